This design comes from an exercise in tuning for small area and a short achievable clock period on the open sky130 flow, not from production work. At most, simulation tests tie the RTL to the original design; equivalence was not proved. Runs are listed by start time; runs that overlapped did not see each other's results, and the first one shown may already differ from the original design. The series may have gaps, and a smaller design here may also do less where the tests do not look. Function not checked in runs 2, 7 and 9: the RTL went through the layout flow alone.

===== flow/config.mk =====
export PLATFORM = sky130hd
export DESIGN_NAME = pwl_func_mc
export DESIGN_NICKNAME = pwl_func_mc
export VERILOG_FILES = /design/flow/design.v
export SDC_FILE = /design/flow/constraint.sdc
export NUM_CORES = 4
export LEC_CHECK = 0
export CAP_MARGIN = 20
export CORE_MARGIN = 2
export CORE_UTILIZATION = 45
export PLACE_DENSITY = 0.6
export SLEW_MARGIN = 20

===== flow/constraint.sdc =====
create_clock -name core_clock -period 8.2 [get_ports {clk}]
set_input_delay 1.6400 -clock core_clock [delete_from_list [all_inputs] [get_ports {clk}]]
set_output_delay 1.6400 -clock core_clock [all_outputs]
set_load 0.01 [all_outputs]

===== flow/design.v =====
package pwl_func_pkg;
  localparam int SEG_BITS  = 4;
  localparam int FRAC_BITS = 8;
  localparam int N_SEG     = 1 << SEG_BITS;
  localparam int SPAN      = 1 << (SEG_BITS + FRAC_BITS);
  typedef enum logic {INIT = 1'b0, RUN = 1'b1} state_t;
  typedef enum logic {SEL_OFFSET = 1'b0, SEL_SLOPE = 1'b1} cfg_sel_t;
  function automatic logic signed [31:0] sat_to_out(input logic signed [31:0] v, input int ow);
    logic signed [31:0] hi, lo;
    hi = (32'sd1 <<< (ow - 1)) - 32'sd1;
    lo = -hi - 32'sd1;
    if (v > hi)      sat_to_out = hi;
    else if (v < lo) sat_to_out = lo;
    else             sat_to_out = v;
  endfunction
endpackage
module pwl_coef_ram #(
  parameter int CW = 18,
  parameter int AW = 4
) (
  input  logic          clk,
  input  logic          we,
  input  logic [1:0]    be,
  input  logic [AW-1:0] waddr,
  input  logic [2*CW-1:0] wdata,
  input  logic          re,
  input  logic [AW-1:0] raddr,
  output logic [2*CW-1:0] rdata
);
  logic [2*CW-1:0] mem [1<<AW];
  always_ff @(posedge clk) begin
    if (we && be[0]) mem[waddr][CW-1:0]    <= wdata[CW-1:0];
    if (we && be[1]) mem[waddr][2*CW-1:CW] <= wdata[2*CW-1:CW];
    if (re)          rdata <= mem[raddr];
  end
endmodule
module pwl_func_mc #(
  parameter int N_CH       = 4,
  parameter int IN_WIDTH   = 16,
  parameter int SEG_BITS   = 4,
  parameter int FRAC_BITS  = 8,
  parameter int X_MIN      = -2048,
  parameter int COEF_WIDTH = 18,
  parameter int OUT_WIDTH  = 16
) (
  input  logic                  clk,
  input  logic                  rst,
  input  logic                  in_valid,
  output logic                  in_ready,
  input  logic [$clog2(N_CH)-1:0] in_ch,
  input  logic [IN_WIDTH-1:0]   in_,
  output logic                  out_valid,
  input  logic                  out_ready,
  output logic [$clog2(N_CH)-1:0] out_ch,
  output logic [OUT_WIDTH-1:0]  out,
  output logic [1:0]            out_flags,
  input  logic                  cfg_we,
  output logic                  cfg_ready,
  input  logic [$clog2(N_CH)-1:0] cfg_ch,
  input  logic                  cfg_sel,
  input  logic [SEG_BITS-1:0]   cfg_addr,
  input  logic [COEF_WIDTH-1:0] cfg_data
);
  localparam int CHW    = (N_CH > 1) ? $clog2(N_CH) : 1;
  localparam int STAGES = 3;
  localparam int PW     = COEF_WIDTH + FRAC_BITS + 1;
  localparam logic [0:0] ST_INIT = pwl_func_pkg::INIT;
  localparam logic [0:0] ST_RUN  = pwl_func_pkg::RUN;
  localparam logic signed [IN_WIDTH:0] XMIN_W = (IN_WIDTH+1)'(X_MIN);
  localparam logic signed [IN_WIDTH:0] SPAN_W = (IN_WIDTH+1)'(1 << (SEG_BITS + FRAC_BITS));
  logic [0:0]          state;
  logic [SEG_BITS-1:0] cnt;
  logic                run, init, stall, in_fire;
  logic [STAGES:1]     vld_pipe;
  assign run   = (state == ST_RUN);
  assign init  = (state == ST_INIT);
  assign stall = vld_pipe[STAGES] & ~out_ready;
  assign in_ready  = run & ~stall;
  assign cfg_ready = run;
  assign out_valid = vld_pipe[STAGES];
  assign in_fire = in_valid & in_ready;
  always_ff @(posedge clk) begin
    if (rst) begin
      state <= ST_INIT;
      cnt   <= '0;
    end else if (init) begin
      cnt <= cnt + 1'b1;
      if (&cnt) state <= ST_RUN;
    end
  end
  always_ff @(posedge clk) begin
    if (rst)         vld_pipe <= '0;
    else if (!stall) vld_pipe <= {vld_pipe[STAGES-1:1], in_fire};
  end
  logic signed [IN_WIDTH:0] x_off;
  logic [CHW-1:0]       s1_ch, s2_ch;
  logic [SEG_BITS-1:0]  s1_seg;
  logic [FRAC_BITS-1:0] s1_frac, s2_frac;
  logic                 s1_clamp, s2_clamp;
  assign x_off = $signed({in_[IN_WIDTH-1], in_}) - XMIN_W;
  always_ff @(posedge clk) begin
    if (!stall) begin
      s1_ch <= in_ch;
      if (x_off[IN_WIDTH]) begin
        s1_seg <= '0; s1_frac <= '0; s1_clamp <= 1'b1;
      end else if (x_off >= SPAN_W) begin
        s1_seg <= '1; s1_frac <= '1; s1_clamp <= 1'b1;
      end else begin
        s1_seg   <= x_off[FRAC_BITS +: SEG_BITS];
        s1_frac  <= x_off[FRAC_BITS-1:0];
        s1_clamp <= 1'b0;
      end
      s2_ch    <= s1_ch;
      s2_frac  <= s1_frac;
      s2_clamp <= s1_clamp;
    end
  end
  logic [N_CH-1:0]                     ram_we;
  logic [1:0]                          ram_be;
  logic [SEG_BITS-1:0]                 ram_waddr;
  logic [2*COEF_WIDTH-1:0]             ram_wdata;
  logic [N_CH-1:0][2*COEF_WIDTH-1:0]   rd_data;
  assign ram_be    = init ? 2'b11 : ((cfg_sel == pwl_func_pkg::SEL_SLOPE) ? 2'b10 : 2'b01);
  assign ram_waddr = init ? cnt : cfg_addr;
  assign ram_wdata = init ? '0 : {2{cfg_data}};
  for (genvar c = 0; c < N_CH; c++) begin : g_ch
    assign ram_we[c] = init | (run & cfg_we & (cfg_ch == CHW'(c)));
    pwl_coef_ram #(.CW(COEF_WIDTH), .AW(SEG_BITS)) u_ram (
      .clk(clk), .we(ram_we[c]), .be(ram_be), .waddr(ram_waddr), .wdata(ram_wdata),
      .re(~stall), .raddr(s1_seg), .rdata(rd_data[c])
    );
  end
  logic signed [COEF_WIDTH-1:0] s2_off, s2_slope;
  logic signed [PW-1:0]         prod;
  logic signed [COEF_WIDTH:0]   sum;
  logic signed [31:0]           clip;
  logic                         sat;
  assign s2_off   = rd_data[s2_ch][COEF_WIDTH-1:0];
  assign s2_slope = rd_data[s2_ch][2*COEF_WIDTH-1:COEF_WIDTH];
  assign prod = PW'(s2_slope) * PW'($signed({1'b0, s2_frac}));
  assign sum  = $signed({s2_off[COEF_WIDTH-1], s2_off}) + (COEF_WIDTH+1)'(prod >>> FRAC_BITS);
  assign clip = pwl_func_pkg::sat_to_out(32'(sum), OUT_WIDTH);
  assign sat  = (clip != 32'(sum));
  always_ff @(posedge clk) begin
    if (rst) begin
      out       <= '0;
      out_ch    <= '0;
      out_flags <= '0;
    end else if (!stall) begin
      out       <= clip[OUT_WIDTH-1:0];
      out_ch    <= s2_ch;
      out_flags <= {sat, s2_clamp};
    end
  end
endmodule

===== flow/run.sh =====
#!/bin/bash
# synth_recipe.tcl (not shown) runs the flow's synth.tcl, then flattens the netlist and writes it again
# the make line also repeats each setting of config.mk as NAME=value (left out here)
make -C /OpenROAD-flow-scripts/flow DESIGN_CONFIG=/design/flow/config.mk WORK_HOME=/design/flow/orfs CLKGATE_MAP_FILE= SYNTH_SCRIPT=/design/flow/synth_recipe.tcl finish

==> results.toml, run 1 <==
[sta]
worstMarginPinSlew_ps = 1080
slew_viol_final = 0
finalSetupViolCount = 0
hold_slack_ps = 418
skew_ps = 40.6
rsz0062_at_grt = "yes"
slew_headroom_pct = 27.7
fin_crit_ps = 7840
fmax_mhz = 128
timing.final.hold_violations = 0
period_share_pct = 95.6

[drt]
first_pass_iters = 12
drt_wl_total_mm = 250
via_per_inst = 5.89
final_antenna_net_count = 0
first_iter_violations = 5815
drc_errors = 0
vias = 47400
wire_per_inst_um = 31.1

[floorplan]
core_area_um2 = 222000
dieWidth_um = 476
ios = 71
rows = 173
dieArea_um2 = 226000
initial_core_util_pct = 45.2
die_h_um = 476

[grt]
antenna_found_initial = 16
grt_max_degree = 134
overflow = 0
grt_pass1_wl_mm = 354
track_usage_pct = 22.2
first_global_vias = 47300

[place]
place_congestion = 0.837
portBuffers = 70
dp_hpwl_mm = 145

[synth]
syn_nets = 4764
yosysSeqAreaShare_pct = 74.7
synth_warnings = 2
ys_seq_elements = 2502
synth-async-reset-ratio_pct = 0
syn_inst = 4530
yosys_most_used_dff = "edfxtp_1"
synth_edf_count = 2474
yosysUniqueCellTypes = 65
syn_avg_cell_area_um2 = 22.1
synth_area_um2 = 100000

[final_layout]
fin_util_pct = 51.4
drive_gt1_share_pct = 29.2
syn_to_final_growth_pct = 13.8
fill_cells = 17300
final_common_cell = "edfxtp_1"
final_nets = 5087
final_cell_mix = "edfxtp_1, mux4_2, clkbuf_16"

[setup_path]
path_class = "reg2reg"
endpoint_kind = "flip-flop"
cp-start-kind = "flip-flop"
cp_max_fo = 12
crit_arrival_ps = 8630
slowest_delay_ps = 630
crit_slowest_cell = "mux4_2"
worstPathRequired_ps = 8980
crit_top_cell = "fa_1"

[job]
maxCapViolCount = 0

[clock_tree]
numClockSinks = 2502
cts.hold.buffers_added = 0
cts_buffers = 241
cts_tree = "built"
clk_latency_ps = 900
cts-htree-levels = 4
path_clk_slew_ps = 60
cts_root_buf = "clkbuf_16"
clock_path_buffers = 3

[min_path]
hp-class = "reg2reg"

[run_status]
outcome = "no timing/DRC/antenna violations"
-- cells in the mapped netlist (3+ instances only) --
library cell,instances,area [µm²]
edfxtp_1,2474,74300
mux4_2,730,16400
nor2_1,195,732
inv_1,151,567
clkbuf_1,140,526
nand2_1,131,492
fa_1,114,2280
and2_1,88,551
ha_1,72,901
buf_1,61,229
a21oi_1,58,290
nor2b_1,29,181
a211oi_1,28,210
dfxtp_1,28,561
mux2i_1,28,280
o21a_1,26,195
xnor2_1,21,184
nand2b_1,17,106
o21ai_0,14,70.1
xor2_1,13,114
a211oi_2,11,138
buf_2,9,45.0
nor3_1,8,40.0
a21o_1,6,45.0
nand4_1,6,37.5
o31a_1,6,52.6
nand3_1,5,25.0
o21bai_1,4,30.0
o22ai_1,4,25.0
o32ai_1,4,35.0
or2_2,4,25.0
a31oi_1,3,18.8
o2111ai_1,3,26.3
-- kinds of logic (layout without fill, tap and decap cells) --
kind of cell / count (synthesis) / in the layout / synth area share (%)
AO/OA/AOI/OAI: 188 / 188 / 1.36
XOR/XNOR: 36 / 36 / 0.341
adder cells (fa/ha/maj): 186 / 186 / 3.18
buffers and inverters: 364 / 897 / 1.39
flip-flops: 2502 / 2502 / 74.7
multiplexers: 758 / 758 / 16.7
other: 0 / 6 / 0
AND/OR/NAND/NOR: 496 / 496 / 2.29
-- final timing paths --
kind | start | end | slack [ps] | depth (start not counted)
max | s2_ch[0] | out[2] | 360 | 31
min | s1_frac[7] | s2_frac[7] | 420 | 0
max reg2reg | s2_ch[0] | out[2] | 360 | 31
min reg2reg | s1_frac[7] | s2_frac[7] | 420 | 0
-- metrics by stage --
stage / std cells / TNS (ps) / setup slack [ps] / instance area (µm²)
after CTS: 8027 / 0 / 7.39 / 114000
after floorplan: 4530 / 0 / 68.6 / 100000
after detailed placement: 7574 / 0 / 53.7 / 106000
final: 8044 / 0 / 358 / 114000
after global routing: 8039 / -194 / -45.5 / 114000
after global placement: 7574 / 0 / 57.9 / 106000
-- area by class of cell --
cell class / instances / area (µm²) / area share (%)
clock buffer: 311 / 6370 / 5.59
timing repair buffer: 292 / 2530 / 2.22
clock inverter: 142 / 1300 / 1.14
inverter: 152 / 578 / 0.507
antenna: 6 / 15.0 / 0.0132
multi-input combinational: 1664 / 24600 / 21.6
tap: 2975 / 3720 / 3.27
sequential: 2502 / 74900 / 65.7
-- worst max-delay path: cells and delay by family, from the launching register on --
family                   cells  cell delay [ps]
adder cells (fa/ha/maj)      7             2780
AO/OA/AOI/OAI                8             1520
AND/OR/NAND/NOR              8             1280
multiplexers                 1              630
XOR/XNOR                     3              570
buffers and inverters        4              550
flip-flops                   1              390
-- sequential cells by signal, indices dropped and copies added (netlist names), 2 cells and up --
name and cells:
vld_pipe 3, s2_ch 2, out 16, cnt 4
s1_seg 4, s2_frac 8, s1_frac 8, g_ch.u_ram.mem 2304
out_ch 2, out_flags 2, g_ch.u_ram.rdata 144, s1_ch 2
-- repair_timing --
action,CTS,global route
setup buffers,0,10
endpoints found under the setup margin,0,17
gates resized for setup,0,23
-- per-layer routing --
metal | wire (µm) | part of all wire, % | global-route usage (%) | vias to the layer above
met1 | 108000 | 43 | 33.3 | 25900
met2 | 118000 | 47 | 34.4 | 1901
li1 | - | - | - | 19300
met5 | 289 | 0.12 | 0 | -
met3 | 18700 | 7.5 | 3.48 | 292
met4 | 5120 | 2.1 | 5.20 | 8
Power of run 1 is not shown: the default activity estimate is doubtful for this run.
==> inputs of run 2 (changes only) <==
==> flow/design.v (replaced) <==
package pwl_func_pkg;
  localparam int SEG_BITS  = 4;
  localparam int FRAC_BITS = 8;
  localparam int N_SEG     = 1 << SEG_BITS;
  localparam int SPAN      = 1 << (SEG_BITS + FRAC_BITS);
  typedef enum logic {INIT = 1'b0, RUN = 1'b1} state_t;
  typedef enum logic {SEL_OFFSET = 1'b0, SEL_SLOPE = 1'b1} cfg_sel_t;
  function automatic logic signed [31:0] sat_to_out(input logic signed [31:0] v, input int ow);
    logic signed [31:0] hi, lo;
    hi = (32'sd1 <<< (ow - 1)) - 32'sd1;
    lo = -hi - 32'sd1;
    if (v > hi)      sat_to_out = hi;
    else if (v < lo) sat_to_out = lo;
    else             sat_to_out = v;
  endfunction
endpackage
module pwl_coef_ram #(
  parameter int CW = 18,
  parameter int NW = 64,
  parameter int NG = 2
) (
  input  logic             clk,
  input  logic             clr,
  input  logic [NW-1:0]    we_off,
  input  logic [NW-1:0]    we_slope,
  input  logic [CW-1:0]    wdata,
  input  logic [NW-1:0]    rsel_off,
  input  logic [NW-1:0]    rsel_slope,
  input  logic             fwd_off,
  input  logic             fwd_slope,
  input  logic [CW-1:0]    fdata,
  output logic [NG-1:0][CW-1:0] rd_off,
  output logic [NG-1:0][CW-1:0] rd_slope
);
  localparam int GW = NW / NG;
  logic [NW-1:0][CW-1:0] m_off, m_slope;
  logic [CW-1:0] wd;
  assign wd = clr ? '0 : wdata;
  always_ff @(posedge clk) begin
    for (int i = 0; i < NW; i++) begin
      if (clr | we_off[i])   m_off[i]   <= wd;
      if (clr | we_slope[i]) m_slope[i] <= wd;
    end
  end
  always_comb begin
    for (int g = 0; g < NG; g++) begin
      rd_off[g]   = (g == 0) ? (fdata & {CW{fwd_off}})   : '0;
      rd_slope[g] = (g == 0) ? (fdata & {CW{fwd_slope}}) : '0;
      for (int i = g * GW; i < (g + 1) * GW; i++) begin
        rd_off[g]   = rd_off[g]   | (m_off[i]   & {CW{rsel_off[i]}});
        rd_slope[g] = rd_slope[g] | (m_slope[i] & {CW{rsel_slope[i]}});
      end
    end
  end
endmodule
module pwl_func_mc #(
  parameter int N_CH       = 4,
  parameter int IN_WIDTH   = 16,
  parameter int SEG_BITS   = 4,
  parameter int FRAC_BITS  = 8,
  parameter int X_MIN      = -2048,
  parameter int COEF_WIDTH = 18,
  parameter int OUT_WIDTH  = 16
) (
  input  logic                  clk,
  input  logic                  rst,
  input  logic                  in_valid,
  output logic                  in_ready,
  input  logic [$clog2(N_CH)-1:0] in_ch,
  input  logic [IN_WIDTH-1:0]   in_,
  output logic                  out_valid,
  input  logic                  out_ready,
  output logic [$clog2(N_CH)-1:0] out_ch,
  output logic [OUT_WIDTH-1:0]  out,
  output logic [1:0]            out_flags,
  input  logic                  cfg_we,
  output logic                  cfg_ready,
  input  logic [$clog2(N_CH)-1:0] cfg_ch,
  input  logic                  cfg_sel,
  input  logic [SEG_BITS-1:0]   cfg_addr,
  input  logic [COEF_WIDTH-1:0] cfg_data
);
  localparam int CHW    = (N_CH > 1) ? $clog2(N_CH) : 1;
  localparam int AW     = CHW + SEG_BITS;
  localparam int NW     = 1 << AW;
  localparam int STAGES = 3;
  localparam int CW     = COEF_WIDTH;
  localparam int SW     = COEF_WIDTH + 1;           
  localparam int AccW   = SW + FRAC_BITS;           
  localparam int ND     = FRAC_BITS / 2;            
  localparam logic [0:0] ST_INIT = pwl_func_pkg::INIT;
  localparam logic [0:0] ST_RUN  = pwl_func_pkg::RUN;
  logic [0:0]          state;
  logic [SEG_BITS-1:0] cnt;
  logic                run, init, stall, in_fire;
  logic [STAGES:1]     vld_pipe;
  assign run   = (state == ST_RUN);
  assign init  = (state == ST_INIT);
  assign stall = vld_pipe[STAGES] & ~out_ready;
  logic rdy_idle;
  assign in_ready  = rdy_idle | (run & out_ready);
  assign cfg_ready = run;
  assign out_valid = vld_pipe[STAGES];
  assign in_fire = in_valid & in_ready;
  always_ff @(posedge clk) begin
    if (rst) begin
      state <= ST_INIT;
      cnt   <= '0;
    end else if (init) begin
      cnt <= cnt + 1'b1;
      if (&cnt) state <= ST_RUN;
    end
  end
  always_ff @(posedge clk) begin
    if (rst)         vld_pipe <= '0;
    else if (!stall) vld_pipe <= {vld_pipe[STAGES-1:1], in_fire};
  end
  always_ff @(posedge clk) begin
    if (rst) rdy_idle <= 1'b0;
    else     rdy_idle <= (run | (init & (&cnt))) & (stall ? ~vld_pipe[STAGES] : ~vld_pipe[STAGES-1]);
  end
  localparam int XW = SEG_BITS + FRAC_BITS;
  logic [SEG_BITS-1:0]  in_seg;
  logic [FRAC_BITS-1:0] in_frac;
  logic                 in_clamp, in_sgn;
  assign in_sgn   = in_[IN_WIDTH-1];
  assign in_clamp = (in_[IN_WIDTH-1:XW-1] != '0) & (in_[IN_WIDTH-1:XW-1] != '1);
  assign in_seg   = {~in_sgn, in_clamp ? {(SEG_BITS-1){~in_sgn}} : in_[FRAC_BITS +: SEG_BITS-1]};
  assign in_frac  = in_clamp ? {FRAC_BITS{~in_sgn}} : in_[FRAC_BITS-1:0];
  logic [ND-1:0] in_one, in_two, in_neg;
  logic          in_top;
  always_comb begin
    for (int i = 0; i < ND; i++) begin
      logic b2, b1, b0;
      b2 = in_frac[2*i+1];
      b1 = in_frac[2*i];
      b0 = (i == 0) ? 1'b0 : in_frac[2*i-1];
      in_one[i] = b1 ^ b0;
      in_two[i] = (b2 & ~b1 & ~b0) | (~b2 & b1 & b0);
      in_neg[i] = b2 & ~(b1 & b0);
    end
    in_top = in_frac[FRAC_BITS-1];
  end
  logic [NW-1:0] we_off, we_slope, rsel;
  localparam int NG = 2;                            
  logic [NG-1:0][CW-1:0] rd_off, rd_slope;
  logic [AW-1:0] cfg_a, in_a, s1_a;
  logic          cfg_w;
  assign cfg_a = {cfg_ch, cfg_addr};
  assign in_a  = {in_ch, in_seg};
  assign cfg_w = cfg_we & run;
  logic hit_in_off, hit_in_slope, hit_s1_off, hit_s1_slope;
  logic take_off, take_slope, en_off, en_slope;
  assign hit_in_off   = cfg_w & (cfg_a == in_a) & (cfg_sel != pwl_func_pkg::SEL_SLOPE);
  assign hit_in_slope = cfg_w & (cfg_a == in_a) & (cfg_sel == pwl_func_pkg::SEL_SLOPE);
  assign hit_s1_off   = cfg_w & (cfg_a == s1_a) & (cfg_sel != pwl_func_pkg::SEL_SLOPE);
  assign hit_s1_slope = cfg_w & (cfg_a == s1_a) & (cfg_sel == pwl_func_pkg::SEL_SLOPE);
  assign take_off     = stall | hit_in_off;
  assign take_slope   = stall | hit_in_slope;
  assign en_off       = ~stall | hit_s1_off;
  assign en_slope     = ~stall | hit_s1_slope;
  for (genvar w = 0; w < NW; w++) begin : g_w
    assign we_off[w]   = cfg_we & (cfg_a == AW'(w)) & (cfg_sel != pwl_func_pkg::SEL_SLOPE);
    assign we_slope[w] = cfg_we & (cfg_a == AW'(w)) & (cfg_sel == pwl_func_pkg::SEL_SLOPE);
    assign rsel[w]     = (in_a == AW'(w));
  end
  pwl_coef_ram #(.CW(CW), .NW(NW), .NG(NG)) u_ram (
    .clk(clk), .clr(init), .we_off(we_off), .we_slope(we_slope), .wdata(cfg_data),
    .rsel_off(rsel & {NW{~take_off}}), .rsel_slope(rsel & {NW{~take_slope}}),
    .fwd_off(take_off), .fwd_slope(take_slope), .fdata(cfg_data),
    .rd_off(rd_off), .rd_slope(rd_slope)
  );
  logic [CHW-1:0]  s1_ch, s2_ch;
  logic [NG-1:0][CW-1:0] s1_offp, s1_slopep;
  logic [CW-1:0]   s1_off, s1_slope;
  logic [ND-1:0]   s1_one, s1_two, s1_neg;
  logic            s1_top, s1_clamp, s2_clamp;
  assign s1_ch = s1_a[AW-1 -: CHW];
  always_comb begin
    s1_off   = '0;
    s1_slope = '0;
    for (int g = 0; g < NG; g++) begin
      s1_off   = s1_off   | s1_offp[g];
      s1_slope = s1_slope | s1_slopep[g];
    end
  end
  always_ff @(posedge clk) begin
    if (!stall) begin
      s1_a     <= in_a;
      s1_one   <= in_one;
      s1_two   <= in_two;
      s1_neg   <= in_neg;
      s1_top   <= in_top;
      s1_clamp <= in_clamp;
    end
    if (en_off)   s1_offp   <= rd_off;
    if (en_slope) s1_slopep <= rd_slope;
  end
  localparam int RW = CW + 1;
  function automatic logic [AccW-1:0] booth_row(input logic [CW-1:0] s, input logic one,
                                                input logic two, input logic neg);
    logic [RW-1:0] m;
    m = one ? {s[CW-1], s} : (two ? {s, 1'b0} : '0);
    booth_row = AccW'({~(m[RW-1] ^ neg), m[RW-2:0] ^ {(RW-1){neg}}});
  endfunction
  logic [AccW-1:0] r [6];
  logic [AccW-1:0] e0;
  logic [CW-1:0]   g;
  always_comb begin
    e0 = booth_row(s1_slope, s1_one[0], s1_two[0], s1_neg[0]);
    r[0] = AccW'(e0[RW-2:0]);
    r[0][RW-1] = ~e0[RW-1];
    r[0][RW]   = ~e0[RW-1];
    r[0][RW+1] = e0[RW-1];
    r[0][RW+2] = 1'b1;
    r[0][RW+4] = 1'b1;
    r[0][RW+6] = 1'b1;
    for (int i = 1; i < ND; i++) begin
      r[i] = booth_row(s1_slope, s1_one[i], s1_two[i], s1_neg[i]) << (2*i);
      r[i][2*(i-1)] = s1_neg[i-1];
    end
    g = s1_slope & {CW{s1_top}};
    r[ND] = AccW'({~g[CW-1], g[CW-2:0]}) << FRAC_BITS;
    r[ND][2*(ND-1)] = s1_neg[ND-1];
    r[ND+1] = AccW'({~s1_off[CW-1], s1_off[CW-2:0]}) << FRAC_BITS;
  end
  function automatic logic [2*AccW-1:0] csa(input logic [AccW-1:0] a, input logic [AccW-1:0] b,
                                            input logic [AccW-1:0] c);
    logic [AccW-1:0] s, cy;
    s  = a ^ b ^ c;
    cy = ((a & b) | (a & c) | (b & c)) << 1;
    csa = {cy, s};
  endfunction
  logic [AccW-1:0] sa, ca, sb, cb, sc, cc, sd, cd;
  assign {ca, sa} = csa(r[0], r[1], r[2]);
  assign {cb, sb} = csa(r[3], r[4], r[5]);
  assign {cc, sc} = csa(sa, ca, sb);
  assign {cd, sd} = csa(sc, cc, cb);
  logic [AccW-1:0] s2_ps, s2_pc;
  always_ff @(posedge clk) begin
    if (!stall) begin
      s2_ps    <= sd;
      s2_pc    <= cd;
      s2_ch    <= s1_ch;
      s2_clamp <= s1_clamp;
    end
  end
  logic [AccW-1:0]    acc;
  logic [SW-1:0]      sum;
  logic signed [31:0] clip;
  logic               sat;
  assign acc  = s2_ps + s2_pc;
  assign sum  = acc[FRAC_BITS +: SW];
  assign clip = pwl_func_pkg::sat_to_out(32'($signed(sum)), OUT_WIDTH);
  assign sat  = (clip != 32'($signed(sum)));
  always_ff @(posedge clk) begin
    if (!stall) begin
      out       <= clip[OUT_WIDTH-1:0];
      out_ch    <= s2_ch;
      out_flags <= {sat, s2_clamp};
    end
  end
endmodule
--- a/flow/config.mk
+++ b/flow/config.mk
@@ -8,5 +8,9 @@
 export CAP_MARGIN = 20
 export CORE_MARGIN = 2
-export CORE_UTILIZATION = 45
-export PLACE_DENSITY = 0.6
+export CORE_UTILIZATION = 50
+export CTS_BUF_LIST = sky130_fd_sc_hd__clkbuf_16
+export CTS_CLUSTER_DIAMETER = 100
+export CTS_CLUSTER_SIZE = 25
+export PLACE_DENSITY = 0.65
+export SETUP_SLACK_MARGIN = 4.45
 export SLEW_MARGIN = 20
==> results.toml, run 2 <==
[run_status]
outcome = "no timing/DRC/antenna violations"

[synth]
synth_warnings = 3
syn_inst = 5448
synth_area_um2 = 94600
synthTopCellsByCount = "edfxtp_1, a22oi_1, clkbuf_1"
yosysSeqAreaShare_pct = 78.5
synth_edf_count = 2466
yosys_most_used_dff = "edfxtp_1"
yosysMostFrequentCell = "edfxtp_1"
yosys.area.top_type = "edfxtp_1"
synth-async-reset-ratio_pct = 0
ys_seq_elements = 2475
syn_nets = 5601
yosysUniqueCellTypes = 74
ys_top_cells_by_area = "edfxtp_1, a22oi_1, a221oi_1, a22o_1, fa_1"
yosysTopAreaCellShare_pct = 78.3
syn_avg_cell_area_um2 = 17.4

[sta]
setup_tns_ps = 0
fmax_mhz = 241
worst_slack_ps = 4060
worstMarginPinSlew_ps = 1260
fin_crit_ps = 4140
skew_ps = 49.3
finalSetupViolCount = 0
period_share_pct = 50.5
timing.final.hold_violations = 0
slew_viol_final = 0
slew_headroom_pct = 16.3
hold_slack_ps = 432
rsz0062_at_grt = "yes"

[place]
dp_hpwl_mm = 168
portBuffers = 70
pre_cts_ws_ps = 2010
place_congestion = 0.923
placed_area_um2 = 100000

[clock_tree]
cts_buffers = 111
cts_root_buf = "clkbuf_16"
path_clk_slew_ps = 100
clock_path_buffers = 3
numClockSinks = 2475
cts.hold.buffers_added = 0
clk_latency_ps = 810
cts_tree = "built"
cts-htree-levels = 3

[floorplan]
rows = 159
initial_core_util_pct = 50.4
core_area_um2 = 188000
ios = 71
dieWidth_um = 439
dieArea_um2 = 193000
die_h_um = 439

[grt]
overflow = 0
grt_pass1_wl_mm = 429
track_usage_pct = 31.8
grt_max_degree = 100
first_global_vias = 53900
antenna_found_initial = 21

[setup_path]
crit_top_cell = "nand3_1"
crit_slowest_cell = "a222oi_1"
slowest_delay_ps = 500
path_cells = "buf_6, and4_4, buf_4, nand3_4, nor2_4, buf_12, a222oi_1, nand3_1, a221oi_2, o2bb2ai_1, a211oi_1, nand3_1"
crit_arrival_ps = 4680
path_class = "in2reg"
endpoint_kind = "flip-flop"
cp-start-kind = "input port"
worstPathRequired_ps = 8740
cp_max_fo = 86

[drt]
vias = 58400
first_iter_violations = 11500
wire_per_inst_um = 38.6
via_per_inst = 7.11
final_antenna_net_count = 0
first_pass_iters = 19
drt_wl_total_mm = 316
drc_errors = 0

[final_layout]
fill_cells = 13900
finalInstanceArea_um2 = 107000
syn_to_final_growth_pct = 13.3
final_cell_mix = "edfxtp_1, a22oi_1, buf_4"
final_common_cell = "edfxtp_1"
multi_input_area_um2 = 20900
top_regs = "u_ram.m_off x1152, u_ram.m_slope x1152"
drive_gt1_share_pct = 16.4
final_nets = 5836
seq_area_um2 = 74200

[min_path]
hp-class = "reg2reg"

[job]
maxCapViolCount = 0
==> run 2: routing by layer <==
layer	share of wire, %	up-vias	global-route usage (%)
li1	-	22800	-
met1	36	29700	44.3
met2	44	5017	47.0
met3	14	816	8.24
met4	5.5	6	14.9
met5	0.013	-	0
==> run 2: final timing paths <==
kind	start	end	slack, ps	cells past startpoint
max reg2reg	state	u_ram.m_slope[160]	4520	3
min	s2_clamp	out_flags[0]	430	0
max	in_[11]	s1_offp[12]	4060	12
min reg2reg	s2_clamp	out_flags[0]	430	0
==> run 2: final cells by class <==
type,instances,share of cell area [%]
Multi-Input combinational cell,2531,19.5
Sequential cell,2475,69.3
Inverter,94,0.336
Tap cell,2495,2.91
Timing Repair Buffer,470,5.12
Clock inverter,16,0.169
Antenna cell,13,0.0304
Clock buffer,113,2.64
==> run 2: critical path: cells and delay by family <==
family,cells,cell delay (ps)
AO/OA/AOI/OAI,4,1240
AND/OR/NAND/NOR,5,810
buffers and inverters,3,480
==> run 2: logic make-up after synthesis <==
kind of cell               synth area share, %
adders and majority gates                 1.94
and+or+nand+nor                           3.82
xor gates and xnor gates                  1.00
DFF                                       78.5
AOI/OAI and AO/OA                         12.7
buffers and inverters                     1.83
muxes                                    0.191
==> run 2: per-stage QoR <==
stage                     cells  utilization, %
after floorplan            5448               -
after global placement     7850            53.2
after detailed placement   7852            53.2
after CTS                  8123            56.2
after global routing       8202            57.0
final                      8207            57.1
==> run 2: what timing repair did <==
action                     4_1_cts  5_1_grt
setup endpoints to repair     1077      520
pin swaps                       73       85
cloned                          18       13
resized for setup              189      156
setup buffers                  124       56
Power of run 2 is not shown: the default activity estimate is doubtful for this run.
==> inputs of run 3 (changes only) <==
--- a/flow/design.v
+++ b/flow/design.v
@@ -98,6 +98,5 @@
   assign init  = (state == ST_INIT);
   assign stall = vld_pipe[STAGES] & ~out_ready;
-  logic rdy_idle;
-  assign in_ready  = rdy_idle | (run & out_ready);
+  assign in_ready  = run & ~stall;
   assign cfg_ready = run;
   assign out_valid = vld_pipe[STAGES];
@@ -115,8 +114,4 @@
     if (rst)         vld_pipe <= '0;
     else if (!stall) vld_pipe <= {vld_pipe[STAGES-1:1], in_fire};
-  end
-  always_ff @(posedge clk) begin
-    if (rst) rdy_idle <= 1'b0;
-    else     rdy_idle <= (run | (init & (&cnt))) & (stall ? ~vld_pipe[STAGES] : ~vld_pipe[STAGES-1]);
   end
   localparam int XW = SEG_BITS + FRAC_BITS;
--- a/flow/config.mk
+++ b/flow/config.mk
@@ -13,4 +13,4 @@
 export CTS_CLUSTER_SIZE = 25
 export PLACE_DENSITY = 0.65
-export SETUP_SLACK_MARGIN = 4.45
+export SETUP_SLACK_MARGIN = 4.2
 export SLEW_MARGIN = 20
==> results.toml, run 3 <==
[sta]
period_share_pct = 49.9
setup_tns_ps = 0
slew_viol_final = 0
timing.final.hold_violations = 0
rsz0062_at_grt = "yes"
skew_ps = 56.4
fin_crit_ps = 4090
slew_headroom_pct = 15.4
worst_slack_ps = 4110
finalSetupViolCount = 0
fmax_mhz = 244
worstMarginPinSlew_ps = 1270

[setup_path]
path_class = "in2reg"
crit_top_cell = "buf_4"
worstPathRequired_ps = 8880
timing.rr.start = "s1_one[3]"
crit_arrival_ps = 4770
path_cells = "buf_4, clkinvlp_4, buf_4, nor3_2, buf_4, nand2_1, o22ai_1, nand2_1, nand3_1"
r2r.worst_path.cells = 9
cp_max_fo = 27
endpoint_kind = "flip-flop"
r2r_setup_slack_ps = 4370
crit_slowest_cell = "nand2_1"
worstSetupStartpoint = "in_[15]"
slowest_delay_ps = 650
cp-start-kind = "input port"
r2r-end = "s2_ps[10]"

[min_path]
hp-class = "reg2reg"
hp-start = "s1_clamp"
hold_depth = 0
hold_path_end = "s2_clamp"

[final_layout]
top_regs = "u_ram.m_off x1152, u_ram.m_slope x1152"
fin_util_pct = 55.8
fill_cells = 14200
drive_gt1_share_pct = 12.2
final_nets = 5738
final_common_cell = "edfxtp_1"
final_cell_mix = "edfxtp_1, a22oi_1, a22o_1"
seq_area_um2 = 74200
multi_input_area_um2 = 20200
syn_to_final_growth_pct = 10.6

[drt]
drc_errors = 0
first_iter_violations = 10700
drt_wl_total_mm = 307
via_per_inst = 7.09
first_pass_iters = 11
wire_per_inst_um = 37.8
final_antenna_net_count = 0
vias = 57500

[floorplan]
dieArea_um2 = 193000
core_area_um2 = 188000
rows = 159
die_h_um = 439
initial_core_util_pct = 50.4
dieWidth_um = 439
ios = 71

[grt]
grt_pass1_wl_mm = 415
first_global_vias = 53600
grt_max_degree = 103
overflow = 0
track_usage_pct = 30.5
antenna_found_initial = 13

[clock_tree]
clk_latency_ps = 820
clock_path_buffers = 3
cts-htree-levels = 3
cts.hold.buffers_added = 0
cts_tree = "built"
path_clk_slew_ps = 90
cts_root_buf = "clkbuf_16"
cts_buffers = 110
numClockSinks = 2474

[run_status]
outcome = "no timing/DRC/antenna violations"

[synth]
yosysUniqueCellTypes = 75
synth_area_um2 = 94800
synth_edf_count = 2466
ys_seq_elements = 2474
synth-async-reset-ratio_pct = 0
ys_top_cells_by_area = "edfxtp_1, a22oi_1, a22o_1, a221oi_1, fa_1"
yosys.area.top_type = "edfxtp_1"
yosysSeqAreaShare_pct = 78.3
synth_warnings = 3
syn_inst = 5490
yosys_most_used_dff = "edfxtp_1"
syn_avg_cell_area_um2 = 17.3
syn_nets = 5643
synthTopCellsByCount = "edfxtp_1, a22oi_1, o21ai_0"
yosysMostFrequentCell = "edfxtp_1"
yosysTopAreaCellShare_pct = 78.1

[place]
portBuffers = 70
pre_cts_ws_ps = 1690
place_congestion = 0.942
dp_hpwl_mm = 160

[job]
maxCapViolCount = 0
[run 3: cell types whose count changed after synthesis, sizes merged, moves of 38 or more]
cell    change
a221oi     -42
a22oi     +108
buf        +68
clkbuf     -50
nor2       -50
o21ai      +38
[run 3: kinds of logic (layout without fill, tap and decap cells)]
group                      after synthesis  in the layout  share of synthesized area, %
xor gates and xnor gates               100            100                         0.924
other                                    0             14                             0
buffers and inverters                  469            588                          1.98
and+or+nand+nor                        705            706                          3.90
AOI/OAI and AO/OA                     1619           1620                          12.8
adders and majority gates              105            105                          1.93
DFF                                   2474           2474                          78.3
muxes                                   18             18                         0.199
[run 3: layer usage]
layer	up-vias	routed length [µm]	track usage (%)
met5	-	12	0
met4	2	15300	12.5
met3	662	41700	6.87
met2	4516	139000	47.0
met1	29600	111000	42.4
li1	22700	-	-
[run 3: area by class of cell]
cell class                 instances  share of cell area (%)
clock inverter                    25                   0.193
tap                             2495                    2.98
clock buffer                     113                    2.70
timing repair inverter             1                 0.00835
antenna                           14                  0.0334
timing repair buffer             354                    3.71
multi-input combinational       2549                    19.2
sequential                      2474                    70.8
inverter                          95                   0.359
[run 3: worst max-delay path: cells and delay by family]
family	cells	cell delay, ps
buffers and inverters	4	1560
AOI/OAI and AO/OA	1	360
and+or+nand+nor	4	1140
[run 3: timing repair]
| item | in CTS | in global routing |
|---|---|---|
| pin swaps | 36 | 24 |
| setup buffers | 66 | 30 |
| gates cloned | 7 | 11 |
| setup endpoints to repair | 632 | 353 |
| gates resized for setup | 81 | 57 |
[run 3: how the worst max path moves through the flow]
stage,to,slack (ps),cells after the start
2_1_floorplan,s1_slopep[0],3730,5
5_1_grt,s1_offp[8],4110,10
3_3_place_gp,s1_slopep[16],1800,8
6_report,s1_offp[33],4110,9
3_5_place_dp,s1_slopep[16],1690,8
4_1_cts,s1_offp[10],4100,8
[run 3: per-stage QoR]
step	instance area (µm²)	instances	hold WS [ps]
CTS	104000	8065	429
finish	105000	8120	435
global route	105000	8110	450
floorplan	94800	5490	400
detailed placement	99800	7854	406
global placement	99800	7853	405
Power of run 3 is not shown: the default activity estimate is doubtful for this run.
==> inputs of run 4 (changes only) <==
--- a/flow/design.v
+++ b/flow/design.v
@@ -98,6 +98,7 @@
   assign init  = (state == ST_INIT);
   assign stall = vld_pipe[STAGES] & ~out_ready;
-  assign in_ready  = run & ~stall;
-  assign cfg_ready = run;
+  logic rdy_idle;
+  assign in_ready  = rdy_idle | (run & out_ready);
+  assign cfg_ready = run_o;
   assign out_valid = vld_pipe[STAGES];
   assign in_fire = in_valid & in_ready;
@@ -111,7 +112,16 @@
     end
   end
+  logic run_o;
+  always_ff @(posedge clk) begin
+    if (rst)                run_o <= 1'b0;
+    else if (init & (&cnt)) run_o <= 1'b1;
+  end
   always_ff @(posedge clk) begin
     if (rst)         vld_pipe <= '0;
     else if (!stall) vld_pipe <= {vld_pipe[STAGES-1:1], in_fire};
+  end
+  always_ff @(posedge clk) begin
+    if (rst) rdy_idle <= 1'b0;
+    else     rdy_idle <= (run | (init & (&cnt))) & (stall ? ~vld_pipe[STAGES] : ~vld_pipe[STAGES-1]);
   end
   localparam int XW = SEG_BITS + FRAC_BITS;
--- a/flow/config.mk
+++ b/flow/config.mk
@@ -13,4 +13,4 @@
 export CTS_CLUSTER_SIZE = 25
 export PLACE_DENSITY = 0.65
-export SETUP_SLACK_MARGIN = 4.2
+export SETUP_SLACK_MARGIN = 4.55
 export SLEW_MARGIN = 20
==> results.toml, run 4 <==
[run_status]
outcome = "no timing/DRC/antenna violations"

[floorplan]
initial_core_util_pct = 50.4
die_h_um = 439
rows = 159
core_area_um2 = 188000
dieArea_um2 = 193000
dieWidth_um = 439
ios = 71

[clock_tree]
path_clk_slew_ps = 100
cts.hold.buffers_added = 0
numClockSinks = 2476
cts_buffers = 110
clk_latency_ps = 810
clock_path_buffers = 3
cts_root_buf = "clkbuf_16"
cts-htree-levels = 3
cts_tree = "built"

[setup_path]
worstPathRequired_ps = 8760
path_class = "in2reg"
endpoint_kind = "flip-flop"
r2r_setup_slack_ps = 4570
crit_arrival_ps = 4500
cp_max_fo = 36
cp-start-kind = "input port"

[grt]
track_usage_pct = 32.6
antenna_found_initial = 34
first_global_vias = 54600
overflow = 0
grt_pass1_wl_mm = 438
grt_max_degree = 98

[sta]
skew_ps = 56.5
slew_viol_final = 0
period_share_pct = 48.0
hold_slack_ps = 437
fmax_mhz = 254
finalSetupViolCount = 0
setup_tns_ps = 0
fin_crit_ps = 3940
worstMarginPinSlew_ps = 1270
worst_slack_ps = 4260
timing.final.hold_violations = 0
rsz0062_at_grt = "yes"
slew_headroom_pct = 15.1

[synth]
ys_seq_elements = 2476
yosysSeqAreaShare_pct = 78.3
yosys.area_share.adder_pct = 1.93
synthMuxAreaShare_pct = 0.448
yosysMostFrequentCell = "edfxtp_1"
synth_area_um2 = 94800
synth_edf_count = 2466
synth_warnings = 3
synth-simple-area-share_pct = 3.77
syn_avg_cell_area_um2 = 17.5
yosysUniqueCellTypes = 77
ys_top_cells_by_area = "edfxtp_1, a22oi_1, a221oi_1, a22o_1, fa_1"
yosysTopAreaCellShare_pct = 78.1
synth-async-reset-ratio_pct = 0
synth_xor_area_share_pct = 0.970
synth-compound-area-share_pct = 12.5
yosys.area.top_type = "edfxtp_1"
syn_nets = 5576
yosys_most_used_dff = "edfxtp_1"
synthTopCellsByCount = "edfxtp_1, a22oi_1, o21ai_0"
syn_inst = 5423
synth_comb_area_leader = "compound AO/OA/AOI/OAI gates"

[job]
maxCapViolCount = 0

[drt]
first_pass_iters = 9
drc_errors = 0
vias = 59000
first_iter_violations = 11900
wire_per_inst_um = 39.9
via_per_inst = 7.17
drt_wl_total_mm = 328
final_antenna_net_count = 0

[place]
pre_cts_ws_ps = 2280
dp_hpwl_mm = 171
portBuffers = 70
place_congestion = 0.919

[final_layout]
final_common_cell = "edfxtp_1"
syn_to_final_growth_pct = 13.1
drive_gt1_share_pct = 16.5
top_regs = "u_ram.m_off x1152, u_ram.m_slope x1152"
final_cell_mix = "edfxtp_1, a22oi_1, buf_4"
final_nets = 5837

[min_path]
hp-class = "reg2reg"
## run 4: changes by cell type after synthesis, moves of 18 or more
cell	change
clkbuf_1	-33
a22oi_1	-144
a221oi_1	+30
a22o_1	+20
buf_1	-21
nand4_1	-25
a221o_1	+18
buf_2	+26
nor2_1	+32
## run 4: through the flow
stage / instance area, µm² / util [%] / cells
after floorplan: 95200 / - / 5423
after global placement: 100000 / 53.2 / 7842
after detailed placement: 100000 / 53.3 / 7843
after CTS: 106000 / 56.3 / 8130
after global routing: 107000 / 57.0 / 8213
final: 107000 / 57.0 / 8225
## run 4: repair_timing
item,4_1_cts,5_1_grt
cloned,21,13
pin swaps,71,67
gates resized for setup,182,116
setup buffers,130,59
endpoints found under the setup margin,1324,597
## run 4: logic make-up after synthesis
group,Yosys count
muxes,38
buffers and inverters,449
adders and majority gates,105
AOI/OAI and AO/OA,1564
DFF,2476
xor gates and xnor gates,105
and+or+nand+nor,686
## run 4: cell type report
type                            count  area (µm²)
Fill cell                       14000       80800
Multi-Input combinational cell   2507       20700
Clock buffer                      111        2780
Inverter                           90         367
Clock inverter                     25         199
Tap cell                         2495        3120
Sequential cell                  2476       74300
Antenna cell                       22        55.1
Timing Repair Buffer              499        5710
## run 4: metal layers
layer  GRT usage, %  vias to the layer above  wire [µm]
li1               -                    22800          -
met1           43.4                    29900     111000
met2           49.5                     5209     147000
met3           8.15                      964      47500
met4           17.8                       24      21600
met5              0                        -        344
## run 4: worst max-delay path, cell delays in order
cell and delay, ps:
clkdlybuf4s15_2 240, nand4_4 230, buf_4 170, nor4_4 40, buf_4 180, buf_12 160, a22o_1 380, a221o_1 310
a221oi_2 280, o22ai_1 160, a222oi_1 340, nand4_1 130
## run 4: path summary, 6_finish.rpt
path / end / cells past startpoint / startpoint
max: s1_slopep[2] / 12 / in_[13]
min reg2reg: out_ch[0] / 0 / s2_ch[0]
min: out_ch[0] / 0 / s2_ch[0]
max reg2reg: u_ram.m_slope[676] / 3 / state
Power of run 4 is not shown: the default activity estimate is doubtful for this run.
==> inputs of run 5 (changes only) <==
--- a/flow/config.mk
+++ b/flow/config.mk
@@ -13,4 +13,4 @@
 export CTS_CLUSTER_SIZE = 25
 export PLACE_DENSITY = 0.65
-export SETUP_SLACK_MARGIN = 4.55
+export SETUP_SLACK_MARGIN = 4.8
 export SLEW_MARGIN = 20
==> results.toml, run 5 <==
[sta]
skew_ps = 54.6
fin_crit_ps = 3800
fmax_mhz = 263
worstMarginPinSlew_ps = 1150
period_share_pct = 46.3
slew_viol_final = 0
timing.final.hold_violations = 0
hold_slack_ps = 429
rsz0062_at_grt = "yes"
worst_slack_ps = 4400
finalSetupViolCount = 0
setup_tns_ps = 0
slew_headroom_pct = 23.6

[setup_path]
endpoint_kind = "flip-flop"
crit_arrival_ps = 4380
cp_max_fo = 75
cp-start-kind = "input port"
path_class = "in2reg"
worstPathRequired_ps = 8790

[drt]
wire_per_inst_um = 42.9
vias = 62700
drc_errors = 0
drt_wl_total_mm = 363
via_per_inst = 7.40
first_pass_iters = 9
first_iter_violations = 14000
final_antenna_net_count = 0

[floorplan]
initial_core_util_pct = 50.4
dieWidth_um = 439
rows = 159
die_h_um = 439
ios = 71
core_area_um2 = 188000
dieArea_um2 = 193000

[grt]
track_usage_pct = 35.8
grt_pass1_wl_mm = 473
grt_max_degree = 112
first_global_vias = 56200
overflow = 0
antenna_found_initial = 43

[synth]
synth_area_um2 = 94800
syn_inst = 5423
synthTopCellsByCount = "edfxtp_1, a22oi_1, o21ai_0"
yosysSeqAreaShare_pct = 78.3
ys_seq_elements = 2476
yosysUniqueCellTypes = 77
syn_nets = 5576
synth-compound-area-share_pct = 12.5
synth_edf_count = 2466
yosys_most_used_dff = "edfxtp_1"
synth_comb_area_leader = "compound AO/OA/AOI/OAI gates"
ys_top_cells_by_area = "edfxtp_1, a22oi_1, a221oi_1, a22o_1, fa_1"
synth_xor_area_share_pct = 0.970
yosys.area.top_type = "edfxtp_1"
yosysTopAreaCellShare_pct = 78.1
yosysMostFrequentCell = "edfxtp_1"
syn_avg_cell_area_um2 = 17.5
yosys.area_share.adder_pct = 1.93
synth-async-reset-ratio_pct = 0
synth_warnings = 3
synthMuxAreaShare_pct = 0.448
synth-simple-area-share_pct = 3.77

[run_status]
outcome = "no timing/DRC/antenna violations"

[place]
pre_cts_ws_ps = 2220
portBuffers = 70
dp_hpwl_mm = 169
place_congestion = 0.934

[job]
maxCapViolCount = 0

[clock_tree]
cts-htree-levels = 3
cts_buffers = 110
clk_latency_ps = 850
numClockSinks = 2476
path_clk_slew_ps = 100
clock_path_buffers = 3
cts.hold.buffers_added = 0
cts_root_buf = "clkbuf_16"
cts_tree = "built"

[final_layout]
top_regs = "u_ram.m_off x1152, u_ram.m_slope x1152"
final_cell_mix = "edfxtp_1, a22oi_1, buf_4"
final_nets = 6061
syn_to_final_growth_pct = 18.5
drive_gt1_share_pct = 21.7
final_common_cell = "edfxtp_1"

[min_path]
hp-class = "reg2reg"
-- run 5: cell counts after synthesis --
No cell type changed its count.
-- run 5: kinds of logic (layout without fill, tap and decap cells) --
family	Yosys count	after routing
flip-flops	2476	2476
AO/OA/AOI/OAI	1564	1564
AND/OR/NAND/NOR	686	698
buffers and inverters	449	943
adder cells (fa/ha/maj)	105	105
XOR/XNOR	105	105
multiplexers	38	38
other	0	45
-- run 5: path summary, 6_finish.rpt --
check / start / end / slack (ps) / depth (start not counted)
worst max-delay path: in_[9] / s1_offp[7] / 4400 / 13
worst min-delay path: s2_clamp / out_flags[0] / 430 / 0
worst max register to register: s2_ps[6] / out_flags[1] / 4830 / 13
worst min register to register: s2_clamp / out_flags[0] / 430 / 0
-- run 5: what timing repair did --
item,CTS,global route
resized for setup,439,192
setup endpoints to repair,3363,1488
pin swaps,199,132
cloned,62,19
setup buffers,322,83
-- run 5: stage by stage --
stage | utilization (%) | instances | cell area, µm²
2_1_floorplan | - | 5423 | 95700
3_3_place_gp | 53.2 | 7803 | 100000
3_5_place_dp | 53.3 | 7804 | 100000
4_1_cts | 58.7 | 8321 | 110000
5_1_grt | 59.7 | 8435 | 112000
6_report | 59.7 | 8469 | 112000
-- run 5: layout make-up --
cell class              count  area, µm²
repair inverters            2       32.5
diodes                     45        113
inverters                  90        375
well taps                2495       3120
multi-input cells        2510      21700
flip-flops and latches   2476      74300
fillers                 13200      75700
clock buffers             112       2800
repair buffers            718       9730
clock inverters            21        175
-- run 5: worst max-delay path, stage by stage --
cell      delay (ps)
buf_16           120
buf_12           140
nand2b_4         140
buf_12           130
buf_4            130
nor4_4            50
buf_12           190
a22o_1           410
a221oi_2         170
nand4_1          290
a22oi_2          290
o21ai_0          130
a311o_1          280
-- run 5: routing by layer --
metal	up-vias	track usage (%)	routed length, µm
met5	-	0.422	449
met1	31300	46.4	119000
met3	1462	12.6	59800
met2	6539	51.0	153000
met4	30	23.6	30500
li1	23400	-	-
Power of run 5 is not shown: the default activity estimate is doubtful for this run.
==> inputs of run 6 (changes only) <==
--- a/flow/design.v
+++ b/flow/design.v
@@ -25,9 +25,5 @@
   input  logic [NW-1:0]    we_slope,
   input  logic [CW-1:0]    wdata,
-  input  logic [NW-1:0]    rsel_off,
-  input  logic [NW-1:0]    rsel_slope,
-  input  logic             fwd_off,
-  input  logic             fwd_slope,
-  input  logic [CW-1:0]    fdata,
+  input  logic [NW-1:0]    rsel,
   output logic [NG-1:0][CW-1:0] rd_off,
   output logic [NG-1:0][CW-1:0] rd_slope
@@ -45,9 +41,9 @@
   always_comb begin
     for (int g = 0; g < NG; g++) begin
-      rd_off[g]   = (g == 0) ? (fdata & {CW{fwd_off}})   : '0;
-      rd_slope[g] = (g == 0) ? (fdata & {CW{fwd_slope}}) : '0;
+      rd_off[g]   = '0;
+      rd_slope[g] = '0;
       for (int i = g * GW; i < (g + 1) * GW; i++) begin
-        rd_off[g]   = rd_off[g]   | (m_off[i]   & {CW{rsel_off[i]}});
-        rd_slope[g] = rd_slope[g] | (m_slope[i] & {CW{rsel_slope[i]}});
+        rd_off[g]   = rd_off[g]   | (m_off[i]   & {CW{rsel[i]}});
+        rd_slope[g] = rd_slope[g] | (m_slope[i] & {CW{rsel[i]}});
       end
     end
@@ -172,7 +168,5 @@
   pwl_coef_ram #(.CW(CW), .NW(NW), .NG(NG)) u_ram (
     .clk(clk), .clr(init), .we_off(we_off), .we_slope(we_slope), .wdata(cfg_data),
-    .rsel_off(rsel & {NW{~take_off}}), .rsel_slope(rsel & {NW{~take_slope}}),
-    .fwd_off(take_off), .fwd_slope(take_slope), .fdata(cfg_data),
-    .rd_off(rd_off), .rd_slope(rd_slope)
+    .rsel(rsel), .rd_off(rd_off), .rd_slope(rd_slope)
   );
   logic [CHW-1:0]  s1_ch, s2_ch;
@@ -199,6 +193,8 @@
       s1_clamp <= in_clamp;
     end
-    if (en_off)   s1_offp   <= rd_off;
-    if (en_slope) s1_slopep <= rd_slope;
+    for (int g = 0; g < NG; g++) begin
+      if (en_off)   s1_offp[g]   <= take_off   ? ((g == 0) ? cfg_data : '0) : rd_off[g];
+      if (en_slope) s1_slopep[g] <= take_slope ? ((g == 0) ? cfg_data : '0) : rd_slope[g];
+    end
   end
   localparam int RW = CW + 1;
--- a/flow/config.mk
+++ b/flow/config.mk
@@ -13,4 +13,4 @@
 export CTS_CLUSTER_SIZE = 25
 export PLACE_DENSITY = 0.65
-export SETUP_SLACK_MARGIN = 4.8
+export SETUP_SLACK_MARGIN = 4.55
 export SLEW_MARGIN = 20
==> results.toml, run 6 <==
[synth]
yosysSeqAreaShare_pct = 79.2
yosysMostFrequentCell = "edfxtp_1"
yosys_most_used_dff = "edfxtp_1"
syn_avg_cell_area_um2 = 18.2
ys_seq_elements = 2476
synth_warnings = 3
synth_area_um2 = 93700
synthTopCellsByCount = "edfxtp_1, a22oi_1, a221oi_1"
syn_inst = 5138
synth-async-reset-ratio_pct = 0
yosysTopAreaCellShare_pct = 79.0
ys_top_cells_by_area = "edfxtp_1, a22oi_1, a221oi_1, a22o_1, a222oi_1"
synth_edf_count = 2466
syn_nets = 5291
yosysUniqueCellTypes = 74
yosys.area.top_type = "edfxtp_1"

[sta]
slew_headroom_pct = 23.2
fmax_mhz = 263
rsz0062_at_grt = "yes"
slew_viol_final = 0
finalSetupViolCount = 0
worstMarginPinSlew_ps = 1150
timing.final.hold_violations = 0
setup_tns_ps = 0
fin_crit_ps = 3800
period_share_pct = 46.4
skew_ps = 39.8

[setup_path]
r2r-end = "out_flags[1]"
slowest_delay_ps = 750
worstSetupStartpoint = "cfg_addr[1]"
crit_slowest_cell = "clkdlybuf4s50_1"
path_cells = "clkdlybuf4s50_1, nor2b_1, nand2_1, o21ai_2, buf_4"
r2r.worst_path.cells = 14
path_class = "in2reg"
worstPathRequired_ps = 8650
r2r_setup_slack_ps = 4680
endpoint = "u_ram.m_slope[473]"
cp_max_fo = 18
timing.rr.start = "s2_pc[14]"
crit_arrival_ps = 4250
cp-start-kind = "input port"
endpoint_kind = "flip-flop"

[place]
place_congestion = 0.891
dp_hpwl_mm = 170
portBuffers = 70
placed_area_um2 = 99100

[final_layout]
seq_area_um2 = 74300
fill_cells = 13700
syn_to_final_growth_pct = 12.7
finalInstanceArea_um2 = 106000
multi_input_area_um2 = 19700
final_cell_mix = "edfxtp_1, a22oi_1, buf_4"
drive_gt1_share_pct = 17.2
top_regs = "u_ram.m_off x1152, u_ram.m_slope x1152"
final_common_cell = "edfxtp_1"
final_nets = 5606

[floorplan]
rows = 158
dieArea_um2 = 191000
die_h_um = 437
initial_core_util_pct = 50.4
ios = 71
core_area_um2 = 186000
dieWidth_um = 437

[clock_tree]
cts_root_buf = "clkbuf_16"
cts_tree = "built"
numClockSinks = 2476
cts.hold.buffers_added = 0
clock_path_buffers = 3
cts_buffers = 109
clk_latency_ps = 810
path_clk_slew_ps = 90
cts-htree-levels = 3

[drt]
wire_per_inst_um = 38.8
first_iter_violations = 10900
first_pass_iters = 9
drc_errors = 0
via_per_inst = 7.09
drt_wl_total_mm = 310
final_antenna_net_count = 0
vias = 56600

[job]
maxCapViolCount = 0

[grt]
grt_util_met1_pct = 43.4
antenna_found_initial = 26
grt_pass1_wl_mm = 424
overflow = 0
grt_max_degree = 99
busiest_layer = "met2"
met3_usage_pct = 7.34
track_usage_pct = 31.8
grt.met2_usage_pct = 47.3
first_global_vias = 53100

[run_status]
outcome = "no timing/DRC/antenna violations"

[min_path]
hp-class = "reg2reg"
-- run 6: cell types whose count changed in the layout (fill, tap and decap cells not counted), sizes merged, moves of 79 or more --
cell,delta
a221oi,+84
a22o,+83
nand3,-79
buf,-179
a22oi,-114
nand2,-92
-- run 6: timing repair --
item | in CTS | in global routing
resized for setup | 175 | 90
gates cloned | 11 | 0
pin swaps | 111 | 43
setup buffers | 177 | 37
setup endpoints to repair | 1441 | 1175
-- run 6: metrics by stage --
step / cells / utilization, % / hold WS [ps] / setup slack (ps)
after floorplan: 5138 / - / 400 / 4060
after global placement: 7593 / 53.3 / 406 / 2240
after detailed placement: 7595 / 53.3 / 405 / 2220
after CTS: 7922 / 56.5 / 428 / 4250
after global routing: 7972 / 56.8 / 431 / 4270
final: 7982 / 56.9 / 429 / 4400
-- run 6: worst min path at each step --
stage	from	to	slack, ps	cells after the start
global placement	s1_clamp	s2_clamp	410	0
CTS	s1_clamp	s2_clamp	430	0
floorplan	s2_ch[0]	out_ch[0]	400	0
global route	s1_clamp	s2_clamp	430	0
finish	s2_clamp	out_flags[0]	430	0
detailed placement	s2_ch[0]	out_ch[0]	410	0
-- run 6: cell type report --
class / count / share of cell area (%)
antenna: 21 / 0.0497
tap: 2480 / 2.94
clock inverter: 27 / 0.140
sequential: 2476 / 70.3
timing repair buffer: 498 / 4.96
multi-input combinational: 2277 / 18.7
clock buffer: 112 / 2.65
inverter: 91 / 0.329
-- run 6: logic make-up (layout without fill, tap and decap cells) --
logic type      after synthesis  after routing  synth area share, %
xor+xnor                    108            108                 1.02
other cells                   0             21                    0
buf+inv                     391            728                 1.82
compound gates             1443           1443                 12.3
mux                           4              4               0.0427
simple gates                611            617                 3.65
fa+ha+maj                   105            105                 1.95
flops                      2476           2476                 79.2
-- run 6: per-layer routing --
metal,part of all wire (%),vias up
met2,44,4855
met4,6.6,12
met1,35,28800
met3,14,814
met5,0.026,-
li1,-,22100
-- run 6: critical path: cells and delay by family --
family	cells	cell delay (ps)
buffers and inverters	2	1200
and+or+nand+nor	2	1060
AOI/OAI and AO/OA	1	310
Power of run 6 is not shown: the default activity estimate is doubtful for this run.
==> inputs of run 7 (changes only) <==
--- a/flow/design.v
+++ b/flow/design.v
@@ -247,18 +247,20 @@
     end
   end
-  logic [AccW-1:0]    acc;
-  logic [SW-1:0]      sum;
-  logic signed [31:0] clip;
-  logic               sat;
-  assign acc  = s2_ps + s2_pc;
-  assign sum  = acc[FRAC_BITS +: SW];
-  assign clip = pwl_func_pkg::sat_to_out(32'($signed(sum)), OUT_WIDTH);
-  assign sat  = (clip != 32'($signed(sum)));
+  logic [AccW-1:0]      acc;
+  logic [SW-1:0]        sum;
+  logic                 sat;
+  logic [OUT_WIDTH-1:0] s3_low;
+  logic                 s3_sgn;
+  assign acc = s2_ps + s2_pc;
+  assign sum = acc[FRAC_BITS +: SW];
+  assign sat = (sum[SW-1:OUT_WIDTH-1] != '0) & (sum[SW-1:OUT_WIDTH-1] != '1);
   always_ff @(posedge clk) begin
     if (!stall) begin
-      out       <= clip[OUT_WIDTH-1:0];
+      s3_low    <= sum[OUT_WIDTH-1:0];
+      s3_sgn    <= sum[SW-1];
       out_ch    <= s2_ch;
       out_flags <= {sat, s2_clamp};
     end
   end
+  assign out = out_flags[1] ? {s3_sgn, {(OUT_WIDTH-1){~s3_sgn}}} : s3_low;
 endmodule
==> flow/flow/run.sh (new file) <==
#!/bin/bash
# Layout: the standard ORFS flow (standard.sh, unchanged synthesis and
# steps), except that the port buffers that global placement inserts are
# buf_4 cells instead of buffer_ports' default pick, a slow delay cell that
# the resizer often leaves on input paths. Every port still gets its buffer.
# ORFS's full output goes to orfs_flow.log in this folder.
set -euo pipefail
export BUFFER_PORTS_ARGS="-buffer_cell sky130_fd_sc_hd__buf_4"
bash standard.sh > orfs_flow.log 2>&1
==> flow/standard.sh (new file) <==
#!/bin/bash
# synth_recipe.tcl (not shown) runs the flow's synth.tcl, then flattens the netlist and writes it again
# the make line also repeats each setting of config.mk as NAME=value (left out here)
make -C /OpenROAD-flow-scripts/flow DESIGN_CONFIG=/design/flow/config.mk WORK_HOME=/design/flow/orfs CLKGATE_MAP_FILE= SYNTH_SCRIPT=/design/flow/synth_recipe.tcl "${@:-finish}"
removed: flow/run.sh
==> results.toml, run 7 <==
[setup_path]
worstPathRequired_ps = 8790
cp-start-kind = "input port"
path_cells = "buf_8, or4_4, o21ai_4, buf_12, nor3_4, buf_12, buf_12, a222oi_1, nand2_1, nor4_4, o21ai_1"
path_class = "in2reg"
crit_slowest_cell = "or4_4"
path_delay_family = "simple AND/OR/NAND/NOR gates"
cp_max_fo = 9
endpoint_kind = "flip-flop"
worst-path-buf-inv = 4
slowest_delay_ps = 590
crit_top_cell = "buf_12"
crit_arrival_ps = 4520
r2r_setup_slack_ps = 4600

[sta]
fmax_mhz = 254
fin_crit_ps = 3930
setup_tns_ps = 0
rsz0062_at_grt = "yes"
slew_headroom_pct = 18.2
slew_viol_final = 0
timing.final.hold_violations = 0
worstMarginPinSlew_ps = 1220
period_share_pct = 47.9
skew_ps = 54.1
finalSetupViolCount = 0

[place]
dp_hpwl_mm = 162
place_congestion = 0.884
portBuffers = 70

[synth]
synth-async-reset-ratio_pct = 0
synth_area_um2 = 94500
synth_warnings = 3
syn_nets = 5565
yosysMostFrequentCell = "edfxtp_1"
yosysUniqueCellTypes = 72
yosys_most_used_dff = "edfxtp_1"
yosys.area.top_type = "edfxtp_1"
ys_top_cells_by_area = "edfxtp_1, a22oi_1, a22o_1, a221oi_1, fa_1"
yosysSeqAreaShare_pct = 78.6
synth_edf_count = 2467
yosysTopAreaCellShare_pct = 78.4
synthTopCellsByCount = "edfxtp_1, a22oi_1, nand2_1"
syn_avg_cell_area_um2 = 17.5
ys_seq_elements = 2477
syn_inst = 5413

[run_status]
outcome = "no timing/DRC/antenna violations"

[drt]
vias = 56200
final_antenna_net_count = 0
first_pass_iters = 19
drt_wl_total_mm = 287
wl_met2_mm = 135
dr_wl_met3_mm = 32.0
wire_per_inst_um = 34.4
drc_errors = 0
wl_met1_mm = 105
first_iter_violations = 9184
via_per_inst = 6.74
top_layer_used = "met5"

[floorplan]
initial_core_util_pct = 50.3
core_area_um2 = 188000
dieArea_um2 = 192000
dieWidth_um = 439
ios = 71
die_h_um = 439
rows = 159

[grt]
grt_max_degree = 95
grt_pass1_wl_mm = 396
track_usage_pct = 28.9
first_global_vias = 52400
antenna_found_initial = 20
overflow = 0

[final_layout]
final_nets = 5956
top_regs = "u_ram.m_off x1152, u_ram.m_slope x1152"
syn_to_final_growth_pct = 16.0
final_cell_mix = "edfxtp_1, a22oi_1, buf_4"
drive_gt1_share_pct = 22.7
final_common_cell = "edfxtp_1"
fill_cells = 13700

[clock_tree]
numClockSinks = 2477
cts_tree = "built"
path_clk_slew_ps = 100
clock_path_buffers = 3
cts_root_buf = "clkbuf_16"
cts_buffers = 110
cts.hold.buffers_added = 0
cts-htree-levels = 3
clk_latency_ps = 860

[job]
maxCapViolCount = 0

[min_path]
hp-class = "reg2reg"
[run 7: cell count changes after synthesis, moves of 50 or more]
| cell | before | now |
|---|---|---|
| nand2_1 | 68 | 255 |
| a221oi_1 | 301 | 184 |
| a22oi_1 | 411 | 525 |
| nand4_1 | 155 | 69 |
| nand3_1 | 79 | 133 |
| a22o_1 | 300 | 248 |
| a222oi_1 | 139 | 89 |
[run 7: layout make-up]
type	instances	area [µm²]	area share, %
Sequential cell	2477	74300	67.8
Multi-Input combinational cell	2516	22100	20.2
Timing Repair Buffer	591	6640	6.06
Tap cell	2495	3120	2.85
Clock buffer	110	2750	2.51
Inverter	108	422	0.385
Clock inverter	24	280	0.256
Antenna cell	13	32.5	0.0297
[run 7: logic make-up (layout without fill, tap and decap cells)]
kind of cell               after synthesis  in the layout  share of synthesized area, %
DFF                                   2477           2477                          78.6
buffers and inverters                  422            833                          1.97
and+or+nand+nor                        867            868                          4.83
muxes                                    2              2                        0.0225
other                                    0             13                             0
adders and majority gates              104            104                          1.93
AOI/OAI and AO/OA                     1443           1444                          11.7
xor gates and xnor gates                98             98                         0.908
[run 7: routing by layer]
layer  vias up  GRT usage [%]
met5         -              0
met4         8           13.0
met3       567           5.33
met2      3734           45.4
met1     29000           39.5
li1      22900              -
[run 7: per-stage QoR]
stage                     instance area [µm²]  cells  util [%]  worst slack (ps)  hold WS, ps
after floorplan                         95400   5413         -              4070          400
after global placement                  99600   7905      53.1              1900          403
after detailed placement                99800   7907      53.1              1820          406
after CTS                              107000   8212      57.1              4350          415
after global routing                   110000   8331      58.4              4290          430
final                                  110000   8334      58.4              4270          427
[run 7: worst reg2reg max path, stage by stage, from the launching register on]
cell and delay, ps:
dfxtp_4 560, buf_4 890, and2_4 1020, buf_4 700
[run 7: path summary, 6_finish.rpt]
path	from	end	cells past startpoint
worst max-delay path	in_[14]	s1_slopep[3]	11
worst min-delay path	s2_ch[0]	out_ch[0]	0
worst max register to register	state	u_ram.m_off[963]	3
worst min register to register	s2_ch[0]	out_ch[0]	0
[run 7: what timing repair did]
action	CTS	global route
pin swaps	209	224
gates cloned	25	16
endpoints found under the setup margin	120	140
setup buffers	146	92
resized for setup	516	194
Power of run 7 is not shown: the default activity estimate is doubtful for this run.
==> inputs of run 8 (changes only) <==
--- a/flow/design.v
+++ b/flow/design.v
@@ -247,20 +247,18 @@
     end
   end
-  logic [AccW-1:0]      acc;
-  logic [SW-1:0]        sum;
-  logic                 sat;
-  logic [OUT_WIDTH-1:0] s3_low;
-  logic                 s3_sgn;
-  assign acc = s2_ps + s2_pc;
-  assign sum = acc[FRAC_BITS +: SW];
-  assign sat = (sum[SW-1:OUT_WIDTH-1] != '0) & (sum[SW-1:OUT_WIDTH-1] != '1);
+  logic [AccW-1:0]    acc;
+  logic [SW-1:0]      sum;
+  logic signed [31:0] clip;
+  logic               sat;
+  assign acc  = s2_ps + s2_pc;
+  assign sum  = acc[FRAC_BITS +: SW];
+  assign clip = pwl_func_pkg::sat_to_out(32'($signed(sum)), OUT_WIDTH);
+  assign sat  = (clip != 32'($signed(sum)));
   always_ff @(posedge clk) begin
     if (!stall) begin
-      s3_low    <= sum[OUT_WIDTH-1:0];
-      s3_sgn    <= sum[SW-1];
+      out       <= clip[OUT_WIDTH-1:0];
       out_ch    <= s2_ch;
       out_flags <= {sat, s2_clamp};
     end
   end
-  assign out = out_flags[1] ? {s3_sgn, {(OUT_WIDTH-1){~s3_sgn}}} : s3_low;
 endmodule
==> results.toml, run 8 <==
[final_layout]
multi_input_area_um2 = 19500
final_cell_mix = "edfxtp_1, a22oi_1, buf_4"
top_regs = "u_ram.m_off x1152, u_ram.m_slope x1152"
final_nets = 5502
fill_cells = 14100
final_common_cell = "edfxtp_1"
drive_gt1_share_pct = 15.8
syn_to_final_growth_pct = 10.4
seq_area_um2 = 74300

[grt]
antenna_found_initial = 16
first_global_vias = 51800
grt_max_degree = 129
grt.met2_usage_pct = 48.1
met3_usage_pct = 6.16
track_usage_pct = 31.4
grt_util_met1_pct = 42.5
grt_pass1_wl_mm = 418
overflow = 0
busiest_layer = "met2"

[place]
dp_hpwl_mm = 169
pre_cts_ws_ps = 2680
portBuffers = 70
place_congestion = 0.889

[clock_tree]
cts_tree = "built"
cts_root_buf = "clkbuf_16"
cts_buffers = 109
numClockSinks = 2476
clock_path_buffers = 3
cts.hold.buffers_added = 0
clk_latency_ps = 800
cts-htree-levels = 3
path_clk_slew_ps = 100

[drt]
drc_errors = 0
first_pass_iters = 7
wire_per_inst_um = 39.0
vias = 55500
via_per_inst = 7.06
final_antenna_net_count = 0
drt_wl_total_mm = 307
first_iter_violations = 10400

[synth]
syn_avg_cell_area_um2 = 18.2
syn_inst = 5138
syn_nets = 5291
synth-async-reset-ratio_pct = 0
yosys_most_used_dff = "edfxtp_1"
synth_area_um2 = 93700
ys_top_cells_by_area = "edfxtp_1, a22oi_1, a221oi_1, a22o_1, a222oi_1"
yosysUniqueCellTypes = 74
synth_edf_count = 2466
ys_seq_elements = 2476
synthTopCellsByCount = "edfxtp_1, a22oi_1, a221oi_1"
yosys.area.top_type = "edfxtp_1"
yosysTopAreaCellShare_pct = 79.0
yosysSeqAreaShare_pct = 79.2
synth_warnings = 3
yosysMostFrequentCell = "edfxtp_1"

[job]
maxCapViolCount = 0

[sta]
slew_headroom_pct = 19.6
rsz0062_at_grt = "yes"
timing.final.hold_violations = 0
period_share_pct = 45.1
finalSetupViolCount = 0
fmax_mhz = 270
worst_slack_ps = 4500
slew_viol_final = 0
fin_crit_ps = 3700
setup_tns_ps = 0
worstMarginPinSlew_ps = 1200
skew_ps = 31.9

[setup_path]
path_cells = "buf_4, nor2_1, nand3_2, nor2_4, buf_4, a222oi_1, nand3_1, nor3_2, a21oi_1"
cp_max_fo = 36
r2r-end = "out_flags[1]"
path_class = "in2reg"
slowest_delay_ps = 660
crit_slowest_cell = "buf_4"
worstPathRequired_ps = 8850
crit_top_cell = "buf_4"
path_delay_family = "simple AND/OR/NAND/NOR gates"
worst-path-buf-inv = 2
endpoint_kind = "flip-flop"
timing.rr.start = "s2_pc[9]"
cp-start-kind = "input port"
crit_arrival_ps = 4350
r2r.worst_path.cells = 14
r2r_setup_slack_ps = 4570

[floorplan]
ios = 71
dieWidth_um = 437
initial_core_util_pct = 50.4
die_h_um = 437
core_area_um2 = 186000
dieArea_um2 = 191000
rows = 158

[min_path]
hold_depth = 0
hp-start = "s1_clamp"
hp-class = "reg2reg"
hold_path_end = "s2_clamp"

[run_status]
outcome = "no timing/DRC/antenna violations"
==> run 8: cell count changes after synthesis, sizes merged, moves of 30 or more <==
cell,change
nor4,-30
a221o,-42
nand4,+87
a221oi,+118
nor3,-33
nand2,-189
a22oi,-116
nand3,-52
a22o,+52
a222oi,+50
==> run 8: worst max path at each step <==
| stage | startpoint | cells past startpoint | slack [ps] | end |
|---|---|---|---|---|
| finish | in_ch[0] | 9 | 4500 | s1_slopep[17] |
| global route | s2_ps[9] | 14 | 4390 | out_flags[1] |
| CTS | out_ready | 3 | 4520 | in_ready |
| detailed placement | in_[12] | 9 | 2680 | s1_offp[9] |
| global placement | in_[12] | 9 | 2720 | s1_offp[9] |
| floorplan | cfg_addr[0] | 4 | 4060 | u_ram.m_off[378] |
==> run 8: metal layers <==
metal / vias to the layer above / wire length (µm)
met4: 8 / 19300
met5: - / 54
met1: 28400 / 109000
li1: 21900 / -
met3: 773 / 39000
met2: 4460 / 139000
==> run 8: cells by family after synthesis <==
kind of cell | after synthesis | synth area share, %
adder cells (fa/ha/maj) | 105 | 1.95
XOR/XNOR | 108 | 1.02
multiplexers | 4 | 0.0427
AND/OR/NAND/NOR | 611 | 3.65
buffers and inverters | 391 | 1.82
flip-flops | 2476 | 79.2
AO/OA/AOI/OAI | 1443 | 12.3
==> run 8: through the flow <==
step                utilization [%]  cell area (µm²)  hold slack (ps)  cells
floorplan                         -            93900              400   5138
global placement               53.2            98800              404   7581
detailed placement             53.2            98800              409   7581
CTS                            55.4           103000              433   7821
global route                   55.7           103000              451   7866
finish                         55.7           103000              432   7871
==> run 8: repair_timing <==
item | 4_1_cts | 5_1_grt
cloned | 13 | 1
pin swaps | 59 | 15
setup buffers | 89 | 31
gates resized for setup | 64 | 32
endpoints found under the setup margin | 116 | 78
endpoints found under the hold margin | 0 | 0
==> run 8: area by class of cell <==
type | instances | share of cell area [%]
clock buffer | 112 | 2.71
timing repair buffer | 387 | 3.17
inverter | 91 | 0.334
multi-input combinational | 2284 | 18.8
clock inverter | 26 | 0.142
tap | 2480 | 3.00
sequential | 2476 | 71.8
antenna | 15 | 0.0363
Power of run 8 is not shown: the default activity estimate is doubtful for this run.
==> inputs of run 9 (changes only) <==
--- a/flow/design.v
+++ b/flow/design.v
@@ -247,18 +247,20 @@
     end
   end
-  logic [AccW-1:0]    acc;
-  logic [SW-1:0]      sum;
-  logic signed [31:0] clip;
-  logic               sat;
-  assign acc  = s2_ps + s2_pc;
-  assign sum  = acc[FRAC_BITS +: SW];
-  assign clip = pwl_func_pkg::sat_to_out(32'($signed(sum)), OUT_WIDTH);
-  assign sat  = (clip != 32'($signed(sum)));
+  logic [AccW-1:0]      acc;
+  logic [SW-1:0]        sum;
+  logic                 sat;
+  logic [OUT_WIDTH-1:0] s3_low;
+  logic                 s3_sgn;
+  assign acc = s2_ps + s2_pc;
+  assign sum = acc[FRAC_BITS +: SW];
+  assign sat = (sum[SW-1:OUT_WIDTH-1] != '0) & (sum[SW-1:OUT_WIDTH-1] != '1);
   always_ff @(posedge clk) begin
     if (!stall) begin
-      out       <= clip[OUT_WIDTH-1:0];
+      s3_low    <= sum[OUT_WIDTH-1:0];
+      s3_sgn    <= sum[SW-1];
       out_ch    <= s2_ch;
       out_flags <= {sat, s2_clamp};
     end
   end
+  assign out = out_flags[1] ? {s3_sgn, {(OUT_WIDTH-1){~s3_sgn}}} : s3_low;
 endmodule
--- a/flow/config.mk
+++ b/flow/config.mk
@@ -13,4 +13,4 @@
 export CTS_CLUSTER_SIZE = 25
 export PLACE_DENSITY = 0.65
-export SETUP_SLACK_MARGIN = 4.55
+export SETUP_SLACK_MARGIN = 4.4
 export SLEW_MARGIN = 20
==> results.toml, run 9 <==
[run_status]
outcome = "no timing/DRC/antenna violations"

[synth]
yosysUniqueCellTypes = 72
syn_nets = 5565
ys_top_cells_by_area = "edfxtp_1, a22oi_1, a22o_1, a221oi_1, fa_1"
yosys.area.top_type = "edfxtp_1"
synthMuxAreaShare_pct = 0.0225
synth_comb_area_leader = "compound AO/OA/AOI/OAI gates"
synth_xor_area_share_pct = 0.908
synth_warnings = 3
yosys.area_share.adder_pct = 1.93
yosysMostFrequentCell = "edfxtp_1"
synth_edf_count = 2467
synthTopCellsByCount = "edfxtp_1, a22oi_1, nand2_1"
syn_avg_cell_area_um2 = 17.5
yosys_most_used_dff = "edfxtp_1"
ys_seq_elements = 2477
synth-simple-area-share_pct = 4.83
synth_area_um2 = 94500
syn_inst = 5413
yosysSeqAreaShare_pct = 78.6
yosysTopAreaCellShare_pct = 78.4
synth-async-reset-ratio_pct = 0
synth-compound-area-share_pct = 11.7

[drt]
drt_wl_total_mm = 275
drc_errors = 0
final_antenna_net_count = 0
first_iter_violations = 8745
first_pass_iters = 7
wire_per_inst_um = 33.2
vias = 54800
via_per_inst = 6.62

[sta]
fmax_mhz = 251
setup_tns_ps = 0
fin_crit_ps = 3980
rsz0062_at_grt = "yes"
period_share_pct = 48.5
skew_ps = 36.0
timing.final.hold_violations = 0
worstMarginPinSlew_ps = 1310
finalSetupViolCount = 0
slew_viol_final = 0
slew_headroom_pct = 12.4

[clock_tree]
cts-htree-levels = 3
cts_tree = "built"
path_clk_slew_ps = 100
cts_buffers = 109
clock_path_buffers = 3
clk_latency_ps = 810
cts_root_buf = "clkbuf_16"
cts.hold.buffers_added = 0
numClockSinks = 2477

[floorplan]
dieArea_um2 = 192000
initial_core_util_pct = 50.3
dieWidth_um = 439
rows = 159
ios = 71
die_h_um = 439
core_area_um2 = 188000

[final_layout]
seq_area_um2 = 74300
final_nets = 5898
multi_input_area_um2 = 21000
drive_gt1_share_pct = 20.2
final_cell_mix = "edfxtp_1, a22oi_1, buf_4"
top_regs = "u_ram.m_off x1152, u_ram.m_slope x1152"
fin_cells = 8269
final_common_cell = "edfxtp_1"
syn_to_final_growth_pct = 13.3
fill_cells = 14100

[job]
maxCapViolCount = 0

[grt]
first_global_vias = 51700
grt_max_degree = 89
grt_pass1_wl_mm = 382
overflow = 0
track_usage_pct = 27.6
antenna_found_initial = 16

[setup_path]
endpoint_kind = "flip-flop"
r2r_setup_slack_ps = 4690
cp_max_fo = 17
path_class = "in2reg"
crit_arrival_ps = 4510
cp-start-kind = "input port"
worstPathRequired_ps = 8730

[place]
portBuffers = 70
placed_cells = 7915
place_congestion = 0.912
dp_hpwl_mm = 157

[min_path]
hp-class = "reg2reg"
-- run 9: cell types whose count changed in the layout (fill, tap and decap cells not counted), moves of 50 or more --
cell and delta:
a22oi_1 +83, a22o_1 -54, buf_4 +51, nand2_1 +186, nand4_1 -86, a221oi_1 -155, a222oi_1 -50
-- run 9: final cells by class --
cell class,count,area share [%]
Multi-Input combinational cell,2519,19.6
Clock inverter,18,0.106
Sequential cell,2477,69.4
Tap cell,2495,2.92
Inverter,108,0.394
Clock buffer,113,2.64
Timing Repair Buffer,531,4.94
Antenna cell,8,0.0187
-- run 9: cells by family (layout without fill, tap and decap cells) --
group	after synthesis	after routing
adders and majority gates	104	104
AOI/OAI and AO/OA	1443	1444
muxes	2	2
and+or+nand+nor	867	871
buffers and inverters	422	770
other	0	8
xor gates and xnor gates	98	98
DFF	2477	2477
-- run 9: what timing repair did --
action	in CTS	in global routing
cloned	11	12
resized for setup	263	168
setup buffers	131	61
hold endpoints to repair	0	0
setup endpoints to repair	134	74
pin swaps	77	119
-- run 9: worst max-delay path, stage by stage --
cell and delay, ps:
buf_8 100, or4_4 590, a21o_4 280, buf_12 130, nand2_8 100, nor3_4 70, buf_4 240, a22o_1 220
a221oi_2 220, nand3_2 200, nor4_4 480, o21ai_2 180
-- run 9: metrics by stage --
step,util (%),cell area [µm²],hold WS [ps],setup WS [ps]
after floorplan,-,95200,400,3730
after global placement,53.1,99700,408,1990
after detailed placement,53.1,99700,412,2020
after CTS,56.1,105000,437,4250
after global routing,57.0,107000,453,4140
final,57.0,107000,439,4220
-- run 9: routing by layer --
layer | vias to the layer above | share of wire [%] | GRT usage [%]
li1 | 22700 | - | -
met1 | 28400 | 37 | 38.0
met2 | 3152 | 48 | 44.5
met3 | 471 | 10 | 4.52
met4 | 6 | 4.3 | 10.6
met5 | - | 0.015 | 0
-- run 9: path summary, 6_finish.rpt --
check	startpoint	endpoint	depth (start not counted)
max	in_[11]	s1_slopep[7]	12
min	s2_ch[1]	out_ch[1]	0
min reg2reg	s2_ch[1]	out_ch[1]	0
max reg2reg	s1_one[2]	s2_ps[7]	8
Power of run 9 is not shown: the default activity estimate is doubtful for this run.
==> inputs of run 10 (changes only) <==
--- a/flow/design.v
+++ b/flow/design.v
@@ -247,20 +247,18 @@
     end
   end
-  logic [AccW-1:0]      acc;
-  logic [SW-1:0]        sum;
-  logic                 sat;
-  logic [OUT_WIDTH-1:0] s3_low;
-  logic                 s3_sgn;
-  assign acc = s2_ps + s2_pc;
-  assign sum = acc[FRAC_BITS +: SW];
-  assign sat = (sum[SW-1:OUT_WIDTH-1] != '0) & (sum[SW-1:OUT_WIDTH-1] != '1);
+  logic [AccW-1:0]    acc;
+  logic [SW-1:0]      sum;
+  logic signed [31:0] clip;
+  logic               sat;
+  assign acc  = s2_ps + s2_pc;
+  assign sum  = acc[FRAC_BITS +: SW];
+  assign clip = pwl_func_pkg::sat_to_out(32'($signed(sum)), OUT_WIDTH);
+  assign sat  = (clip != 32'($signed(sum)));
   always_ff @(posedge clk) begin
     if (!stall) begin
-      s3_low    <= sum[OUT_WIDTH-1:0];
-      s3_sgn    <= sum[SW-1];
+      out       <= clip[OUT_WIDTH-1:0];
       out_ch    <= s2_ch;
       out_flags <= {sat, s2_clamp};
     end
   end
-  assign out = out_flags[1] ? {s3_sgn, {(OUT_WIDTH-1){~s3_sgn}}} : s3_low;
 endmodule
==> results.toml, run 10 <==
[run_status]
outcome = "no timing/DRC/antenna violations"

[sta]
setup_tns_ps = 0
fmax_mhz = 259
timing.final.hold_violations = 0
period_share_pct = 47.1
fin_crit_ps = 3860
rsz0062_at_grt = "yes"
slew_viol_final = 0
skew_ps = 41.2
slew_headroom_pct = 10.1
finalSetupViolCount = 0
worstMarginPinSlew_ps = 1350

[synth]
ys_top_cells_by_area = "edfxtp_1, a22oi_1, a221oi_1, a22o_1, a222oi_1"
yosysSeqAreaShare_pct = 79.2
ys_seq_elements = 2476
synthTopCellsByCount = "edfxtp_1, a22oi_1, a221oi_1"
yosys_most_used_dff = "edfxtp_1"
syn_nets = 5291
yosysMostFrequentCell = "edfxtp_1"
yosys.area.top_type = "edfxtp_1"
syn_avg_cell_area_um2 = 18.2
yosysTopAreaCellShare_pct = 79.0
synth_edf_count = 2466
synth_area_um2 = 93700
syn_inst = 5138
synth-async-reset-ratio_pct = 0
synth_warnings = 3
yosysUniqueCellTypes = 74

[clock_tree]
clk_latency_ps = 830
path_clk_slew_ps = 90
clock_path_buffers = 3
cts_tree = "built"
cts_buffers = 109
cts-htree-levels = 3
cts_root_buf = "clkbuf_16"
numClockSinks = 2476

[floorplan]
ios = 71
core_area_um2 = 186000
dieArea_um2 = 191000
die_h_um = 437
dieWidth_um = 437
rows = 158
initial_core_util_pct = 50.4

[drt]
first_iter_violations = 11500
first_pass_iters = 8
dr_wl_met3_mm = 45.6
wl_met2_mm = 137
final_antenna_net_count = 0
top_layer_used = "met5"
vias = 56400
via_per_inst = 7.16
wl_met1_mm = 110
drt_wl_total_mm = 311
wire_per_inst_um = 39.6
drc_errors = 0

[job]
maxCapViolCount = 0

[final_layout]
top_regs = "u_ram.m_off x1152, u_ram.m_slope x1152"
drive_gt1_share_pct = 15.5
final_cell_mix = "edfxtp_1, a22oi_1, buf_4"
final_nets = 5489
syn_to_final_growth_pct = 10.4
final_common_cell = "edfxtp_1"
fill_cells = 14000

[setup_path]
cp.depth = 11
cp_max_fo = 27
r2r.worst_path.cells = 13
path_delay_family = "simple AND/OR/NAND/NOR gates"
path_cells = "buf_4, nor4_4, buf_12, nand3_2, nor2_4, buf_6, a22o_1, a221oi_1, nand4_1, nor3_1, a21oi_1"
cp-start-kind = "input port"
crit_arrival_ps = 4520
worstPathRequired_ps = 8850
crit_slowest_cell = "nor2_4"
endpoint_kind = "flip-flop"
slowest_delay_ps = 520
worst-path-buf-inv = 3
path_class = "in2reg"

[grt]
first_global_vias = 52100
track_usage_pct = 32.0
antenna_found_initial = 38
overflow = 0
grt_max_degree = 102
grt_pass1_wl_mm = 424

[place]
place_congestion = 0.895
dp_hpwl_mm = 175
portBuffers = 70

[min_path]
hp-class = "reg2reg"
hold_depth = 0
-- run 10: kinds of logic after synthesis --
family          Yosys count  share of synthesized area (%)
compound gates         1443                           12.3
flops                  2476                           79.2
mux                       4                         0.0427
xor+xnor                108                           1.02
simple gates            611                           3.65
buf+inv                 391                           1.82
fa+ha+maj               105                           1.95
-- run 10: layout make-up --
cell class / count / area (µm²) / area share (%)
tap: 2480 / 3100 / 3.00
clock buffer: 111 / 2780 / 2.69
clock inverter: 26 / 193 / 0.186
antenna: 32 / 80.1 / 0.0774
multi-input combinational: 2279 / 19400 / 18.8
timing repair buffer: 379 / 3250 / 3.14
sequential: 2476 / 74300 / 71.8
inverter: 91 / 345 / 0.334
-- run 10: path summary, 6_finish.rpt --
check | from | slack [ps] | to
worst max-delay path | in_[12] | 4340 | s1_slopep[2]
worst min-delay path | s2_clamp | 430 | out_flags[0]
worst max register to register | s2_ps[5] | 4530 | out_flags[1]
worst min register to register | s2_clamp | 430 | out_flags[0]
-- run 10: routing by layer --
layer / GRT usage, % / vias up
met4: 17.1 / 18
met3: 8.30 / 811
li1: - / 21800
met2: 46.8 / 4993
met5: 0 / -
met1: 44.1 / 28700
-- run 10: timing repair --
action,4_1_cts,5_1_grt
setup buffers,77,36
pin swaps,38,16
cloned,8,0
hold buffers,0,0
setup endpoints to repair,100,63
gates resized for setup,26,29
-- run 10: per-stage QoR --
step	hold slack, ps	setup slack [ps]	instances	instance area, µm²	util [%]
final	429	4340	7874	103000	55.7
after global routing	439	4290	7860	103000	55.6
after CTS	429	4410	7802	103000	55.3
after detailed placement	407	2800	7580	98900	53.2
after global placement	404	2780	7576	98800	53.2
after floorplan	400	4020	5138	93800	-
Power of run 10 is not shown: the default activity estimate is doubtful for this run.
==> inputs of run 11 (changes only) <==
--- a/flow/config.mk
+++ b/flow/config.mk
@@ -13,4 +13,5 @@
 export CTS_CLUSTER_SIZE = 25
 export PLACE_DENSITY = 0.65
-export SETUP_SLACK_MARGIN = 4.4
+export SETUP_SLACK_MARGIN = 4.55
 export SLEW_MARGIN = 20
+export TNS_END_PERCENT = 30
==> results.toml, run 11 <==
[final_layout]
fin_cells = 7847
final_common_cell = "edfxtp_1"
seq_area_um2 = 74300
finalInstanceArea_um2 = 104000
final_cell_mix = "edfxtp_1, a22oi_1, buf_4"
top_regs = "u_ram.m_off x1152, u_ram.m_slope x1152"
drive_gt1_share_pct = 15.8
final_nets = 5483
fill_cells = 14000
syn_to_final_growth_pct = 10.5
multi_input_area_um2 = 19600

[grt]
track_usage_pct = 31.7
grt_max_degree = 104
first_global_vias = 51600
grt_pass1_wl_mm = 419
antenna_found_initial = 30
overflow = 0

[drt]
wire_per_inst_um = 39.6
first_iter_violations = 11400
drc_errors = 0
first_pass_iters = 10
vias = 56000
final_antenna_net_count = 0
drt_wl_total_mm = 311
via_per_inst = 7.13

[synth]
yosysTopAreaCellShare_pct = 79.0
yosys.area.top_type = "edfxtp_1"
ys_top_cells_by_area = "edfxtp_1, a22oi_1, a221oi_1, a22o_1, a222oi_1"
syn_avg_cell_area_um2 = 18.2
synth_edf_count = 2466
synth_warnings = 3
ys_seq_elements = 2476
yosysMostFrequentCell = "edfxtp_1"
yosysUniqueCellTypes = 74
synthTopCellsByCount = "edfxtp_1, a22oi_1, a221oi_1"
yosys_most_used_dff = "edfxtp_1"
synth-async-reset-ratio_pct = 0
yosysSeqAreaShare_pct = 79.2
syn_inst = 5138
syn_nets = 5291
synth_area_um2 = 93700

[clock_tree]
path_clk_slew_ps = 90
clk_latency_ps = 800
cts.hold.buffers_added = 0
numClockSinks = 2476
cts-htree-levels = 3
cts_root_buf = "clkbuf_16"
cts_buffers = 109
cts_tree = "built"
clock_path_buffers = 3

[place]
placed_area_um2 = 98800
pre_cts_ws_ps = 2630
placed_cells = 7566
place_congestion = 0.911
dp_hpwl_mm = 172
portBuffers = 70

[sta]
period_share_pct = 45.8
skew_ps = 29.6
fmax_mhz = 266
fin_crit_ps = 3760
worstMarginPinSlew_ps = 1220
timing.final.hold_violations = 0
worst_slack_ps = 4440
setup_tns_ps = 0
slew_headroom_pct = 18.5
finalSetupViolCount = 0
slew_viol_final = 0
rsz0062_at_grt = "yes"

[min_path]
hp-class = "reg2reg"

[run_status]
outcome = "no timing/DRC/antenna violations"

[floorplan]
die_h_um = 437
dieWidth_um = 437
dieArea_um2 = 191000
ios = 71
initial_core_util_pct = 50.4
core_area_um2 = 186000
rows = 158

[setup_path]
cp_max_fo = 18
endpoint_kind = "flip-flop"
crit_arrival_ps = 4160
path_class = "in2reg"
cp-start-kind = "input port"
worstPathRequired_ps = 8600

[job]
maxCapViolCount = 0
-- run 11: changes by cell type in the layout (fill, tap and decap cells not counted), sizes merged, moves of 2 or more --
cell,before,now
nor2,122,126
a21oi,48,46
clkinv,4,1
diode,32,21
buf,379,367
inv,112,107
-- run 11: cell families after synthesis --
group / count (synthesis) / share of synthesized area, %
buf+inv: 391 / 1.82
simple gates: 611 / 3.65
mux: 4 / 0.0427
compound gates: 1443 / 12.3
xor+xnor: 108 / 1.02
fa+ha+maj: 105 / 1.95
flops: 2476 / 79.2
-- run 11: repair_timing --
item / in CTS / in global routing
gates resized for setup: 63 / 73
endpoints found under the setup margin: 121 / 259
cloned: 10 / 5
setup buffers: 86 / 29
pin swaps: 49 / 28
-- run 11: cell type report --
| class | count | share of cell area [%] |
|---|---|---|
| Tap cell | 2480 | 3.00 |
| Inverter | 91 | 0.335 |
| Timing Repair Buffer | 369 | 3.21 |
| Multi-Input combinational cell | 2283 | 18.9 |
| Clock buffer | 109 | 2.63 |
| Antenna cell | 21 | 0.0508 |
| Sequential cell | 2476 | 71.7 |
| Clock inverter | 18 | 0.114 |
-- run 11: worst max-delay path, cell delays in order --
cell     delay (ps)
buf_4           160
nor2_1          240
nand3_1         810
o21ai_4        1290
-- run 11: final timing paths --
check                                   endpoint        start  cells after the start  slack (ps)
worst max-delay path            u_ram.m_off[219]  cfg_addr[0]                      4        4440
worst min-delay path                out_flags[0]     s2_clamp                      0         440
worst max register to register  u_ram.m_off[915]        state                      3        4470
worst min register to register      out_flags[0]     s2_clamp                      0         440
-- run 11: stage by stage --
step                      utilization, %  hold WS (ps)
after floorplan                        -           400
after global placement              53.1           405
after detailed placement            53.2           411
after CTS                           55.3           442
after global routing                55.7           437
final                               55.7           440
-- run 11: per-layer routing --
layer  vias up  global-route usage (%)  part of all wire, %
li1      21800                       -                    -
met1     28400                    43.5                   35
met2      4979                    46.6                   44
met3       725                    9.21                   15
met4        12                    15.4                  5.3
met5         -                       0                0.030
Power of run 11 is not shown: the default activity estimate is doubtful for this run.
==> inputs of run 12 (changes only) <==
--- a/flow/config.mk
+++ b/flow/config.mk
@@ -12,6 +12,5 @@
 export CTS_CLUSTER_DIAMETER = 100
 export CTS_CLUSTER_SIZE = 25
-export PLACE_DENSITY = 0.65
+export PLACE_DENSITY = 0.72
 export SETUP_SLACK_MARGIN = 4.55
 export SLEW_MARGIN = 20
-export TNS_END_PERCENT = 30
==> results.toml, run 12 <==
[synth]
synth_edf_count = 2466
yosysSeqAreaShare_pct = 79.2
syn_inst = 5138
synthTopCellsByCount = "edfxtp_1, a22oi_1, a221oi_1"
yosysMostFrequentCell = "edfxtp_1"
ys_seq_elements = 2476
yosysUniqueCellTypes = 74
ys_top_cells_by_area = "edfxtp_1, a22oi_1, a221oi_1, a22o_1, a222oi_1"
synth_warnings = 3
yosys.area.top_type = "edfxtp_1"
yosys_most_used_dff = "edfxtp_1"
synth_area_um2 = 93700
syn_avg_cell_area_um2 = 18.2
syn_nets = 5291
synth-async-reset-ratio_pct = 0
yosysTopAreaCellShare_pct = 79.0

[drt]
wire_per_inst_um = 38.7
vias = 56200
drc_errors = 0
first_pass_iters = 9
drt_wl_total_mm = 303
final_antenna_net_count = 0
first_iter_violations = 11900
via_per_inst = 7.17

[grt]
first_global_vias = 52800
grt_pass1_wl_mm = 414
antenna_found_initial = 16
grt_max_degree = 108
overflow = 0
track_usage_pct = 31.0

[setup_path]
path_class = "in2reg"
r2r_setup_slack_ps = 4660
cp_max_fo = 26
cp-start-kind = "input port"
endpoint_kind = "flip-flop"
worstPathRequired_ps = 8750
crit_arrival_ps = 4410

[sta]
fin_crit_ps = 3850
timing.final.hold_violations = 0
finalSetupViolCount = 0
period_share_pct = 47.0
worstMarginPinSlew_ps = 1220
slew_headroom_pct = 18.3
rsz0062_at_grt = "yes"
worst_slack_ps = 4350
setup_tns_ps = 0
hold_slack_ps = 432
skew_ps = 47.5
fmax_mhz = 259
slew_viol_final = 0

[clock_tree]
cts.hold.buffers_added = 0
path_clk_slew_ps = 100
cts_tree = "built"
cts_buffers = 109
cts-htree-levels = 3
cts_root_buf = "clkbuf_16"
clk_latency_ps = 810
clock_path_buffers = 3
numClockSinks = 2476

[final_layout]
drive_gt1_share_pct = 15.8
final_common_cell = "edfxtp_1"
final_cell_mix = "edfxtp_1, a22oi_1, buf_4"
top_regs = "u_ram.m_off x1152, u_ram.m_slope x1152"
syn_to_final_growth_pct = 10.6
final_nets = 5479
fin_cells = 7843

[run_status]
outcome = "no timing/DRC/antenna violations"

[place]
portBuffers = 70
place_congestion = 0.907
dp_hpwl_mm = 165
placed_cells = 7564
pre_cts_ws_ps = 2520

[floorplan]
dieWidth_um = 437
dieArea_um2 = 191000
die_h_um = 437
initial_core_util_pct = 50.4
rows = 158
core_area_um2 = 186000
ios = 71

[min_path]
hp-class = "reg2reg"

[job]
maxCapViolCount = 0
-- run 12: cell counts after synthesis --
No cell type changed its count.
-- run 12: layer usage --
layer / up-vias / GRT usage (%) / share of wire (%)
met5: - / 0 / 0.029
met4: 12 / 20.2 / 7.8
met3: 1102 / 8.76 / 16
met2: 5464 / 46.7 / 45
met1: 27800 / 39.5 / 32
li1: 21800 / - / -
-- run 12: worst paths after layout --
check,to,start,cells past startpoint
max reg2reg,out_flags[1],s2_ps[9],14
min,out_ch[0],s2_ch[0],0
min reg2reg,out_ch[0],s2_ch[0],0
max,s1_slopep[23],in_[12],9
-- run 12: timing repair --
item | in CTS | in global routing
setup buffers | 80 | 32
cloned | 13 | 3
resized for setup | 80 | 61
endpoints found under the setup margin | 88 | 320
pin swaps | 52 | 26
-- run 12: cell type report --
cell class	count	area, µm²
well taps	2480	3100
flip-flops and latches	2476	74300
fillers	13600	82100
multi-input cells	2285	19800
inverters	91	345
diodes	8	20.0
clock buffers	111	2780
repair buffers	363	3180
clock inverters	29	180
-- run 12: logic make-up (layout without fill, tap and decap cells) --
kind of cell / Yosys count / count (layout) / share of synthesized area, %
AOI/OAI and AO/OA: 1443 / 1446 / 12.3
xor gates and xnor gates: 108 / 108 / 1.02
adders and majority gates: 105 / 105 / 1.95
and+or+nand+nor: 611 / 622 / 3.65
other: 0 / 8 / 0
muxes: 4 / 4 / 0.0427
buffers and inverters: 391 / 594 / 1.82
DFF: 2476 / 2476 / 79.2
-- run 12: worst max-delay path: stages --
cell and delay, ps:
buf_4 130, nor4_4 500, buf_6 240, a21o_4 210, nor2b_4 90, buf_6 240
a222oi_1 360, nand3_1 510, o31a_1 440
-- run 12: stage by stage --
step	util (%)	instance area, µm²
4_1_cts	55.4	103000
3_5_place_dp	53.2	98800
2_1_floorplan	-	93900
6_report	55.8	104000
5_1_grt	55.8	104000
3_3_place_gp	53.1	98700
Power of run 12 is not shown: the default activity estimate is doubtful for this run.
==> inputs of run 13 (changes only) <==
--- a/flow/config.mk
+++ b/flow/config.mk
@@ -12,5 +12,5 @@
 export CTS_CLUSTER_DIAMETER = 100
 export CTS_CLUSTER_SIZE = 25
-export PLACE_DENSITY = 0.72
+export PLACE_DENSITY = 0.6
 export SETUP_SLACK_MARGIN = 4.55
 export SLEW_MARGIN = 20
==> results.toml, run 13 <==
[run_status]
outcome = "no timing/DRC/antenna violations"

[grt]
antenna_found_initial = 29
track_usage_pct = 32.7
grt_pass1_wl_mm = 432
grt_max_degree = 97
first_global_vias = 52400
overflow = 0

[final_layout]
final_nets = 5495
multi_input_area_um2 = 19600
drive_gt1_share_pct = 16.0
final_cell_mix = "edfxtp_1, a22oi_1, buf_4"
fill_cells = 14100
top_regs = "u_ram.m_off x1152, u_ram.m_slope x1152"
final_common_cell = "edfxtp_1"
syn_to_final_growth_pct = 10.6
seq_area_um2 = 74300

[synth]
synth_area_um2 = 93700
yosysMostFrequentCell = "edfxtp_1"
ys_seq_elements = 2476
syn_inst = 5138
synth_edf_count = 2466
syn_nets = 5291
yosysUniqueCellTypes = 74
yosysSeqAreaShare_pct = 79.2
synth_warnings = 3
ys_top_cells_by_area = "edfxtp_1, a22oi_1, a221oi_1, a22o_1, a222oi_1"
syn_avg_cell_area_um2 = 18.2
synth-async-reset-ratio_pct = 0
synthTopCellsByCount = "edfxtp_1, a22oi_1, a221oi_1"
yosys_most_used_dff = "edfxtp_1"
yosysTopAreaCellShare_pct = 79.0
yosys.area.top_type = "edfxtp_1"

[clock_tree]
clk_latency_ps = 830
cts.hold.buffers_added = 0
path_clk_slew_ps = 100
cts-htree-levels = 3
cts_buffers = 110
numClockSinks = 2476
clock_path_buffers = 3
cts_tree = "built"
cts_root_buf = "clkbuf_16"

[setup_path]
cp_max_fo = 36
endpoint_kind = "flip-flop"
cp-start-kind = "input port"
timing.rr.start = "s2_pc[16]"
r2r_setup_slack_ps = 4540
r2r-end = "out_flags[1]"
path_class = "in2reg"
crit_arrival_ps = 4240
worstPathRequired_ps = 8730
r2r.worst_path.cells = 14

[sta]
hold_slack_ps = 433
period_share_pct = 45.3
worstMarginPinSlew_ps = 1180
timing.final.hold_violations = 0
finalSetupViolCount = 0
setup_tns_ps = 0
fmax_mhz = 269
rsz0062_at_grt = "yes"
skew_ps = 43.3
slew_viol_final = 0
slew_headroom_pct = 20.8
fin_crit_ps = 3710

[floorplan]
die_h_um = 437
dieArea_um2 = 191000
dieWidth_um = 437
initial_core_util_pct = 50.4
core_area_um2 = 186000
rows = 158
ios = 71

[drt]
drt_wl_total_mm = 319
via_per_inst = 7.12
vias = 56000
drc_errors = 0
first_pass_iters = 8
first_iter_violations = 10800
wire_per_inst_um = 40.5
final_antenna_net_count = 0

[min_path]
hp-class = "reg2reg"
hold_path_end = "s2_clamp"
hp-start = "s1_clamp"
hold_depth = 0

[place]
portBuffers = 70
place_congestion = 0.856
dp_hpwl_mm = 175

[job]
maxCapViolCount = 0
[run 13: cell counts after synthesis]
Identical to the previous run, type by type.
[run 13: cell families (layout without fill, tap and decap cells)]
kind of cell	Yosys count	after routing	synth area share, %
compound gates	1443	1443	12.3
xor+xnor	108	108	1.02
fa+ha+maj	105	105	1.95
buf+inv	391	607	1.82
flops	2476	2476	79.2
mux	4	4	0.0427
other cells	0	21	0
simple gates	611	622	3.65
[run 13: layout make-up]
cell class / count / area share [%]
multi-input cells: 2282 / 18.9
repair buffers: 381 / 3.24
clock inverters: 22 / 0.139
flip-flops and latches: 2476 / 71.6
diodes: 21 / 0.0507
inverters: 91 / 0.333
well taps: 2480 / 2.99
clock buffers: 113 / 2.73
[run 13: how the worst max path moves through the flow]
stage / start / endpoint / slack (ps) / cells after the start
after floorplan: cfg_addr[0] / u_ram.m_off[378] / 4060 / 4
after global placement: in_[12] / s1_slopep[10] / 2740 / 9
after detailed placement: in_[12] / s1_slopep[10] / 2730 / 9
after CTS: in_[13] / s1_slopep[35] / 4460 / 9
after global routing: s2_ps[13] / out_flags[1] / 4370 / 14
final: in_[15] / s1_slopep[12] / 4490 / 11
[run 13: critical path: stages]
cell      delay [ps]
buf_4            240
inv_2            200
nor2_4           250
buf_12           150
nor3_4            40
buf_6            310
a22o_1           280
a221oi_1         470
nand4_1          260
nor3_1           270
a21oi_1          100
[run 13: metal layers]
metal	GRT usage, %	wire length, µm	vias to the layer above
met3	7.27	41800	694
met2	50.2	146000	4395
li1	-	-	21900
met4	15.5	16000	10
met1	44.8	115000	29100
met5	0	58	-
[run 13: stage by stage]
step / std cells / cell area [µm²] / util (%) / setup WS [ps]
detailed placement: 7583 / 98800 / 53.2 / 2730
CTS: 7822 / 103000 / 55.5 / 4460
floorplan: 5138 / 93900 / - / 4060
finish: 7866 / 104000 / 55.8 / 4490
global placement: 7583 / 98800 / 53.2 / 2740
global route: 7861 / 104000 / 55.8 / 4370
[run 13: repair_timing]
item,in CTS,in global routing
gates cloned,11,0
pin swaps,56,27
endpoints found under the setup margin,90,130
setup buffers,93,20
gates resized for setup,67,55
hold endpoints to repair,0,0
Power of run 13 is not shown: the default activity estimate is doubtful for this run.
==> inputs of run 14 (changes only) <==
--- a/flow/config.mk
+++ b/flow/config.mk
@@ -8,5 +8,5 @@
 export CAP_MARGIN = 20
 export CORE_MARGIN = 2
-export CORE_UTILIZATION = 50
+export CORE_UTILIZATION = 45
 export CTS_BUF_LIST = sky130_fd_sc_hd__clkbuf_16
 export CTS_CLUSTER_DIAMETER = 100
==> results.toml, run 14 <==
[clock_tree]
clock_path_buffers = 3
cts_root_buf = "clkbuf_16"
cts-htree-levels = 3
cts_tree = "built"
cts_buffers = 109
path_clk_slew_ps = 100
numClockSinks = 2476
clk_latency_ps = 820

[place]
place_congestion = 0.890
portBuffers = 70
dp_hpwl_mm = 178

[sta]
skew_ps = 29.9
slew_headroom_pct = 20.4
rsz0062_at_grt = "yes"
worstMarginPinSlew_ps = 1190
setup_tns_ps = 0
finalSetupViolCount = 0
fmax_mhz = 272
slew_viol_final = 0
fin_crit_ps = 3680
period_share_pct = 44.8
timing.final.hold_violations = 0

[floorplan]
dieWidth_um = 460
rows = 167
initial_core_util_pct = 45.3
core_area_um2 = 207000
ios = 71
dieArea_um2 = 212000
die_h_um = 460

[synth]
yosysMostFrequentCell = "edfxtp_1"
yosysSeqAreaShare_pct = 79.2
syn_avg_cell_area_um2 = 18.2
synth_edf_count = 2466
synthTopCellsByCount = "edfxtp_1, a22oi_1, a221oi_1"
yosysTopAreaCellShare_pct = 79.0
yosys.area.top_type = "edfxtp_1"
synth_area_um2 = 93700
syn_nets = 5291
synth_warnings = 3
yosysUniqueCellTypes = 74
ys_top_cells_by_area = "edfxtp_1, a22oi_1, a221oi_1, a22o_1, a222oi_1"
yosys_most_used_dff = "edfxtp_1"
synth-async-reset-ratio_pct = 0
ys_seq_elements = 2476
syn_inst = 5138

[run_status]
outcome = "no timing/DRC/antenna violations"

[grt]
grt_pass1_wl_mm = 429
first_global_vias = 52700
overflow = 0
grt_util_met1_pct = 39.7
antenna_found_initial = 24
busiest_layer = "met2"
grt.met2_usage_pct = 45.0
grt_max_degree = 101
track_usage_pct = 29.3
met3_usage_pct = 5.54

[setup_path]
r2r-end = "out_flags[1]"
timing.rr.start = "s2_ps[14]"
r2r.worst_path.cells = 13
crit_arrival_ps = 4210
r2r_setup_slack_ps = 4520
worstPathRequired_ps = 8730
path_class = "reg2reg"
cp_max_fo = 18
endpoint_kind = "flip-flop"
cp-start-kind = "flip-flop"

[final_layout]
fin_util_pct = 50.1
top_regs = "u_ram.m_off x1152, u_ram.m_slope x1152"
fill_cells = 16700
syn_to_final_growth_pct = 10.6
drive_gt1_share_pct = 15.7
final_common_cell = "edfxtp_1"
final_nets = 5499
final_cell_mix = "edfxtp_1, a22oi_1, buf_4"

[min_path]
hold_path_end = "s2_clamp"
hp-class = "reg2reg"
hp-start = "s1_clamp"
hold_depth = 0

[drt]
first_pass_iters = 10
final_antenna_net_count = 0
first_iter_violations = 10100
drt_wl_total_mm = 316
wire_per_inst_um = 38.7
vias = 55500
via_per_inst = 6.79
drc_errors = 0

[job]
maxCapViolCount = 0
==> run 14: cell counts after synthesis <==
No cell type changed its count.
==> run 14: critical path, stage by stage (launching register included) <==
cell and delay [ps]:
edfxtp_1 380, ha_1 410, and4_1 260, a221oi_1 270, o211a_1 230, a21oi_2 100, a31o_2 300, a211o_1 290
and4_1 190, inv_1 60, ha_2 350, nand2b_1 180, o32ai_1 290, a41oi_1 90
==> run 14: cell families after synthesis <==
| family | synth area share, % |
|---|---|
| multiplexers | 0.0427 |
| AO/OA/AOI/OAI | 12.3 |
| XOR/XNOR | 1.02 |
| AND/OR/NAND/NOR | 3.65 |
| flip-flops | 79.2 |
| adder cells (fa/ha/maj) | 1.95 |
| buffers and inverters | 1.82 |
==> run 14: per-stage QoR <==
stage               cell area, µm²  instances  setup slack [ps]  hold slack [ps]
CTS                         103000       8138              4540              443
finish                      104000       8173              4520              448
global route                104000       8167              4430              461
floorplan                    93900       5138              4060              400
detailed placement           99300       7917              2750              416
global placement             99200       7911              2630              409
==> run 14: how the worst max path moves through the flow <==
stage	depth (start not counted)	start	slack, ps	end
after CTS	9	in_[12]	4540	s1_slopep[3]
after global placement	10	in_[12]	2630	s1_offp[2]
after global routing	13	s2_ps[11]	4430	out_flags[1]
after detailed placement	10	in_[12]	2750	s1_slopep[7]
final	13	s2_ps[14]	4520	out_flags[1]
after floorplan	4	cfg_addr[0]	4060	u_ram.m_off[378]
==> run 14: area by class of cell <==
cell class                 instances  area (µm²)  share of cell area [%]
clock inverter                    20         116                   0.112
clock buffer                     111        2780                    2.68
tap                             2788        3490                    3.36
inverter                          91         345                   0.333
sequential                      2476       74300                    71.6
multi-input combinational       2279       19300                    18.6
antenna                           19        47.5                  0.0459
timing repair buffer             389        3360                    3.24
==> run 14: repair_timing <==
| item | 4_1_cts | 5_1_grt |
|---|---|---|
| pin swaps | 52 | 6 |
| endpoints found under the setup margin | 117 | 112 |
| setup buffers | 82 | 14 |
| gates resized for setup | 64 | 23 |
| hold buffers | 0 | 0 |
| gates cloned | 8 | 0 |
==> run 14: layer usage <==
layer | up-vias | routed length (µm)
li1 | 21900 | -
met1 | 28900 | 116000
met2 | 4080 | 145000
met3 | 691 | 36900
met4 | 6 | 18500
met5 | - | 46
Power of run 14 is not shown: the default activity estimate is doubtful for this run.
==> inputs of run 15 (changes only) <==
--- a/flow/config.mk
+++ b/flow/config.mk
@@ -8,9 +8,9 @@
 export CAP_MARGIN = 20
 export CORE_MARGIN = 2
-export CORE_UTILIZATION = 45
+export CORE_UTILIZATION = 40
 export CTS_BUF_LIST = sky130_fd_sc_hd__clkbuf_16
 export CTS_CLUSTER_DIAMETER = 100
 export CTS_CLUSTER_SIZE = 25
-export PLACE_DENSITY = 0.6
+export PLACE_DENSITY = 0.55
 export SETUP_SLACK_MARGIN = 4.55
 export SLEW_MARGIN = 20
==> results.toml, run 15 <==
[setup_path]
r2r-end = "u_ram.m_off[673]"
endpoint_kind = "output pin"
path_class = "in2out"
worstPathRequired_ps = 6560
timing.rr.start = "state"
cp-start-kind = "input port"
r2r.worst_path.cells = 4
crit_arrival_ps = 2020
cp_max_fo = 2
r2r_setup_slack_ps = 4640

[grt]
grt_max_degree = 119
track_usage_pct = 26.8
overflow = 0
first_global_vias = 52500
antenna_found_initial = 23
grt_pass1_wl_mm = 441

[floorplan]
dieWidth_um = 488
die_h_um = 488
core_area_um2 = 233000
initial_core_util_pct = 40.3
dieArea_um2 = 238000
ios = 71
rows = 177

[synth]
synthMuxAreaShare_pct = 0.0427
synth_area_um2 = 93700
yosysMostFrequentCell = "edfxtp_1"
synth-compound-area-share_pct = 12.3
synth-simple-area-share_pct = 3.65
yosysUniqueCellTypes = 74
yosysTopAreaCellShare_pct = 79.0
syn_inst = 5138
syn_nets = 5291
syn_avg_cell_area_um2 = 18.2
synthTopCellsByCount = "edfxtp_1, a22oi_1, a221oi_1"
synth_edf_count = 2466
ys_top_cells_by_area = "edfxtp_1, a22oi_1, a221oi_1, a22o_1, a222oi_1"
synth_comb_area_leader = "compound AO/OA/AOI/OAI gates"
synth_warnings = 3
ys_seq_elements = 2476
synth-async-reset-ratio_pct = 0
yosys_most_used_dff = "edfxtp_1"
yosys.area.top_type = "edfxtp_1"
synth_xor_area_share_pct = 1.02
yosysSeqAreaShare_pct = 79.2
yosys.area_share.adder_pct = 1.95

[sta]
period_share_pct = 44.7
timing.final.hold_violations = 0
worstMarginPinSlew_ps = 1190
skew_ps = 31.1
slew_headroom_pct = 21.0
finalSetupViolCount = 0
worst_slack_ps = 4540
slew_viol_final = 0
rsz0062_at_grt = "yes"
fmax_mhz = 273
setup_tns_ps = 0
hold_slack_ps = 435
fin_crit_ps = 3660

[drt]
drt_wl_total_mm = 326
via_per_inst = 6.48
drc_errors = 0
first_iter_violations = 9618
first_pass_iters = 9
final_antenna_net_count = 0
wire_per_inst_um = 38.1
vias = 55400

[clock_tree]
cts.hold.buffers_added = 0
cts_tree = "built"
clock_path_buffers = 3
path_clk_slew_ps = 90
numClockSinks = 2476
cts-htree-levels = 3
cts_root_buf = "clkbuf_16"
clk_latency_ps = 830
cts_buffers = 110

[final_layout]
fill_cells = 19900
syn_to_final_growth_pct = 11.2
drive_gt1_share_pct = 16.1
fin_util_pct = 44.8
top_regs = "u_ram.m_off x1152, u_ram.m_slope x1152"
final_cell_mix = "edfxtp_1, a22oi_1, buf_4"
final_nets = 5523
final_common_cell = "edfxtp_1"

[place]
dp_hpwl_mm = 183
portBuffers = 70
pre_cts_ws_ps = 2760
place_congestion = 0.870

[min_path]
hold_path_end = "out_flags[0]"
hp-start = "s2_clamp"
hold_depth = 0
hp-class = "reg2reg"

[run_status]
outcome = "no timing/DRC/antenna violations"

[job]
maxCapViolCount = 0
[run 15: kinds of logic after synthesis]
family	Yosys count
DFF	2476
AOI/OAI and AO/OA	1443
and+or+nand+nor	611
buffers and inverters	391
xor gates and xnor gates	108
adders and majority gates	105
muxes	4
[run 15: metal layers]
layer  up-vias  GRT usage (%)  wire length (µm)
li1      21900              -                 -
met1     29300           36.4            126000
met2      3568           42.3            151000
met3       591           4.27             32100
met4         2           12.6             16900
met5         -              0                13
[run 15: area by class of cell]
class | count | area, µm² | share of cell area [%]
tap | 3132 | 3920 | 3.76
timing repair buffer | 412 | 3470 | 3.33
clock inverter | 29 | 175 | 0.168
inverter | 91 | 348 | 0.334
antenna | 14 | 35.0 | 0.0336
clock buffer | 113 | 2830 | 2.71
multi-input combinational | 2279 | 19200 | 18.4
sequential | 2476 | 74300 | 71.2
[run 15: repair_timing]
| item | in CTS | in global routing |
|---|---|---|
| cloned | 8 | 0 |
| pin swaps | 58 | 13 |
| endpoints found under the setup margin | 177 | 102 |
| gates resized for setup | 71 | 27 |
| setup buffers | 91 | 14 |
[run 15: stage by stage]
step / std cells / cell area [µm²]
after floorplan: 5138 / 93900
after global placement: 8271 / 99700
after global routing: 8543 / 104000
final: 8546 / 104000
after CTS: 8515 / 104000
after detailed placement: 8274 / 99700
[run 15: critical path, cell delays in order]
cell and delay [ps]:
buf_6 90, a21o_1 170, buf_6 120
[run 15: worst max path at each step]
stage | startpoint | endpoint | slack, ps | cells after the start
finish | out_ready | in_ready | 4540 | 3
CTS | in_[8] | s1_slopep[8] | 4470 | 10
detailed placement | in_[12] | s1_slopep[8] | 2760 | 11
floorplan | cfg_addr[0] | u_ram.m_off[378] | 4060 | 4
global placement | in_[12] | s1_slopep[8] | 2790 | 11
global route | in_ch[0] | s1_offp[3] | 4500 | 10
Power of run 15 is not shown: the default activity estimate is doubtful for this run.
==> inputs of run 16 (changes only) <==
--- a/flow/config.mk
+++ b/flow/config.mk
@@ -8,9 +8,9 @@
 export CAP_MARGIN = 20
 export CORE_MARGIN = 2
-export CORE_UTILIZATION = 40
+export CORE_UTILIZATION = 35
 export CTS_BUF_LIST = sky130_fd_sc_hd__clkbuf_16
 export CTS_CLUSTER_DIAMETER = 100
 export CTS_CLUSTER_SIZE = 25
-export PLACE_DENSITY = 0.55
+export PLACE_DENSITY = 0.5
 export SETUP_SLACK_MARGIN = 4.55
 export SLEW_MARGIN = 20
==> results.toml, run 16 <==
[synth]
synth_edf_count = 2466
yosys.area.top_type = "edfxtp_1"
synth-async-reset-ratio_pct = 0
yosysMostFrequentCell = "edfxtp_1"
syn_inst = 5138
ys_top_cells_by_area = "edfxtp_1, a22oi_1, a221oi_1, a22o_1, a222oi_1"
yosysTopAreaCellShare_pct = 79.0
synth_warnings = 3
syn_nets = 5291
synthTopCellsByCount = "edfxtp_1, a22oi_1, a221oi_1"
syn_avg_cell_area_um2 = 18.2
yosysUniqueCellTypes = 74
yosys_most_used_dff = "edfxtp_1"
yosysSeqAreaShare_pct = 79.2
ys_seq_elements = 2476
synth_area_um2 = 93700

[clock_tree]
path_clk_slew_ps = 100
clk_latency_ps = 840
numClockSinks = 2476
cts-htree-levels = 3
cts_buffers = 110
clock_path_buffers = 3
cts_tree = "built"
cts_root_buf = "clkbuf_16"

[sta]
finalSetupViolCount = 0
worstMarginPinSlew_ps = 1210
fin_crit_ps = 3670
rsz0062_at_grt = "yes"
slew_viol_final = 0
setup_tns_ps = 0
worst_slack_ps = 4530
slew_headroom_pct = 19.0
timing.final.hold_violations = 0
skew_ps = 28.9
fmax_mhz = 272
period_share_pct = 44.8

[drt]
drc_errors = 0
via_per_inst = 6.12
first_pass_iters = 8
wire_per_inst_um = 37.3
final_antenna_net_count = 0
first_iter_violations = 8202
drt_wl_total_mm = 333
vias = 54700

[grt]
first_global_vias = 52200
met3_usage_pct = 2.96
grt_pass1_wl_mm = 452
busiest_layer = "met2"
grt_util_met1_pct = 32.8
antenna_found_initial = 27
grt_max_degree = 97
grt.met2_usage_pct = 39.0
track_usage_pct = 24.0
overflow = 0

[place]
pre_cts_ws_ps = 2500
place_congestion = 0.843
portBuffers = 70
dp_hpwl_mm = 189

[final_layout]
final_common_cell = "edfxtp_1"
final_cell_mix = "edfxtp_1, a22oi_1, buf_4"
fill_cells = 24100
top_regs = "u_ram.m_off x1152, u_ram.m_slope x1152"
final_nets = 5515
fin_util_pct = 39.4
multi_input_area_um2 = 19200
syn_to_final_growth_pct = 11.8
seq_area_um2 = 74300
drive_gt1_share_pct = 16.3

[run_status]
outcome = "no timing/DRC/antenna violations"

[setup_path]
worst-path-buf-inv = 4
cp_max_fo = 36
path_delay_family = "compound AO/OA/AOI/OAI gates"
slowest_delay_ps = 420
crit_top_cell = "buf_12"
path_cells = "buf_4, and4_2, nor2_4, buf_12, buf_12, nor3_4, buf_8, a22o_1, a221oi_1, nand4_1, o31a_1"
path_class = "in2reg"
crit_arrival_ps = 4250
endpoint_kind = "flip-flop"
worstPathRequired_ps = 8780
cp-start-kind = "input port"
crit_slowest_cell = "o31a_1"

[floorplan]
dieArea_um2 = 272000
rows = 189
die_h_um = 521
core_area_um2 = 266000
initial_core_util_pct = 35.3
ios = 71
dieWidth_um = 521

[job]
maxCapViolCount = 0

[min_path]
hp-class = "reg2reg"
[run 16: cell counts after synthesis]
No cell type changed its count.
[run 16: final cells by class]
cell class                 instances  area share [%]
clock inverter                    29           0.164
antenna                           20          0.0478
tap                             3533            4.22
sequential                      2476            70.8
timing repair buffer             408            3.40
multi-input combinational       2275            18.3
inverter                          91           0.329
clock buffer                     113            2.70
[run 16: final timing paths]
path                  start       endpoint  slack, ps  cells after the start
setup / recovery    in_[12]  s1_slopep[20]       4530                     11
hold / removal     s2_clamp   out_flags[0]        430                      0
setup reg to reg  s2_ps[16]   out_flags[1]       4590                     13
hold reg to reg    s2_clamp   out_flags[0]        430                      0
[run 16: per-stage QoR]
stage	hold slack (ps)	instances	cell area, µm²
finish	428	8945	105000
global route	432	8941	105000
CTS	428	8918	104000
detailed placement	405	8674	100000
global placement	403	8669	100000
floorplan	400	5138	93900
[run 16: per-layer routing]
metal	wire length [µm]	part of all wire [%]
met1	133000	40
met2	159000	48
met3	27200	8.2
met4	13800	4.2
met5	34	0.010
[run 16: logic make-up (layout without fill, tap and decap cells)]
family | Yosys count | count (layout) | share of synthesized area (%)
DFF | 2476 | 2476 | 79.2
AOI/OAI and AO/OA | 1443 | 1443 | 12.3
and+or+nand+nor | 611 | 615 | 3.65
buffers and inverters | 391 | 641 | 1.82
xor gates and xnor gates | 108 | 108 | 1.02
adders and majority gates | 105 | 105 | 1.95
muxes | 4 | 4 | 0.0427
other | 0 | 20 | 0
[run 16: what timing repair did]
action | 4_1_cts | 5_1_grt
gates resized for setup | 59 | 37
gates cloned | 4 | 0
pin swaps | 51 | 14
hold buffers | 0 | 0
endpoints found under the setup margin | 120 | 53
setup buffers | 98 | 7
Power of run 16 is not shown: the default activity estimate is doubtful for this run.

## port drivers added, routing unchanged
No port has a modelled driver above. Below, the same layouts with a new extraction and two added sets of constraints.
Step 1 assumes that a clkbuf_16 drives the clock port and a buf_2 every other input.
Step 2 also shifts input and output timing later by t, the mid clock arrival at the registers, as if the neighbouring blocks saw the same clock.
a / b / c = ideal / step 1 / step 2; a / b = the first two.
run | t (ns) | setup slack, ns | hold WS [ns] | worst register clock-pin slew, ns
run 1 | 0.964 | 0.358 / 0.358 / 0.358 | 0.418 / 0.418 / 0.418 | 0.07 / 0.07
run 2 | 0.877 | 4.057 / 3.990 / 3.113 | 0.432 / 0.432 / 0.432 | 0.11 / 0.11
run 3 | 0.877 | 4.107 / 4.078 / 3.202 | 0.435 / 0.435 / 0.435 | 0.11 / 0.11
run 4 | 0.881 | 4.261 / 4.266 / 3.384 | 0.437 / 0.437 / 0.437 | 0.11 / 0.11
run 5 | 0.909 | 4.404 / 4.308 / 3.398 | 0.429 / 0.429 / 0.429 | 0.11 / 0.11
run 6 | 0.882 | 4.396 / 4.270 / 3.388 | 0.429 / 0.429 / 0.429 | 0.11 / 0.11
run 7 | 0.909 | 4.270 / 4.310 / 3.400 | 0.427 / 0.427 / 0.427 | 0.10 / 0.10
run 8 | 0.872 | 4.501 / 4.387 / 3.515 | 0.432 / 0.432 / 0.432 | 0.11 / 0.11
run 9 | 0.885 | 4.219 / 4.255 / 3.370 | 0.439 / 0.439 / 0.439 | 0.11 / 0.11
run 10 | 0.895 | 4.336 / 4.199 / 3.304 | 0.429 / 0.429 / 0.429 | 0.12 / 0.12
run 11 | 0.873 | 4.441 / 4.364 / 3.491 | 0.440 / 0.440 / 0.440 | 0.12 / 0.12
run 12 | 0.877 | 4.346 / 4.407 / 3.530 | 0.432 / 0.432 / 0.432 | 0.11 / 0.11
run 13 | 0.885 | 4.489 / 4.436 / 3.551 | 0.433 / 0.433 / 0.433 | 0.11 / 0.11
run 14 | 0.899 | 4.524 / 4.427 / 3.527 | 0.448 / 0.448 / 0.448 | 0.11 / 0.11
run 15 | 0.893 | 4.538 / 4.403 / 3.511 | 0.435 / 0.435 / 0.435 | 0.12 / 0.12
run 16 | 0.902 | 4.530 / 4.472 / 3.570 | 0.428 / 0.428 / 0.428 | 0.11 / 0.11
After both steps every run listed still meets setup and hold. For run 10, which loses most, drivers alone change the setup slack by -0.137 ns; drivers and shift together by -1.032 ns.
